Source: an optimization exercise on an open RTL-to-GDS flow (aim: small area, a short achievable clock period and few clock cycles per item). Production flows keep margins and buffers that such runs may drop.
At most, simulation tests tie the RTL to the original design; equivalence was not proved.
The runs stand in the order in which they began. Some may have run side by side, so a run need not build on the results above it, and the first need not be the original design.
The series may have gaps, and a smaller design here may also do less where the tests do not look.
For runs 5 and 10, only the layout was checked, not whether the RTL still works.

$ cat flow/design.v
module sm3_compress (
    input  logic         i_clk,
    input  logic         i_rst,
    input  logic         i_start,
    input  logic         i_first_block,
    input  logic         i_extend_valid,
    output logic [7:0]   o_rd_addr0,
    output logic [7:0]   o_rd_addr1,
    input  logic [31:0]  i_rd_data0,
    input  logic [31:0]  i_rd_data1,
    output logic         o_busy,
    output logic [255:0] o_hash,
    output logic         o_hash_valid
);
    localparam logic [255:0] InitVector = {
        32'h7380166F, 32'h4914B2B9, 32'h172442D7, 32'hDA8A0600,
        32'hA96F30BC, 32'h163138AA, 32'hE38DEE4D, 32'hB0FB0E4E
    };
    localparam logic [31:0] TjLow    = 32'h79CC4519;
    localparam logic [31:0] TjHigh16 = 32'h9D8A7A87;   
    function automatic logic [31:0] rotl(input logic [31:0] x, input logic [4:0] n);
        logic [63:0] t;
        t = {x, x} << n;
        rotl = t[63:32];
    endfunction
    function automatic logic [31:0] p0(input logic [31:0] x);
        p0 = x ^ rotl(x, 5'd9) ^ rotl(x, 5'd17);
    endfunction
    logic         busy_q, valid_q, have_q, iv_q;
    logic [5:0]   j_q;
    logic [31:0]  tp_q;                  
    logic [31:0]  a_q, b_q, c_q, d_q, e_q, f_q, g_q, h_q;
    logic [255:0] hash_q;
    logic         accept, last, iv_now;
    logic [255:0] base, v_cur, next_state;
    assign iv_now = i_first_block | ~have_q;
    assign accept = ~i_rst & i_start & i_extend_valid & ~busy_q;
    assign last   = busy_q & (j_q == 6'd63);
    assign base   = iv_now ? InitVector : hash_q;
    assign v_cur  = iv_q ? InitVector : hash_q;
    logic [31:0] a_rot12, ss1, ss2, ff, gg, tt1, tt2;
    always_comb begin
        a_rot12 = rotl(a_q, 5'd12);
        ss1     = rotl(a_rot12 + e_q + tp_q, 5'd7);
        ss2     = ss1 ^ a_rot12;
        if (j_q[5:4] == 2'd0) begin
            ff = a_q ^ b_q ^ c_q;
            gg = e_q ^ f_q ^ g_q;
        end else begin
            ff = (a_q & b_q) | (a_q & c_q) | (b_q & c_q);
            gg = (e_q & f_q) | (~e_q & g_q);
        end
        tt1 = ff + d_q + ss2 + i_rd_data1;
        tt2 = gg + h_q + ss1 + i_rd_data0;
        next_state = {tt1, a_q, rotl(b_q, 5'd9), c_q, p0(tt2), e_q, rotl(f_q, 5'd19), g_q};
    end
    always_ff @(posedge i_clk) begin
        if (accept) {a_q, b_q, c_q, d_q, e_q, f_q, g_q, h_q} <= base;
        else        {a_q, b_q, c_q, d_q, e_q, f_q, g_q, h_q} <= next_state;
        if (accept)           tp_q <= TjLow;
        else if (j_q == 6'd15) tp_q <= TjHigh16;
        else                  tp_q <= rotl(tp_q, 5'd1);
        if (accept) iv_q <= iv_now;
    end
    always_ff @(posedge i_clk) begin
        if (i_rst) begin
            busy_q  <= 1'b0;
            valid_q <= 1'b0;
            have_q  <= 1'b0;
            j_q     <= 6'd0;
            hash_q  <= '0;
        end else begin
            valid_q <= last;
            if (accept)    busy_q <= 1'b1;
            else if (last) busy_q <= 1'b0;
            if (last) have_q <= 1'b1;
            j_q <= accept ? 6'd0 : j_q + 6'd1;
            if (last) hash_q <= v_cur ^ next_state;
        end
    end
    assign o_rd_addr0   = {2'b00, j_q};
    assign o_rd_addr1   = 8'd68 + {2'b00, j_q};
    assign o_busy       = busy_q;
    assign o_hash       = hash_q;
    assign o_hash_valid = valid_q;
endmodule
$ cat flow/run.sh
#!/bin/bash
# synth_recipe.tcl (not shown) runs the flow's synth.tcl, then flattens the netlist and writes it again
# the make line also repeats each setting of config.mk as NAME=value (left out here)
make -C /OpenROAD-flow-scripts/flow DESIGN_CONFIG=/design/flow/config.mk WORK_HOME=/design/flow/orfs CLKGATE_MAP_FILE= SYNTH_SCRIPT=/design/flow/synth_recipe.tcl finish
$ cat flow/config.mk
export PLATFORM = sky130hd
export DESIGN_NAME = sm3_compress
export DESIGN_NICKNAME = sm3_compress
export VERILOG_FILES = /design/flow/design.v
export SDC_FILE = /design/flow/constraint.sdc
export NUM_CORES = 4
export LEC_CHECK = 0
export CAP_MARGIN = 20
export CORE_MARGIN = 2
export CORE_UTILIZATION = 40
export SLEW_MARGIN = 20
$ cat flow/constraint.sdc
create_clock -name core_clock -period 10.0 [get_ports {i_clk}]
set_input_delay 2.0000 -clock core_clock [delete_from_list [all_inputs] [get_ports {i_clk}]]
set_output_delay 2.0000 -clock core_clock [all_outputs]
set_load 0.01 [all_outputs]
==> impl_results.md, run 1 <==
- Slew HR: 21.4%
- GR Util All Layers: 31.1%
- Slew Viols, Final: 0
- WL/cell: 24.5 um
- Die area: 88500 um^2
- DP Worst Slack: 1660 ps
- Period minus WS final: 8530 ps
- TritonCTS Sinks: 554
- CP Max Fanout: 8
- Fin. Hold Viols: 0
- First-pass GRT wire length: 205 mm
- Largest net degree at the start of global routing: 155
- Worst Max-Slew Pin Slew: 1170 ps
- Htree depth: 3
- Critical path arrival: 9060 ps
- # fillers: 8326
- Crit. End Element: register
- Post-synth ARST share: 0%
- Share of post-route cells with drive strength above 1: 4.17%
- Post-DRT Antenna Nets: 0
- Top Ports: 343
- TritonCTS Buffers: 68
- WP data required: 10530 ps
- Routed WL: 142 mm
- Unique masters post-synth: 85
- Synth area leaders: dfxtp_1, fa_1, nand2_1, o21ai_0, nor2_1
- Fin crit share: 85.3%
- Setup Buffers After CTS: 0
- Clock Skews: 18.8 ps
- Detailed-route via count: 32900
- Worst setup margin: 1470 ps
- Final setup fails: 0
- Yosys warnings: 1
- PortBufs: 340
- P&R area growth vs syn: 18.5%
- Vias/cell: 5.68
- Count of maximum capacitance violations: 0
- CTS tree: built
- Drt drc: 0
- Worst-Skew Late Latency: 620 ps
- Core Box Area: 85300 um^2
- Synth Cell Area: 34500 um^2
- Post-synth EDFFs: 1
- Placer congestion estimate: 0.955
- Hold-fix buffers, CTS: 0
- Sequential area share after synthesis: 32.2%
- Die width: 298 um
- Vias in the first global route: 29200
- Die Y: 298 um
- Average size of a mapped cell: 7.78 um^2
- DRT Pass-1 Iters: 6
- Seq cells post-synth: 554
- Gr ovfl total: 0
- Setup TNS: 0 ps
- WS Path Type: reg2reg
- Initial Utilization: 40.4%
- Synth Instances: 4432
- Initial antenna violation count: 9
- Outcome: finished clean
- Post-cts repair resize count: 0
- Top_reg_cell synth: dfxtp_1
- HP Class: reg2reg
- Synth area leader: dfxtp_1
- Max Clk Rate: 0.117 GHz
- Top cell type's share of synthesized area: 32.1%
- Row Count: 107
- HPWL after detailed placement: 104 mm
- Clock Tree Root: clkbuf_16
- Unrepaired setup endpoints after global routing: no
- Final core utilization: 47.9%
- Min Hold Slack: 472 ps
- DR iter-0 viols: 3720
- Worst setup SP type: register
- Nets@finish: 4950
- Clock transition at the registers of the reported paths: 60 ps
- CTS Buffer Depth: 3
==> final timing paths <==
| kind | from | to | slack, ps | depth (start not counted) |
|---|---|---|---|---|
| min | tp_q[3] | tp_q[4] | 470 | 2 |
| max | e_q[13] | hash_q[254] | 1470 | 25 |
| min reg2reg | tp_q[3] | tp_q[4] | 470 | 2 |
| max reg2reg | e_q[13] | hash_q[254] | 1470 | 25 |
==> layout make-up <==
cell class	count	area [um^2]	area share, %
Antenna cell	1	2.50	0.00613
Clock buffer	97	2000	4.90
Clock inverter	27	299	0.732
Inverter	249	945	2.31
Multi-Input combinational cell	3353	21400	52.4
Sequential cell	554	11100	27.2
Tap cell	1144	1430	3.51
Timing Repair Buffer	373	3670	8.98
==> stage by stage <==
stage	cell area, um^2	cells
after floorplan	34500	4433
after global placement	38500	5673
after detailed placement	38500	5673
after CTS	40800	5797
after global routing	40800	5797
final	40800	5798
==> placed cells by master, fill, tap and decap left out, types with 118 or more instances in the layout <==
master	n
o21ai_0	592
nand2_1	841
inv_1	245
a22oi_1	132
fa_1	188
nand3_1	161
clkdlybuf4s50_1	339
dfxtp_1	553
a21oi_1	232
xnor2_1	118
nor2_1	363
==> layer usage <==
| layer | global-route usage, % | vias to the layer above | share of wire [%] | wire length (um) |
|---|---|---|---|---|
| met5 | 0 | - | 0 | 0 |
| met4 | 9.22 | 0 | 2.9 | 4190 |
| met1 | 46.0 | 15800 | 45 | 63800 |
| li1 | - | 15400 | - | - |
| met3 | 7.77 | 158 | 11 | 15300 |
| met2 | 44.2 | 1548 | 41 | 58700 |
==> registers in the layout, summed over array words and instances, names as in the netlist, 6 cells and up <==
name and cells:
a_q 32, h_q 32, tp_q 32, c_q 32
j_q 6, hash_q 256, d_q 32, e_q 32
f_q 32, b_q 32, g_q 32
==> cells in the mapped netlist, types with 5 or more instances <==
cell type and number:
o21bai_1 9, o211ai_1 8, a211oi_1 32, nand2b_1 6, a211o_1 12, o31a_1 5
xnor2_1 119, nor2_1 365, o21ai_0 592, nor3_1 71, buf_1 14, clkbuf_1 243
and3_1 21, a31oi_1 47, xnor3_1 12, fa_1 188, nand4_1 7, mux2_2 13
o21a_1 16, nand3_1 161, mux2i_1 26, clkbuf_2 14, or3_1 16, inv_1 246
a22oi_1 132, nand2_1 841, a21oi_1 232, ha_1 94, xor2_1 46, dfxtp_1 553
or4_1 12, o31ai_1 8, a21o_1 37, nor2b_1 32, and2_1 14, nor3b_1 91
buf_4 5
==> cells by family after synthesis <==
logic type / synth area share [%]
mux: 1.18
compound gates: 20.4
simple gates: 20.8
flops: 32.2
other cells: 0.0109
fa+ha+maj: 14.3
buf+inv: 5.84
xor+xnor: 5.20
==> worst max-delay path, stage by stage, from the launching register on <==
cell       delay (ps)
dfxtp_1           610
fa_1              520
ha_1              400
and4_1            300
nand4_1           150
o31a_1            310
a21boi_0          500
o21ai_0           240
a311oi_1          440
a31oi_1           160
a211o_1           330
xnor3_1           410
fa_1              490
inv_1              50
fa_1              430
ha_1              330
nor3_1            320
o32ai_1           170
a2111oi_0         480
o21bai_1          220
a31o_2            290
o311a_1           330
nor3_1            190
nor3b_1           110
or4_1             470
a31oi_1           160
Testbench counts, summed over its fixed seeds: cycles 24,968, blocks 384.
Power of run 1 is not shown: default switching activity piles up to over one toggle a cycle in this logic, so the estimate is an artifact.
==> run 2: changes to the inputs <==
==> flow/design.v (replaced) <==
module sm3_compress (
    input  logic         i_clk,
    input  logic         i_rst,
    input  logic         i_start,
    input  logic         i_first_block,
    input  logic         i_extend_valid,
    output logic [7:0]   o_rd_addr0,
    output logic [7:0]   o_rd_addr1,
    input  logic [31:0]  i_rd_data0,
    input  logic [31:0]  i_rd_data1,
    output logic         o_busy,
    output logic [255:0] o_hash,
    output logic         o_hash_valid
);
    localparam logic [255:0] InitVector = {
        32'h7380166F, 32'h4914B2B9, 32'h172442D7, 32'hDA8A0600,
        32'hA96F30BC, 32'h163138AA, 32'hE38DEE4D, 32'hB0FB0E4E
    };
    localparam logic [31:0] TjLow    = 32'h79CC4519;
    localparam logic [31:0] TjHigh16 = 32'h9D8A7A87;   
    function automatic logic [31:0] rotl(input logic [31:0] x, input logic [4:0] n);
        logic [63:0] t;
        t = {x, x} << n;
        rotl = t[63:32];
    endfunction
    function automatic logic [31:0] p0(input logic [31:0] x);
        p0 = x ^ rotl(x, 5'd9) ^ rotl(x, 5'd17);
    endfunction
    function automatic logic [31:0] add_ks(input logic [31:0] x, input logic [31:0] y);
        logic [31:0] g, p, gn, pn;
        g = x & y;
        p = x ^ y;
        for (int d = 1; d < 32; d = d * 2) begin
            gn = g;
            pn = p;
            for (int i = d; i < 32; i++) begin
                gn[i] = g[i] | (p[i] & g[i-d]);
                pn[i] = p[i] & p[i-d];
            end
            g = gn;
            p = pn;
        end
        add_ks = (x ^ y) ^ {g[30:0], 1'b0};
    endfunction
    logic         busy_q, valid_q, have_q, iv_q, low_q;
    logic [5:0]   addr_q;                
    logic [31:0]  tp_q;                  
    logic [31:0]  a_q, b_q, c_q, e_q, f_q, g_q;
    logic [31:0]  dw_q, hw_q;            
    logic [255:0] hash_q;
    logic         accept, last, iv_now;
    logic [255:0] base, v_cur, next_state;
    assign iv_now = i_first_block | ~have_q;
    assign accept = ~i_rst & i_start & i_extend_valid & ~busy_q;
    assign last   = busy_q & (addr_q == 6'd0);
    assign base   = iv_now ? InitVector : hash_q;
    assign v_cur  = iv_q ? InitVector : hash_q;
    logic [31:0] a_rot12, x_s, x_c, ss1, ss2, ff, gg, y, z, tt1, tt2;
    always_comb begin
        a_rot12 = rotl(a_q, 5'd12);
        x_s     = a_rot12 ^ e_q ^ tp_q;
        x_c     = ((a_rot12 & e_q) | (a_rot12 & tp_q) | (e_q & tp_q)) << 1;
        ss1     = rotl(x_s + x_c, 5'd7);
        ss2     = ss1 ^ a_rot12;
        if (low_q) begin
            ff = a_q ^ b_q ^ c_q;
            gg = e_q ^ f_q ^ g_q;
        end else begin
            ff = (a_q & b_q) | (a_q & c_q) | (b_q & c_q);
            gg = (e_q & f_q) | (~e_q & g_q);
        end
        y   = add_ks(ff, dw_q);
        z   = add_ks(gg, hw_q);
        tt1 = y + ss2;
        tt2 = z + ss1;
        next_state = {tt1, a_q, rotl(b_q, 5'd9), c_q, p0(tt2), e_q, rotl(f_q, 5'd19), g_q};
    end
    logic [31:0] d_src, h_src;
    assign d_src = accept ? base[159:128] : c_q;
    assign h_src = accept ? base[31:0]    : g_q;
    always_ff @(posedge i_clk) begin
        if (accept) begin
            {a_q, b_q, c_q} <= base[255:160];
            {e_q, f_q, g_q} <= base[127:32];
        end else begin
            {a_q, b_q, c_q} <= next_state[255:160];
            {e_q, f_q, g_q} <= next_state[127:32];
        end
        dw_q <= d_src + i_rd_data1;
        hw_q <= h_src + i_rd_data0;
        if (accept)              tp_q <= TjLow;
        else if (addr_q == 6'd16) tp_q <= TjHigh16;
        else                     tp_q <= rotl(tp_q, 5'd1);
        if (accept)              low_q <= 1'b1;
        else if (addr_q == 6'd16) low_q <= 1'b0;
        if (accept) iv_q <= iv_now;
    end
    always_ff @(posedge i_clk) begin
        if (i_rst) begin
            busy_q  <= 1'b0;
            valid_q <= 1'b0;
            have_q  <= 1'b0;
            addr_q  <= 6'd0;
            hash_q  <= '0;
        end else begin
            valid_q <= last;
            if (accept)    busy_q <= 1'b1;
            else if (last) busy_q <= 1'b0;
            if (last) have_q <= 1'b1;
            if (accept)                                           addr_q <= 6'd1;
            else if (busy_q && addr_q != 6'd0 && addr_q != 6'd63) addr_q <= addr_q + 6'd1;
            else                                                  addr_q <= 6'd0;
            if (last) hash_q <= v_cur ^ next_state;
        end
    end
    assign o_rd_addr0   = {2'b00, addr_q};
    assign o_rd_addr1   = 8'd68 + {2'b00, addr_q};
    assign o_busy       = busy_q;
    assign o_hash       = hash_q;
    assign o_hash_valid = valid_q;
endmodule
--- a/flow/config.mk
+++ b/flow/config.mk
@@ -5,6 +5,7 @@
 export SDC_FILE = /design/flow/constraint.sdc
 export NUM_CORES = 4
 export LEC_CHECK = 0
+export ABC_AREA = 1
 export CAP_MARGIN = 20
 export CORE_MARGIN = 2
 export CORE_UTILIZATION = 40
==> run 2 against run 1 <==
Net effect: clock skew rose by 6.9 ps; core utilization shrank 0.37 points; still clean on timing, DRC and antenna; hold slack worse by 25 ps; final cell count increased by 14%; synthesized area grew 6.6%; critical endpoint is now e_q[16]; die area grew 6.6%.
==> impl_results.md, run 2 <==
- Outcome: finished clean
- First-pass GRT wire length: 231 mm (+12%)
- Placer congestion estimate: 1.00 (+4.8%)
- CP Max Fanout: 43 (+35)
- Largest net degree at the start of global routing: 176 (+14%)
- TritonCTS Sinks: 555 (+0.18%)
- Initial Utilization: 40.2% (-0.19 points)
- Xor/xnor cell area share of the yosys netlist: 6.64% (+1.4 points)
- Synth Cell Area: 36800 um^2 (+6.6%)
- Average size of a mapped cell: 7.18 um^2 (-7.6%)
- Initial antenna violation count: 8 (-1)
- DRT Pass-1 Iters: 7 (+1)
- Routed WL: 160 mm (+12%)
- PortBufs: 340 (unchanged)
- Fin crit share: 66.0% (-19 points)
- TritonCTS Buffers: 68 (unchanged)
- WL/cell: 24.2 um (-1.2%)
- WS Path Type: reg2reg
- HPWL after detailed placement: 120 mm (+15%)
- Htree depth: 3 (unchanged)
- Post-DRT Antenna Nets: 0 (unchanged)
- Synth area leaders: dfxtp_1, nand2_1, inv_1, ha_1, xor2_1
- Core Box Area: 91400 um^2 (+7.2%)
- Post-synth ARST share: 0% (unchanged)
- Detailed-route via count: 37700 (+15%)
- Fin. Hold Viols: 0 (unchanged)
- Nets@finish: 5709 (+15%)
- Wire length on met2: 66.0 mm (+12%)
- Worst-Skew Late Latency: 640 ps (+20 ps)
- Met3 WL post-DR: 16.2 mm (+6.1%)
- Share of post-route cells with drive strength above 1: 3.92% (-0.25 points)
- Synth area leader: dfxtp_1
- GR Util All Layers: 32.8% (+1.7 points)
- Commonest non-fill, non-tap cell in the layout: nand2_1
- Unrepaired setup endpoints after global routing: no
- M1 wire length: 72.2 mm (+13%)
- Clock Skews: 25.7 ps (+6.88 ps)
- Largest register FFs: 256 (unchanged)
- Synth top cells by count: nand2_1, inv_1, dfxtp_1, nor2_1, a21oi_1
- Yosys warnings: 1 (unchanged)
- Clock transition at the registers of the reported paths: 60 ps (about the same)
- Seq cells post-synth: 555 (+0.18%)
- Top cell type's share of synthesized area: 30.2% (-1.9 points)
- Top Ports: 343 (unchanged)
- Setup Buffers After CTS: 0 (unchanged)
- Unique masters post-synth: 61 (-28%)
- HP Class: reg2reg
- Max Clk Rate: 0.152 GHz (+29%)
- Worst path cell trace: inv_2, buf_4, a21oi_1, xor2_1, ha_1, nand2_1, nor4_1, nand2_1, o211ai_1, nand3_1, nand2_1, xor2_1, ha_1, inv_1, nor3_1, a21oi_1, o21ai_0, inv_1, nand2_1, inv_1, nand3_1, nand3_1, a31oi_1
- Most frequent cell after synthesis: nand2_1
- Gr ovfl total: 0 (unchanged)
- Worst Max-Slew Pin Slew: 1070 ps (-97.4 ps)
- Slew HR: 28.6% (+7.2 points)
- Sequential area share after synthesis: 30.3% (-2.0 points)
- Worst setup SP type: register
- CTS tree: built
- Crit. End Element: register
- Largest family of logic cells by synthesized area: simple AND/OR/NAND/NOR gates
- Slew Viols, Final: 0 (unchanged)
- Top_reg_cell synth: dfxtp_1
- Post-synthesis compound-gate area fraction: 19.1% (-1.3 points)
- Drt drc: 0 (unchanged)
- Vias/cell: 5.73 (+0.91%)
- Post-synthesis simple-gate area fraction: 22.2% (+1.4 points)
- P&R area growth vs syn: 18.1%
- Worst path max stage delay: 630 ps (+20 ps)
- CTS Buffer Depth: 3 (unchanged)
- Most frequent cells in the layout: nand2_1, inv_1, dfxtp_1, nor2_1, clkdlybuf4s50_1
- Proportion of synthesized area in mux cells: 0% (-1.2 points)
- Period minus WS final: 6600 ps (-1940 ps)
- Clock Tree Root: clkbuf_16
- Row Count: 111 (+3.7%)
- DR iter-0 viols: 4507 (+21%)
- Critical path arrival: 7070 ps (-1990 ps)
- Biggest register: hash_q
- Die area: 94300 um^2 (+6.6%)
- Count of maximum capacitance violations: 0 (unchanged)
- CP max-delay cell: buf_4
- Ant. Diodes: 0 (-1)
- Hold-fix buffers, CTS: 0 (unchanged)
- WP data required: 10470 ps (-60 ps)
- Most numerous cell on the critical path: nand2_1
- Die Y: 307 um (+3.2%)
- Final setup fails: 0 (unchanged)
- Die width: 307 um (+3.2%)
- Post-cts repair resize count: 0 (unchanged)
- Synth Instances: 5117 (+15%)
- Adder-cell share of the synthesized area: 11.3% (-3.0 points)
- Vias in the first global route: 34500 (+18%)
- Setup TNS: 0 ps (unchanged)
- Post-synth EDFFs: 1 (unchanged)
- Top sig layer: met5
[run 2: cell types whose count changed after synthesis, sizes merged, moves of 89 or more]
cell and delta:
nor3b -89, fa -118, inv +534, nor3 +177
clkbuf -112, a211oi +143, nor4 +110, o21ai -389
ha +126, o22ai +108, xor2 +161
[run 2: metrics by stage]
stage	setup WS [ps]	utilization [%]	area [um^2]	hold WS, ps	instances
5_1_grt	3130	47.5	43400	469	6589
3_3_place_gp	3010	45.0	41100	444	6466
3_5_place_dp	2890	45.0	41100	446	6466
2_1_floorplan	4450	-	36800	434	5118
4_1_cts	3560	47.5	43400	455	6589
6_report	3400	47.5	43400	447	6589
[run 2: routing by layer]
metal	vias up	global-route usage (%)
met2	1837	47.8
met1	17900	47.9
met3	247	6.99
met5	-	0
met4	2	10.1
li1	17800	-
[run 2: worst max-delay path: cells and delay by family (launching register included)]
family	cells	cell delay, ps
adder cells (fa/ha/maj)	2	810
buffers and inverters	5	1390
AO/OA/AOI/OAI	5	1450
AND/OR/NAND/NOR	9	1440
XOR/XNOR	2	770
flip-flops	1	490
[run 2: final timing paths]
path,start,endpoint,slack (ps),depth (start not counted)
setup / recovery,low_q,e_q[16],3400,23
hold / removal,tp_q[15],tp_q[16],450,2
setup reg to reg,low_q,e_q[16],3400,23
hold reg to reg,tp_q[15],tp_q[16],450,2
[run 2: layout make-up]
cell class              count  area [um^2]
fillers                  9182        48000
well taps                1186         1480
inverters                 785         2960
flip-flops and latches    555        11100
clock inverters            30          407
multi-input cells        3568        21800
repair buffers            372         3690
clock buffers              93         1930
[run 2: cells by family (layout without fill, tap and decap cells)]
kind of cell,Yosys count,in the layout
compound gates,1124,1124
other cells,1,2
xor+xnor,272,272
simple gates,1880,1880
buf+inv,995,1280
flops,555,555
fa+ha+maj,290,290
Testbench counts for the RTL of run 2, summed over its fixed seeds: cycles 24,968, blocks 384.
Power of run 2 is left out for the same reason.
==> run 3: changes to the inputs <==
--- a/flow/config.mk
+++ b/flow/config.mk
@@ -9,4 +9,5 @@
 export CAP_MARGIN = 20
 export CORE_MARGIN = 2
 export CORE_UTILIZATION = 40
+export SETUP_SLACK_MARGIN = 5
 export SLEW_MARGIN = 20
==> run 3 against run 2 <==
Net effect: still clean on timing, DRC and antenna; first-iteration DRC count increased by 0.69%; critical path depth decreased by 5; count of clock-buffer cells in the layout increased by 1; maximum frequency increased by 32%; synthesized cell count unchanged; cell area increased by 9.3%; core utilization increased by 4.4 points; via count increased by 3.0%; register-to-register slack improved by 1700 ps; highest routed layer is now met4.
==> impl_results.md, run 3 <==
- WS Path Type: in2reg
- FF-to-FF Start: e_q[1]
- Most numerous cell on the critical path: nand2_1
- P&R area growth vs syn: 29.1%
- TritonCTS Sinks: 555 (unchanged)
- CP Max Fanout: 42 (-2.3%)
- Post-DRT Antenna Nets: 0 (unchanged)
- CTS tree: built
- Reg2Reg Setup Slack: 5080 ps (+1680 ps)
- Delay-heaviest family, CP: compound AO/OA/AOI/OAI gates
- Clock Tree Root: clkbuf_16
- WL/cell: 25.2 um (+3.9%)
- Outcome: finished clean
- Nets@finish: 5814 (+1.8%)
- Routed WL: 169 mm (+5.6%)
- HP Class: reg2reg
- CP max-delay cell: dlygate4sd2_1
- Detailed-route via count: 38900 (+3.0%)
- Synth Cell Area: 36800 um^2 (unchanged)
- Worst path max stage delay: 500 ps (-130 ps)
- Top_reg_cell synth: dfxtp_1
- Core Box Area: 91400 um^2 (unchanged)
- Hold-fix buffers, CTS: 0 (unchanged)
- Fin. Hold Viols: 0 (unchanged)
- Placer congestion estimate: 1.01 (+1.3%)
- Worst hold start: tp_q[5]
- Worst setup SP type: input port
- Average size of a mapped cell: 7.18 um^2 (unchanged)
- Die area: 94300 um^2 (unchanged)
- Sequential area share after synthesis: 30.3% (unchanged)
- Worst-Skew Late Latency: 650 ps (about the same)
- Fin crit share: 49.8% (-16 points)
- Period minus WS final: 4980 ps (-1610 ps)
- Gr ovfl total: 0 (unchanged)
- First-pass GRT wire length: 236 mm (+2.2%)
- Post-synth ARST share: 0% (unchanged)
- Post-synth EDFFs: 1 (unchanged)
- Most frequent cell after synthesis: nand2_1
- Hold path cells: 2 (unchanged)
- Unique masters post-synth: 61 (unchanged)
- Critical path arrival: 5510 ps (-1560 ps)
- Setup TNS: 0 ps (unchanged)
- PortBufs: 340 (unchanged)
- Row Count: 111 (unchanged)
- Worst Max-Slew Pin Slew: 1120 ps (+45.6 ps)
- Clock Skews: 40.4 ps (+14.8 ps)
- Synth area leaders: dfxtp_1, nand2_1, inv_1, ha_1, xor2_1
- Share of post-route cells with drive strength above 1: 14.5% (+11 points)
- Synth top cells by count: nand2_1, inv_1, dfxtp_1, nor2_1, a21oi_1
- Slew Viols, Final: 0 (unchanged)
- Drt drc: 0 (unchanged)
- DRT Pass-1 Iters: 6 (-1)
- Count of maximum capacitance violations: 0 (unchanged)
- WP data required: 10530 ps (+60 ps)
- Worst path cell trace: dlygate4sd2_1, nand4_1, buf_6, nor2_4, buf_12, clkinv_16, buf_8, o22ai_1, ha_1, a21o_1, a21oi_1, nand2_1, a31oi_2, o21ai_0, a31oi_2, o21ai_0, nand2_1, nand2_1
- HPWL after detailed placement: 123 mm (+2.8%)
- Ant. Diodes: 0 (unchanged)
- CTS Buffer Depth: 3 (unchanged)
- Seq cells post-synth: 555 (unchanged)
- Initial antenna violation count: 4 (-4)
- Top cell type's share of synthesized area: 30.2% (unchanged)
- Synth area leader: dfxtp_1
- Yosys warnings: 1 (unchanged)
- Clock transition at the registers of the reported paths: 70 ps (about the same)
- GR Util All Layers: 33.7% (+0.88 points)
- Top Ports: 343 (unchanged)
- Initial Utilization: 40.2% (unchanged)
- Final setup fails: 0 (unchanged)
- Die Y: 307 um (unchanged)
- Vias/cell: 5.80 (+1.3%)
- Worst r2r dst: hash_q[250]
- Sum of buffers and inverters on the critical path: 5 (unchanged)
- Min Hold Slack: 434 ps (-13.0 ps)
- Most frequent cells in the layout: nand2_1, inv_1, dfxtp_1, nor2_1, clkdlybuf4s50_1
- Die width: 307 um (unchanged)
- Slew HR: 25.6% (-3.0 points)
- DR iter-0 viols: 4538 (+0.69%)
- Htree depth: 3 (unchanged)
- Vias in the first global route: 34900 (+1.2%)
- Largest register FFs: 256 (unchanged)
- Synth Instances: 5117 (unchanged)
- Max Clk Rate: 0.201 GHz (+32%)
- Worst Hold End: tp_q[6]
- Reg2Reg Depth: 25 (+8.7%)
- Biggest register: hash_q
- Unrepaired setup endpoints after global routing: yes
- Crit. End Element: register
- Commonest non-fill, non-tap cell in the layout: nand2_1
- TritonCTS Buffers: 68 (unchanged)
- Largest net degree at the start of global routing: 148 (-16%)
run 3: cell counts after synthesis:
No cell type changed its count.
run 3: metal layers:
metal  share of wire [%]  vias up  track usage [%]  wire [um]
met5                   0        -                0          0
met4                 4.4        0             13.4       7460
met3                  11      331             7.68      18800
met2                  41     2154             47.8      69100
met1                  43    18500             48.8      73100
li1                    -    17900                -          -
run 3: cells by family after synthesis:
group	share of synthesized area (%)
AOI/OAI and AO/OA	19.1
buffers and inverters	10.5
adders and majority gates	11.3
other	0.0102
xor gates and xnor gates	6.64
and+or+nand+nor	22.2
DFF	30.3
run 3: worst max-delay path by stage:
stage | from | slack [ps] | to | cells past startpoint
after floorplan | i_rst | 5020 | dw_q[22] | 19
final | i_start | 5020 | dw_q[26] | 18
after detailed placement | i_rst | 3380 | dw_q[26] | 18
after global routing | e_q[1] | 4900 | hash_q[100] | 30
after global placement | i_rst | 3460 | dw_q[30] | 14
after CTS | a_q[11] | 5000 | hash_q[247] | 29
run 3: final cells by class:
class,count,area (um^2)
Multi-Input combinational cell,3568,24300
Inverter,785,3030
Timing Repair Buffer,473,4860
Timing Repair inverter,4,37.5
Tap cell,1186,1480
Clock buffer,94,2050
Fill cell,8875,43900
Clock inverter,31,395
Sequential cell,555,11300
run 3: repair_timing:
action / CTS / global route
resized for setup: 258 / 457
pin swaps: 38 / 107
setup buffers: 32 / 56
endpoints found under the setup margin: 171 / 139
gates cloned: 3 / 8
run 3: per-stage QoR:
stage	area, um^2	worst slack (ps)	util (%)	std cells
2_1_floorplan	36800	5020	-	5118
3_3_place_gp	41100	3460	45.0	6472
3_5_place_dp	41100	3380	45.0	6472
4_1_cts	44800	5000	49.0	6632
5_1_grt	47400	4900	51.9	6696
6_report	47400	5020	51.9	6696
run 3: worst register-to-register path, delay by kind of cell (launching register included):
kind,cells,cell delay [ps]
and+or+nand+nor,10,1170
buffers and inverters,2,190
AOI/OAI and AO/OA,6,660
DFF,1,320
xor gates and xnor gates,3,1070
adders and majority gates,4,1390
Power of run 3 is left out for the same reason.
==> run 4: changes to the inputs <==
==> flow/flow/run.sh (new file) <==
#!/bin/bash
# Own layout flow: the standard layout (standard.sh, ORFS synth..finish) with a few extra
# make variables read from flow/extra.mk-style list in flow/extra_vars (one VAR=value per line).
# Each make run's full output goes to a log file in the work folder.
set -euo pipefail
here="$(cd "$(dirname "${BASH_SOURCE[0]}")" && pwd)"
work="$(cd "$here/.." && pwd)"
cd "$work"
extra=()
if [[ -f "$here/extra_vars" ]]; then
  while IFS= read -r line; do
    [[ -z "$line" || "$line" == \#* ]] && continue
    extra+=("$line")
  done < "$here/extra_vars"
fi
echo "extra make variables: ${extra[*]:-none}" | tee "$work/run_sh.log"
bash "$work/standard.sh" "${extra[@]}" finish > "$work/standard_make.log" 2>&1
echo "standard.sh finished" | tee -a "$work/run_sh.log"
==> flow/flow/extra_vars (new file) <==
ADDER_MAP_FILE=
SETUP_SLACK_MARGIN=6
BUFFER_PORTS_ARGS=-buffer_cell sky130_fd_sc_hd__buf_1
==> flow/standard.sh (new file) <==
#!/bin/bash
# synth_recipe.tcl (not shown) runs the flow's synth.tcl, then flattens the netlist and writes it again
# the make line also repeats each setting of config.mk as NAME=value (left out here)
make -C /OpenROAD-flow-scripts/flow DESIGN_CONFIG=/design/flow/config.mk WORK_HOME=/design/flow/orfs CLKGATE_MAP_FILE= SYNTH_SCRIPT=/design/flow/synth_recipe.tcl "${@:-finish}"
removed: flow/run.sh
==> run 4 against run 3 <==
Net effect: synthesized cell count is 46% higher; die area is 15% higher; sequential share of layout area is 6.5 points lower; still clean on timing, DRC and antenna; non-clock buffer count is 524 higher; routed wire length is 37% higher; clock skew is 1.2 ps higher; largest cell class unchanged; register-to-register slack better by 670 ps; core utilization is 10 points higher; hold slack better by 21 ps; count of clock-buffer cells in the layout is 7 higher; global-route usage is 5.5 points higher; critical endpoint is now dw_q[19]; cell area is 38% higher.
==> impl_results.md, run 4 <==
- CP max-delay cell: nor2_4
- Max Clk Rate: 0.222 GHz (+11%)
- DRT Pass-1 Iters: 7 (+1)
- P&R area growth vs syn: 54.3%
- Worst Max-Slew Pin Slew: 1170 ps (+56.4 ps)
- WL/cell: 23.6 um (-6.4%)
- Synth top cells by count: nand2_1, inv_1, nor2_1, dfxtp_1, nand3_1
- Average size of a mapped cell: 5.68 um^2 (-21%)
- Worst-Skew Late Latency: 690 ps (+40 ps)
- Fin. Hold Viols: 0 (unchanged)
- Worst setup margin: 5500 ps (+481 ps)
- Detailed-route via count: 54600 (+41%)
- Period minus WS final: 4500 ps (-481 ps)
- Die area: 109000 um^2 (+15%)
- Worst r2r dst: hash_q[127]
- Drt drc: 0 (unchanged)
- Final setup fails: 0 (unchanged)
- Most frequent cells in the layout: nand2_1, inv_1, nand2_2, nor2_1, dfxtp_1
- HP Class: reg2reg
- Commonest non-fill, non-tap cell in the layout: nand2_1
- Synth Cell Area: 42400 um^2 (+15%)
- TritonCTS Sinks: 555 (unchanged)
- DP Worst Slack: 3570 ps (+188 ps)
- Post-DRT Antenna Nets: 0 (unchanged)
- Placer congestion estimate: 1.02 (+0.77%)
- Initial antenna violation count: 6 (+2)
- Reg2Reg Setup Slack: 5750 ps (+670 ps)
- Top cell type's share of synthesized area: 26.2% (-4.0 points)
- Synth Instances: 7458 (+46%)
- Reg2Reg Depth: 32 (+28%)
- Most numerous cell on the critical path: nand2_2
- HPWL after detailed placement: 165 mm (+34%)
- Crit path from: i_rst
- CTS Buffer Depth: 3 (unchanged)
- Slew HR: 21.7% (-3.8 points)
- GR Util All Layers: 39.2% (+5.5 points)
- Nets@finish: 8392 (+44%)
- Htree depth: 3 (unchanged)
- Routed WL: 230 mm (+37%)
- Post-synth ARST share: 0% (unchanged)
- Gr ovfl total: 0 (unchanged)
- Die Y: 329 um (+7.3%)
- Vias in the first global route: 48200 (+38%)
- Unrepaired setup endpoints after global routing: yes
- PortBufs: 340 (unchanged)
- Seq cells post-synth: 555 (unchanged)
- Biggest register: hash_q
- Outcome: finished clean
- Clock transition at the registers of the reported paths: 60 ps (about the same)
- WP data required: 10530 ps (about the same)
- Vias/cell: 5.59 (-3.7%)
- Yosys warnings: 1 (unchanged)
- Hold-fix buffers, CTS: 0 (unchanged)
- WS Path Type: in2reg
- Clock Tree Root: clkbuf_16
- Unique masters post-synth: 65 (+6.6%)
- Synth area leader: dfxtp_1
- Most frequent cell after synthesis: nand2_1
- Hold path cells: 2 (unchanged)
- Fin crit share: 45.0% (-4.8 points)
- Slew Viols, Final: 0 (unchanged)
- Top Ports: 343 (unchanged)
- Synth area leaders: dfxtp_1, nand2_1, inv_1, nor2_1, nand3_1
- Largest net degree at the start of global routing: 115 (-22%)
- # fillers: 9753 (+9.9%)
- Die width: 329 um (+7.3%)
- DR iter-0 viols: 4787 (+5.5%)
- Crit. End Element: register
- Worst path max stage delay: 220 ps (-280 ps)
- Largest register FFs: 256 (unchanged)
- Clock Skews: 41.7 ps (+1.25 ps)
- Critical path arrival: 5030 ps (-480 ps)
- Row Count: 119 (+7.2%)
- Share of post-route cells with drive strength above 1: 37.3% (+23 points)
- First-pass GRT wire length: 314 mm (+33%)
- CTS tree: built
- FF-to-FF Start: low_q
- TritonCTS Buffers: 71 (+4.4%)
- Initial Utilization: 40.3% (+0.079 points)
- Setup TNS: 0 ps (unchanged)
- Worst setup SP type: input port
- Core Box Area: 105000 um^2 (+15%)
- Post-synth EDFFs: 1 (unchanged)
- Top_reg_cell synth: dfxtp_1
- CP endpoint: dw_q[19]
- Sequential area share after synthesis: 26.3% (-4.0 points)
- CP Max Fanout: 7 (-83%)
- Count of maximum capacitance violations: 0 (unchanged)
==> run 4: cell types whose count changed after synthesis, sizes merged, moves of 211 or more <==
| cell | delta |
|---|---|
| nor3 | -211 |
| inv | +265 |
| nor2 | +468 |
| nand3 | +343 |
| ha | -220 |
| nand2 | +1944 |
==> run 4: area by class of cell <==
type / instances / area [um^2] / area share, %
Multi-Input combinational cell: 5644 / 37800 / 57.9
Sequential cell: 555 / 11300 / 17.3
Timing Repair Buffer: 997 / 7780 / 11.9
Inverter: 1053 / 4240 / 6.49
Clock buffer: 101 / 2020 / 3.09
Tap cell: 1391 / 1740 / 2.66
Clock inverter: 26 / 394 / 0.603
Timing Repair inverter: 1 / 8.76 / 0.0134
Antenna cell: 3 / 7.51 / 0.0115
==> run 4: layer usage <==
layer / global-route usage [%] / up-vias / share of wire (%)
met5: 0 / - / 0.011
met4: 22.8 / 4 / 7.8
met3: 7.85 / 714 / 9.7
li1: - / 25400 / -
met2: 61.7 / 2602 / 44
met1: 49.6 / 25900 / 38
==> run 4: repair_timing <==
item                                    in CTS  in global routing
endpoints found under the setup margin     194                169
pin swaps                                  203                886
cloned                                      15                  3
setup buffers                              264                342
gates resized for setup                   1036               2171
==> run 4: worst min path at each step <==
stage,endpoint,slack [ps],from
after floorplan,tp_q[0],410,tp_q[31]
after global placement,tp_q[0],430,tp_q[31]
after detailed placement,tp_q[0],430,tp_q[31]
after CTS,tp_q[0],450,tp_q[31]
after global routing,tp_q[0],460,tp_q[31]
final,tp_q[0],460,tp_q[31]
==> run 4: stage by stage <==
step | hold slack [ps] | utilization, % | area (um^2) | std cells
after floorplan | 410 | - | 42700 | 7459
after global placement | 430 | 42.8 | 45000 | 9017
after detailed placement | 435 | 42.8 | 45000 | 9017
after CTS | 449 | 51.4 | 54100 | 9423
after global routing | 462 | 62.2 | 65300 | 9768
final | 455 | 62.2 | 65300 | 9771
==> run 4: kinds of logic after synthesis <==
kind of cell	count (synthesis)	synth area share, %
XOR/XNOR	182	3.94
AO/OA/AOI/OAI	930	13.1
flip-flops	555	26.3
other	1	0.00885
adder cells (fa/ha/maj)	1	0.0236
AND/OR/NAND/NOR	4526	45.0
buffers and inverters	1263	11.6
==> run 4: worst max-delay path, delay by kind of cell <==
family                    cells  cell delay [ps]
AOI/OAI and AO/OA             6              870
xor gates and xnor gates      1              150
and+or+nand+nor              13             1290
buffers and inverters         6              720
Power of run 4 is left out for the same reason.
==> run 5: changes to the inputs <==
--- a/flow/design.v
+++ b/flow/design.v
@@ -45,8 +45,8 @@
     logic         busy_q, valid_q, have_q, iv_q, low_q;
     logic [5:0]   addr_q;                
     logic [31:0]  tp_q;                  
-    logic [31:0]  a_q, b_q, c_q, e_q, f_q, g_q;
-    logic [31:0]  dw_q, hw_q;            
+    logic [31:0]  a_q, b_q, c_q, d_q, e_q, f_q, g_q, h_q;
+    logic [31:0]  w_q, wp_q;             
     logic [255:0] hash_q;
     logic         accept, last, iv_now;
     logic [255:0] base, v_cur, next_state;
@@ -69,31 +69,23 @@
             ff = (a_q & b_q) | (a_q & c_q) | (b_q & c_q);
             gg = (e_q & f_q) | (~e_q & g_q);
         end
-        y   = add_ks(ff, dw_q);
-        z   = add_ks(gg, hw_q);
+        y   = add_ks(ff ^ d_q ^ wp_q, ((ff & d_q) | (ff & wp_q) | (d_q & wp_q)) << 1);
+        z   = add_ks(gg ^ h_q ^ w_q,  ((gg & h_q) | (gg & w_q)  | (h_q & w_q))  << 1);
         tt1 = y + ss2;
         tt2 = z + ss1;
         next_state = {tt1, a_q, rotl(b_q, 5'd9), c_q, p0(tt2), e_q, rotl(f_q, 5'd19), g_q};
     end
-    logic [31:0] d_src, h_src;
-    assign d_src = accept ? base[159:128] : c_q;
-    assign h_src = accept ? base[31:0]    : g_q;
     always_ff @(posedge i_clk) begin
-        if (accept) begin
-            {a_q, b_q, c_q} <= base[255:160];
-            {e_q, f_q, g_q} <= base[127:32];
-        end else begin
-            {a_q, b_q, c_q} <= next_state[255:160];
-            {e_q, f_q, g_q} <= next_state[127:32];
-        end
-        dw_q <= d_src + i_rd_data1;
-        hw_q <= h_src + i_rd_data0;
-        if (accept)              tp_q <= TjLow;
+        if (!busy_q) {a_q, b_q, c_q, d_q, e_q, f_q, g_q, h_q} <= base;
+        else         {a_q, b_q, c_q, d_q, e_q, f_q, g_q, h_q} <= next_state;
+        w_q  <= i_rd_data0;
+        wp_q <= i_rd_data1;
+        if (!busy_q)             tp_q <= TjLow;
         else if (addr_q == 6'd16) tp_q <= TjHigh16;
         else                     tp_q <= rotl(tp_q, 5'd1);
-        if (accept)              low_q <= 1'b1;
+        if (!busy_q)             low_q <= 1'b1;
         else if (addr_q == 6'd16) low_q <= 1'b0;
-        if (accept) iv_q <= iv_now;
+        if (!busy_q) iv_q <= iv_now;
     end
     always_ff @(posedge i_clk) begin
         if (i_rst) begin
==> flow/flow/run.sh (replaced) <==
#!/bin/bash
# Own layout flow: the standard layout (standard.sh) with extra make variables.
#  - flow/synth_vars: VAR=value lines used for the synthesis step only
#  - flow/extra_vars: VAR=value lines used for every step
#  - flow/abc.script: if present, replaces ORFS's abc_area.script for synthesis (through a copy
#    of ORFS's scripts folder in the work folder; nothing else in it changes)
# Each make run's full output goes to its own log file in the work folder.
set -euo pipefail
here="$(cd "$(dirname "${BASH_SOURCE[0]}")" && pwd)"
work="$(cd "$here/.." && pwd)"
cd "$work"
readvars() {
  local f="$1"
  [[ -f "$f" ]] || return 0
  while IFS= read -r line; do
    [[ -z "$line" || "$line" == \#* ]] && continue
    printf '%s\0' "$line"
  done < "$f"
}
extra=(); synth=()
while IFS= read -r -d '' v; do extra+=("$v"); done < <(readvars "$here/extra_vars")
while IFS= read -r -d '' v; do synth+=("$v"); done < <(readvars "$here/synth_vars")
if [[ -f "$here/abc.script" ]]; then
  rm -rf "$work/scripts_abc"
  cp -r "$FLOW_HOME/scripts" "$work/scripts_abc"
  cp "$here/abc.script" "$work/scripts_abc/abc_area.script"
  synth+=("SCRIPTS_DIR=$work/scripts_abc")
fi
{
  echo "synthesis variables: ${synth[*]:-none}"
  echo "extra variables: ${extra[*]:-none}"
} | tee "$work/run_sh.log"
bash "$work/standard.sh" "${extra[@]}" "${synth[@]}" synth > "$work/make_synth.log" 2>&1
echo "synthesis done" | tee -a "$work/run_sh.log"
bash "$work/standard.sh" "${extra[@]}" finish > "$work/make_finish.log" 2>&1
echo "layout done" | tee -a "$work/run_sh.log"
==> flow/flow/extra_vars (replaced) <==
SETUP_SLACK_MARGIN=5.5
BUFFER_PORTS_ARGS=-buffer_cell sky130_fd_sc_hd__buf_1
==> flow/flow/synth_vars (new file) <==
ADDER_MAP_FILE=
==> run 5 against run 4 <==
Net effect: via count fell by 7.5%; non-clock buffer count fell by 430; core utilization fell by 11 points; synthesized cell count fell by 0.97%; global-route usage fell by 2.0 points; first-iteration DRC count rose by 9.5%; maximum frequency rose by 1.4%; sequential cell count rose by 64; critical path depth fell by 2.
==> impl_results.md, run 5 <==
- Reg2Reg Setup Slack: 5560 ps (-190 ps)
- Unrepaired setup endpoints after global routing: yes
- CP max-delay cell: a31oi_4
- HPWL after detailed placement: 169 mm (+2.9%)
- Hold path cells: 2 (unchanged)
- Nets@finish: 7907 (-5.8%)
- GR Util All Layers: 37.2% (-2.0 points)
- Most frequent cell after synthesis: nand2_1
- Largest register FFs: 256 (unchanged)
- Setup TNS: 0 ps (unchanged)
- Worst-Skew Late Latency: 700 ps (about the same)
- Worst Hold End: tp_q[27]
- Dpl cell area: 45900 um^2 (+1.9%)
- Synth Instances: 7386 (-0.97%)
- DR iter-0 viols: 5243 (+9.5%)
- Min Hold Slack: 454 ps (-0.764 ps)
- Critical path arrival: 4960 ps (-70 ps)
- Clock Tree Root: clkbuf_16
- Most numerous cell on the critical path: nand3_1
- WS Path Type: reg2reg
- Average size of a mapped cell: 5.87 um^2 (+3.3%)
- Crit path from: a_q[29]
- Synth top cells by count: nand2_1, inv_1, nand3_1, dfxtp_1, nor2_1
- Seq cells post-synth: 619 (+12%)
- Core Box Area: 107000 um^2 (+2.0%)
- Hold-fix buffers, CTS: 0 (unchanged)
- Die Y: 333 um (+1.1%)
- Initial Utilization: 40.4% (+0.13 points)
- FF-to-FF Start: a_q[29]
- Top Ports: 343 (unchanged)
- WL/cell: 23.3 um (-1.3%)
- Post-synth EDFFs: 1 (unchanged)
- Slew Viols, Final: 0 (unchanged)
- # fillers: 11200 (+15%)
- Row Count: 120 (+0.84%)
- Post-synth ARST share: 0% (unchanged)
- Clock Skews: 48.3 ps (+6.58 ps)
- Die width: 333 um (+1.1%)
- Synth area leader: dfxtp_1
- Outcome: finished clean
- WP data required: 10520 ps (about the same)
- Count of maximum capacitance violations: 0 (unchanged)
- Biggest register: hash_q
- Commonest non-fill, non-tap cell in the layout: nand2_1
- Top cell type's share of synthesized area: 28.5% (+2.4 points)
- Worst Max-Slew Pin Slew: 1120 ps (-55.8 ps)
- Synth Cell Area: 43300 um^2 (+2.3%)
- CTS Buffer Depth: 3 (unchanged)
- Routed WL: 216 mm (-6.0%)
- Htree depth: 3 (unchanged)
- Period minus WS final: 4440 ps (-62.8 ps)
- TritonCTS Sinks: 619 (+12%)
- Sequential area share after synthesis: 28.6% (+2.4 points)
- First-pass GRT wire length: 302 mm (-3.6%)
- Unique masters post-synth: 61 (-6.2%)
- WP depth: 24 (-7.7%)
- Post-route cell area: 54600 um^2 (-16%)
- TritonCTS Buffers: 75 (+5.6%)
- Yosys warnings: 1 (unchanged)
- Vias/cell: 5.43 (-2.9%)
- Fin. Hold Viols: 0 (unchanged)
- Worst setup SP type: register
- Synth area leaders: dfxtp_1, nand2_1, inv_1, nand3_1, nor2_1
- Gr ovfl total: 0 (unchanged)
- Vias in the first global route: 44600 (-7.4%)
- P&R area growth vs syn: 25.9%
- Largest net degree at the start of global routing: 152 (+32%)
- Worst path cell trace: buf_8, clkinvlp_4, nand2_2, nand3_1, nand3_1, inv_1, o21ai_0, nand2_1, a21oi_1, nand2_2, a21oi_2, xor2_4, buf_12, xor2_4, inv_1, nand3_2, nand2_2, nor2_2, nand2_1, nor2_2, nand3_1, nand3_1, nand2_1, a31oi_4
- Worst hold start: tp_q[26]
- DRT Pass-1 Iters: 6 (-1)
- Max Clk Rate: 0.225 GHz (+1.4%)
- Fin crit share: 44.4% (-0.63 points)
- Most frequent cells in the layout: nand2_1, inv_1, dfxtp_1, nand3_1, nor2_1
- Post-DRT Antenna Nets: 0 (unchanged)
- Drt drc: 0 (unchanged)
- HP Class: reg2reg
- Crit. End Element: register
- Sum of buffers and inverters on the critical path: 5 (-1)
- Initial antenna violation count: 10 (+4)
- Slew HR: 25.5% (+3.8 points)
- Worst r2r dst: a_q[30]
- Final setup fails: 0 (unchanged)
- Final core utilization: 50.9% (-11 points)
- Detailed-route via count: 50500 (-7.5%)
- PortBufs: 340 (unchanged)
- Clock transition at the registers of the reported paths: 70 ps (about the same)
- CP Max Fanout: 5 (-2)
- Delay-heaviest family, CP: simple AND/OR/NAND/NOR gates
- Share of post-route cells with drive strength above 1: 18.9% (-18 points)
- Worst path max stage delay: 390 ps (+170 ps)
- Area of the multi-input gates: 29600 um^2 (-22%)
- Die area: 111000 um^2 (+2.3%)
- Reg2Reg Depth: 24 (-25%)
- Placer congestion estimate: 1.02 (-0.57%)
- Top_reg_cell synth: dfxtp_1
- Register area: 12600 um^2 (+11%)
- CTS tree: built
[run 5: cell types whose count changed after synthesis, moves of 27 or more]
cell and change:
nor2_1 -211, nand2_1 -204, nor3_1 +189, nand3_1 +119, nor3b_1 +106, a22oi_1 -103
nand4_1 -98, a21oi_1 +91, inv_1 +77, o21ai_0 -68, o22ai_1 +67, dfxtp_1 +64
xnor2_1 -28, a211oi_1 -27
[run 5: worst max-delay path by stage]
| stage | end | slack [ps] |
|---|---|---|
| floorplan | hash_q[127] | 6730 |
| global placement | e_q[10] | 3760 |
| detailed placement | e_q[10] | 3940 |
| CTS | a_q[30] | 5450 |
| global route | hash_q[247] | 5370 |
| finish | a_q[30] | 5560 |
[run 5: worst reg2reg max path: cells and delay by family (launching register included)]
family / cells / cell delay [ps]
AND/OR/NAND/NOR: 13 / 1570
AO/OA/AOI/OAI: 4 / 1130
buffers and inverters: 5 / 750
XOR/XNOR: 2 / 460
flip-flops: 1 / 350
[run 5: final cells by class]
class / count / area share, %
Multi-Input combinational cell: 5444 / 54.3
Sequential cell: 619 / 23.1
Inverter: 1131 / 8.09
Timing Repair Buffer: 567 / 6.35
Clock buffer: 102 / 3.94
Tap cell: 1403 / 3.22
Clock inverter: 37 / 0.993
Antenna cell: 3 / 0.0138
[run 5: logic make-up after synthesis]
family	Yosys count	synth area share, %
xor+xnor	167	3.54
fa+ha+maj	1	0.0231
compound gates	858	11.4
simple gates	4416	44.6
buf+inv	1324	11.8
other cells	1	0.00865
flops	619	28.6
[run 5: metal layers]
layer  vias up  global-route usage [%]  wire [um]
met4         0                    17.5      11000
met1     23700                    51.6      95300
met5         -                       0          0
met3       399                    6.89      18600
met2      2137                    55.4      91500
li1      24300                       -          -
[run 5: stage by stage]
stage | setup WS, ps | cells
after floorplan | 6730 | 7387
after global placement | 3760 | 8976
after detailed placement | 3940 | 8976
after CTS | 5450 | 9176
after global routing | 5370 | 9303
final | 5560 | 9306
[run 5: what timing repair did]
item,in CTS,in global routing
endpoints found under the setup margin,121,230
setup buffers,58,125
cloned,3,2
resized for setup,332,789
pin swaps,14,130
Power of run 5 is not shown: the default activity estimate is doubtful for this run.
==> run 6: changes to the inputs <==
--- a/flow/design.v
+++ b/flow/design.v
@@ -49,12 +49,11 @@
     logic [31:0]  w_q, wp_q;             
     logic [255:0] hash_q;
     logic         accept, last, iv_now;
-    logic [255:0] base, v_cur, next_state;
+    logic [255:0] base, next_state;
     assign iv_now = i_first_block | ~have_q;
     assign accept = ~i_rst & i_start & i_extend_valid & ~busy_q;
     assign last   = busy_q & (addr_q == 6'd0);
     assign base   = iv_now ? InitVector : hash_q;
-    assign v_cur  = iv_q ? InitVector : hash_q;
     logic [31:0] a_rot12, x_s, x_c, ss1, ss2, ff, gg, y, z, tt1, tt2;
     always_comb begin
         a_rot12 = rotl(a_q, 5'd12);
@@ -93,7 +92,6 @@
             valid_q <= 1'b0;
             have_q  <= 1'b0;
             addr_q  <= 6'd0;
-            hash_q  <= '0;
         end else begin
             valid_q <= last;
             if (accept)    busy_q <= 1'b1;
@@ -102,8 +100,14 @@
             if (accept)                                           addr_q <= 6'd1;
             else if (busy_q && addr_q != 6'd0 && addr_q != 6'd63) addr_q <= addr_q + 6'd1;
             else                                                  addr_q <= 6'd0;
-            if (last) hash_q <= v_cur ^ next_state;
         end
+    end
+    logic         keep, set_iv, take;
+    assign keep   = ~i_rst & ~(last & iv_q);
+    assign set_iv = ~i_rst & last & iv_q;
+    assign take   = ~i_rst & last;
+    always_ff @(posedge i_clk) begin
+        hash_q <= ((hash_q & {256{keep}}) | (InitVector & {256{set_iv}})) ^ (next_state & {256{take}});
     end
     assign o_rd_addr0   = {2'b00, addr_q};
     assign o_rd_addr1   = 8'd68 + {2'b00, addr_q};
==> flow/run.sh (new file) <==
#!/bin/bash
# synth_recipe.tcl (not shown) runs the flow's synth.tcl, then flattens the netlist and writes it again
# the make line also repeats each setting of config.mk as NAME=value (left out here)
make -C /OpenROAD-flow-scripts/flow DESIGN_CONFIG=/design/flow/config.mk WORK_HOME=/design/flow/orfs CLKGATE_MAP_FILE= SYNTH_SCRIPT=/design/flow/synth_recipe.tcl finish
removed: flow/flow/run.sh
removed: flow/flow/extra_vars
removed: flow/flow/synth_vars
removed: flow/standard.sh
==> run 6 against run 5 <==
Net effect: critical endpoint is now e_q[16]; still clean on timing, DRC and antenna; count of clock-buffer cells in the layout down 6; sequential share of layout area rose by 2.7 points; die area shrank 18%; critical path depth increased by 7; cell area fell by 11%; global-route usage is 6.0 points lower; hold slack worse by 4.6 ps.
==> impl_results.md, run 6 <==
- Outcome: finished clean
- WL/cell: 23.5 um (+0.89%)
- Xor/xnor cell area share of the yosys netlist: 9.79% (+6.3 points)
- Vias in the first global route: 31500 (-29%)
- Ant. Diodes: 0 (-3)
- Largest register FFs: 256 (unchanged)
- Slew HR: 21.6% (-3.9 points)
- CTS tree: built
- Proportion of synthesized area in mux cells: 0.846% (+0.85 points)
- Synth Instances: 4626 (-37%)
- Sum of buffers and inverters on the critical path: 5 (unchanged)
- Setup TNS: 0 ps (unchanged)
- Die width: 302 um (-9.4%)
- Post-DRT Antenna Nets: 0 (unchanged)
- Largest net degree at the start of global routing: 166 (+9.2%)
- Post-synthesis compound-gate area fraction: 13.1% (+1.7 points)
- Reg2Reg Depth: 31 (+29%)
- Post-synth ARST share: 0% (unchanged)
- Initial Utilization: 40.3% (-0.14 points)
- Gr ovfl total: 0 (unchanged)
- Clock Tree Root: clkbuf_16
- Routed WL: 148 mm (-32%)
- Detailed-route via count: 33800 (-33%)
- Placed insts: 6017 (-33%)
- Unrepaired setup endpoints after global routing: yes
- Sequential area share after synthesis: 34.9% (+6.3 points)
- WP data required: 10510 ps (about the same)
- Top_reg_cell synth: dfxtp_1
- CTS Buffer Depth: 3 (unchanged)
- First-pass GRT wire length: 210 mm (-31%)
- Synth Cell Area: 35500 um^2 (-18%)
- Drt drc: 0 (unchanged)
- Placer congestion estimate: 1.00 (-1.2%)
- Hold path cells: 2 (unchanged)
- Adder-cell share of the synthesized area: 12.8% (+13 points)
- Die Y: 302 um (-9.4%)
- Fin. Hold Viols: 0 (unchanged)
- Most numerous cell on the critical path: nand2_1
- Average size of a mapped cell: 7.67 um^2 (+31%)
- Period minus WS final: 5100 ps (+660 ps)
- Seq cells post-synth: 619 (unchanged)
- Critical path arrival: 5610 ps (+650 ps)
- Synth area leader: dfxtp_1
- PortBufs: 340 (unchanged)
- # fillers: 8183 (-27%)
- Post-synth EDFFs: 1 (unchanged)
- Area of the multi-input gates: 24400 um^2 (-18%)
- Row Count: 109 (-9.2%)
- Worst path max stage delay: 480 ps (+90 ps)
- TritonCTS Buffers: 72 (-4.0%)
- HP Class: reg2reg
- Slew Viols, Final: 0 (unchanged)
- P&R area growth vs syn: 37.2%
- Post-synthesis simple-gate area fraction: 19.3% (-25 points)
- HPWL after detailed placement: 110 mm (-35%)
- Clock Skews: 23.1 ps (-25.2 ps)
- Commonest non-fill, non-tap cell in the layout: nand2_1
- DRT Pass-1 Iters: 6 (unchanged)
- Most frequent cell after synthesis: nand2_1
- Min Hold Slack: 450 ps (-4.58 ps)
- Top Ports: 343 (unchanged)
- Synth area leaders: dfxtp_1, nand2_1, xor2_1, inv_1, fa_1
- Synth top cells by count: nand2_1, inv_1, dfxtp_1, xor2_1, nor2_1
- Yosys warnings: 1 (unchanged)
- Final setup fails: 0 (unchanged)
- Core Box Area: 88100 um^2 (-18%)
- Worst Max-Slew Pin Slew: 1180 ps (+58.2 ps)
- WP depth: 31 (+29%)
- CP Max Fanout: 7 (+2)
- Clock transition at the registers of the reported paths: 60 ps (about the same)
- Biggest register: hash_q
- Die area: 91100 um^2 (-18%)
- GR Util All Layers: 31.2% (-6.0 points)
- Top cell type's share of synthesized area: 34.9% (+6.3 points)
- TritonCTS Sinks: 619 (unchanged)
- Crit. End Element: register
- Share of post-route cells with drive strength above 1: 21.8% (+2.9 points)
- Vias/cell: 5.35 (-1.4%)
- CP max-delay cell: fa_1
- Count of maximum capacitance violations: 0 (unchanged)
- Max Clk Rate: 0.196 GHz (-13%)
- Delay-heaviest family, CP: simple AND/OR/NAND/NOR gates
- Register area: 12600 um^2 (-0.14%)
- Finished Layout Cells: 6315 (-32%)
- DR iter-0 viols: 3158 (-40%)
- Fin crit share: 51.0% (+6.6 points)
- Worst-Skew Late Latency: 630 ps (-70 ps)
- Htree depth: 3 (unchanged)
- Most frequent cells in the layout: nand2_1, inv_1, dfxtp_1, clkdlybuf4s50_1, nor2_1
- Unique masters post-synth: 59 (-3.3%)
- Nets@finish: 5449 (-31%)
- WS Path Type: reg2reg
- Initial antenna violation count: 5 (-5)
- Worst setup SP type: register
- Largest family of logic cells by synthesized area: simple AND/OR/NAND/NOR gates
run 6: changes by cell type in the layout (fill, tap and decap cells not counted), sizes merged, moves of 156 or more:
| cell | change |
|---|---|
| nand3 | -480 |
| clkdlybuf4s50 | +340 |
| nand2 | -1597 |
| ha | +156 |
| buf | -368 |
| inv | -387 |
| xor2 | +184 |
| nor2 | -330 |
| nor3 | -195 |
run 6: final timing paths:
path | startpoint | end | slack, ps
max reg2reg | low_q | e_q[16] | 4900
min | tp_q[15] | tp_q[16] | 450
min reg2reg | tp_q[15] | tp_q[16] | 450
max | low_q | e_q[16] | 4900
run 6: cells by family (layout without fill, tap and decap cells):
kind of cell,count (synthesis),count (layout)
and+or+nand+nor,1660,1660
buffers and inverters,856,1379
AOI/OAI and AO/OA,783,783
DFF,619,619
xor gates and xnor gates,391,391
adders and majority gates,286,286
muxes,30,30
other,1,2
run 6: final cells by class:
class	count	area share (%)
Multi-Input combinational cell	3152	50.0
Sequential cell	619	25.8
Timing Repair Buffer	538	10.6
Tap cell	1165	2.99
Clock buffer	96	4.20
Clock inverter	34	0.819
Inverter	711	5.51
run 6: per-stage QoR:
| stage | utilization [%] | worst slack [ps] | area (um^2) |
|---|---|---|---|
| floorplan | - | 5080 | 35500 |
| global placement | 45.4 | 3350 | 40000 |
| detailed placement | 45.4 | 3380 | 40000 |
| CTS | 51.3 | 4950 | 45200 |
| global route | 55.3 | 4720 | 48700 |
| finish | 55.3 | 4900 | 48700 |
run 6: timing repair:
| item | 4_1_cts | 5_1_grt |
|---|---|---|
| setup buffers | 76 | 88 |
| hold buffers | 0 | 0 |
| gates cloned | 2 | 2 |
| pin swaps | 165 | 276 |
| gates resized for setup | 515 | 649 |
| endpoints found under the setup margin | 117 | 113 |
run 6: worst reg2reg max path, delay by kind of cell, from the launching register on:
kind	cells	cell delay (ps)
xor gates and xnor gates	2	330
adders and majority gates	3	1010
DFF	1	430
AOI/OAI and AO/OA	6	890
and+or+nand+nor	15	1600
buffers and inverters	5	720
run 6: routing by layer:
metal / global-route usage, % / vias to the layer above / share of wire [%] / wire length (um)
met5: 0 / - / 0.018 / 26
met4: 9.76 / 4 / 3.1 / 4610
met3: 4.84 / 221 / 8.4 / 12400
met2: 46.9 / 1458 / 44 / 64500
met1: 45.8 / 16500 / 45 / 66500
li1: - / 15600 / - / -
Testbench counts for the RTL of run 6, summed over its fixed seeds: cycles 24,968, blocks 384.
Power of run 6 is not shown: default switching activity piles up to over one toggle a cycle in this logic, so the estimate is an artifact.
==> run 7: changes to the inputs <==
--- a/flow/design.v
+++ b/flow/design.v
@@ -26,21 +26,41 @@
     function automatic logic [31:0] p0(input logic [31:0] x);
         p0 = x ^ rotl(x, 5'd9) ^ rotl(x, 5'd17);
     endfunction
-    function automatic logic [31:0] add_ks(input logic [31:0] x, input logic [31:0] y);
+    function automatic logic [31:0] add_bk(input logic [31:0] x, input logic [31:0] y);
+        logic [31:0] g, p;
+        g = x & y;
+        p = x ^ y;
+        for (int d = 1; d < 32; d = d * 2) begin
+            for (int i = 2 * d - 1; i < 32; i = i + 2 * d) begin
+                g[i] = g[i] | (p[i] & g[i-d]);
+                p[i] = p[i] & p[i-d];
+            end
+        end
+        for (int d = 8; d >= 1; d = d / 2) begin
+            for (int i = 3 * d - 1; i < 32; i = i + 2 * d) begin
+                g[i] = g[i] | (p[i] & g[i-d]);
+                p[i] = p[i] & p[i-d];
+            end
+        end
+        add_bk = (x ^ y) ^ {g[30:0], 1'b0};
+    endfunction
+    function automatic logic [31:0] add_sk(input logic [31:0] x, input logic [31:0] y);
         logic [31:0] g, p, gn, pn;
         g = x & y;
         p = x ^ y;
         for (int d = 1; d < 32; d = d * 2) begin
             gn = g;
             pn = p;
-            for (int i = d; i < 32; i++) begin
-                gn[i] = g[i] | (p[i] & g[i-d]);
-                pn[i] = p[i] & p[i-d];
+            for (int i = 0; i < 32; i++) begin
+                if ((i / d) % 2 == 1) begin
+                    gn[i] = g[i] | (p[i] & g[(i / d) * d - 1]);
+                    pn[i] = p[i] & p[(i / d) * d - 1];
+                end
             end
             g = gn;
             p = pn;
         end
-        add_ks = (x ^ y) ^ {g[30:0], 1'b0};
+        add_sk = (x ^ y) ^ {g[30:0], 1'b0};
     endfunction
     logic         busy_q, valid_q, have_q, iv_q, low_q;
     logic [5:0]   addr_q;                
@@ -59,7 +79,7 @@
         a_rot12 = rotl(a_q, 5'd12);
         x_s     = a_rot12 ^ e_q ^ tp_q;
         x_c     = ((a_rot12 & e_q) | (a_rot12 & tp_q) | (e_q & tp_q)) << 1;
-        ss1     = rotl(x_s + x_c, 5'd7);
+        ss1     = rotl(add_sk(x_s, x_c), 5'd7);
         ss2     = ss1 ^ a_rot12;
         if (low_q) begin
             ff = a_q ^ b_q ^ c_q;
@@ -68,10 +88,10 @@
             ff = (a_q & b_q) | (a_q & c_q) | (b_q & c_q);
             gg = (e_q & f_q) | (~e_q & g_q);
         end
-        y   = add_ks(ff ^ d_q ^ wp_q, ((ff & d_q) | (ff & wp_q) | (d_q & wp_q)) << 1);
-        z   = add_ks(gg ^ h_q ^ w_q,  ((gg & h_q) | (gg & w_q)  | (h_q & w_q))  << 1);
-        tt1 = y + ss2;
-        tt2 = z + ss1;
+        y   = add_bk(ff ^ d_q ^ wp_q, ((ff & d_q) | (ff & wp_q) | (d_q & wp_q)) << 1);
+        z   = add_bk(gg ^ h_q ^ w_q,  ((gg & h_q) | (gg & w_q)  | (h_q & w_q))  << 1);
+        tt1 = add_sk(y, ss2);
+        tt2 = add_sk(z, ss1);
         next_state = {tt1, a_q, rotl(b_q, 5'd9), c_q, p0(tt2), e_q, rotl(f_q, 5'd19), g_q};
     end
     always_ff @(posedge i_clk) begin
==> flow/flow/run.sh (new file) <==
#!/bin/bash
# Own layout flow: the standard layout (standard.sh) with extra make variables.
#  - flow/synth_vars: VAR=value lines used for the synthesis step only
#  - flow/extra_vars: VAR=value lines used for every step
#  - flow/abc.script: if present, replaces ORFS's abc_area.script for synthesis (through a copy
#    of ORFS's scripts folder in the work folder; nothing else in it changes)
# Each make run's full output goes to its own log file in the work folder.
set -euo pipefail
here="$(cd "$(dirname "${BASH_SOURCE[0]}")" && pwd)"
work="$(cd "$here/.." && pwd)"
cd "$work"
readvars() {
  local f="$1"
  [[ -f "$f" ]] || return 0
  while IFS= read -r line; do
    [[ -z "$line" || "$line" == \#* ]] && continue
    printf '%s\0' "$line"
  done < "$f"
}
extra=(); synth=()
while IFS= read -r -d '' v; do extra+=("$v"); done < <(readvars "$here/extra_vars")
while IFS= read -r -d '' v; do synth+=("$v"); done < <(readvars "$here/synth_vars")
if [[ -f "$here/abc.script" ]]; then
  rm -rf "$work/scripts_abc"
  cp -r "$FLOW_HOME/scripts" "$work/scripts_abc"
  cp "$here/abc.script" "$work/scripts_abc/abc_area.script"
  synth+=("SCRIPTS_DIR=$work/scripts_abc")
fi
{
  echo "synthesis variables: ${synth[*]:-none}"
  echo "extra variables: ${extra[*]:-none}"
} | tee "$work/run_sh.log"
bash "$work/standard.sh" "${extra[@]}" "${synth[@]}" synth > "$work/make_synth.log" 2>&1
echo "synthesis done" | tee -a "$work/run_sh.log"
bash "$work/standard.sh" "${extra[@]}" finish > "$work/make_finish.log" 2>&1
echo "layout done" | tee -a "$work/run_sh.log"
==> flow/flow/extra_vars (new file) <==
SETUP_SLACK_MARGIN=5.5
BUFFER_PORTS_ARGS=-buffer_cell sky130_fd_sc_hd__buf_1
==> flow/flow/synth_vars (new file) <==
ADDER_MAP_FILE=
==> flow/standard.sh (new file) <==
#!/bin/bash
# synth_recipe.tcl (not shown) runs the flow's synth.tcl, then flattens the netlist and writes it again
# the make line also repeats each setting of config.mk as NAME=value (left out here)
make -C /OpenROAD-flow-scripts/flow DESIGN_CONFIG=/design/flow/config.mk WORK_HOME=/design/flow/orfs CLKGATE_MAP_FILE= SYNTH_SCRIPT=/design/flow/synth_recipe.tcl "${@:-finish}"
--- a/flow/config.mk
+++ b/flow/config.mk
@@ -8,6 +8,6 @@
 export ABC_AREA = 1
 export CAP_MARGIN = 20
 export CORE_MARGIN = 2
-export CORE_UTILIZATION = 40
+export CORE_UTILIZATION = 45
 export SETUP_SLACK_MARGIN = 5
 export SLEW_MARGIN = 20
removed: flow/run.sh
==> run 7 against run 6 <==
Net effect: still clean; synthesized cell count up 23%; critical path depth increased by 4; via count is 14% higher; hold slack improved by 2.2 ps; core utilization is 2.1 points higher; global-route usage increased by 3.4 points; synthesized area increased by 2.5%; first-iteration DRC count grew 18%; routed wire length is 2.8% higher; sequential cell count is the same; non-clock buffer count rose by 10; clock skew is 12 ps higher; critical path type unchanged; critical endpoint is now e_q[30].
==> impl_results.md, run 7 <==
- Outcome: finished clean
- Adder-cell share of the synthesized area: 0.0550% (-13 points)
- HPWL after detailed placement: 110 mm (+0.34%)
- Die Y: 288 um (-4.5%)
- DR iter-0 viols: 3730 (+18%)
- Drt drc: 0 (unchanged)
- Final setup fails: 0 (unchanged)
- Setup TNS: 0 ps (unchanged)
- P&R area growth vs syn: 26.6%
- Critical path arrival: 4950 ps (-660 ps)
- Top Usage Layer GRT: met2
- Core Box Area: 80300 um^2 (-8.9%)
- Synth area leaders: dfxtp_1, nand2_1, xor2_1, inv_1, nand3_1
- Share of post-route cells with drive strength above 1: 18.8% (-3.0 points)
- Sum of buffers and inverters on the critical path: 4 (-1)
- Largest register FFs: 256 (unchanged)
- Die area: 83100 um^2 (-8.8%)
- Proportion of synthesized area in mux cells: 0% (-0.85 points)
- Slew HR: 23.6% (+1.9 points)
- Synth Instances: 5682 (+23%)
- Initial antenna violation count: 7 (+2)
- CTS Buffer Depth: 3 (unchanged)
- Post-synthesis compound-gate area fraction: 10.0% (-3.0 points)
- CTS tree: built
- Most frequent cell after synthesis: nand2_1
- Most numerous cell on the critical path: nand2_1
- Post-DRT Antenna Nets: 0 (unchanged)
- Largest net degree at the start of global routing: 110 (-34%)
- DRT Pass-1 Iters: 5 (-1)
- Synth top cells by count: nand2_1, inv_1, dfxtp_1, nand3_1, xor2_1
- Worst-Skew Late Latency: 660 ps (+30 ps)
- Worst path max stage delay: 420 ps (-60 ps)
- First-pass GRT wire length: 213 mm (+1.4%)
- Post-synthesis simple-gate area fraction: 35.9% (+17 points)
- Unique masters post-synth: 62 (+5.1%)
- Fin crit share: 44.5% (-6.5 points)
- Met1 GRT Util: 47.7% (+1.9 points)
- Clock transition at the registers of the reported paths: 60 ps (about the same)
- Vias in the first global route: 33700 (+7.1%)
- Biggest register: hash_q
- WP data required: 10500 ps (about the same)
- HP Class: reg2reg
- Sequential area share after synthesis: 34.1% (-0.85 points)
- Max Clk Rate: 0.225 GHz (+15%)
- Gr ovfl total: 0 (unchanged)
- Clock Tree Root: clkbuf_16
- Hold-fix buffers, CTS: 0 (unchanged)
- Unrepaired setup endpoints after global routing: yes
- Commonest non-fill, non-tap cell in the layout: nand2_1
- Placer congestion estimate: 0.999 (-0.41%)
- CP max-delay cell: dfxtp_4
- Period minus WS final: 4450 ps (-648 ps)
- Worst hold start: tp_q[31]
- Worst Max-Slew Pin Slew: 1150 ps (-29.1 ps)
- Post-synth EDFFs: 1 (unchanged)
- Vias/cell: 5.31 (-0.77%)
- Fin. Hold Viols: 0 (unchanged)
- Top_reg_cell synth: dfxtp_1
- Htree depth: 3 (unchanged)
- Seq cells post-synth: 619 (unchanged)
- Detailed-route via count: 38700 (+14%)
- Xor/xnor cell area share of the yosys netlist: 9.94% (+0.15 points)
- Met3 usage in global routing: 5.26% (+0.42 points)
- PortBufs: 340 (unchanged)
- Clock Skews: 34.9 ps (+11.9 ps)
- Synth Cell Area: 36400 um^2 (+2.5%)
- Post-route cell area: 46000 um^2 (-5.5%)
- Dpl cell area: 38600 um^2 (-3.7%)
- CP Max Fanout: 6 (-1)
- GRT met2 Usage: 53.3% (+6.4 points)
- TritonCTS Buffers: 73 (+1.4%)
- WL/cell: 20.9 um (-11%)
- Most frequent cells in the layout: nand2_1, inv_1, dfxtp_1, nand3_1, buf_1
- Count of maximum capacitance violations: 0 (unchanged)
- Yosys warnings: 1 (unchanged)
- Crit. End Element: register
- Top Ports: 343 (unchanged)
- Largest family of logic cells by synthesized area: simple AND/OR/NAND/NOR gates
- Die width: 288 um (-4.5%)
- Delay-heaviest family, CP: simple AND/OR/NAND/NOR gates
- Worst setup SP type: register
- GR Util All Layers: 34.6% (+3.4 points)
- Synth area leader: dfxtp_1
- Min Hold Slack: 452 ps (+2.19 ps)
- Slew Viols, Final: 0 (unchanged)
- Row Count: 104 (-4.6%)
- Nets@finish: 6224 (+14%)
- Top cell type's share of synthesized area: 34.0% (-0.85 points)
- Routed WL: 152 mm (+2.8%)
- Post-synth ARST share: 0% (unchanged)
- TritonCTS Sinks: 619 (unchanged)
- Crit path from: e_q[2]
- FF-to-FF Start: e_q[2]
- WS Path Type: reg2reg
- Average size of a mapped cell: 6.40 um^2 (-17%)
- Initial Utilization: 45.3% (+5.0 points)
run 7: changes by cell type in the layout (fill, tap and decap cells not counted), sizes merged, moves of 24 or more:
cell | before | now
nand2 | 1012 | 2141
buf | 196 | 542
clkdlybuf4s50 | 340 | 0
nand3 | 224 | 489
ha | 156 | 0
fa | 130 | 0
a21oi | 231 | 109
a22o | 86 | 5
o21ai | 309 | 354
inv | 713 | 749
mux2i | 30 | 0
clkinvlp | 2 | 26
run 7: cell type report:
cell class              count  area (um^2)
multi-input cells        4141        23300
clock inverters            29          413
repair buffers            548         3260
well taps                1060         1330
flip-flops and latches    619        12600
fillers                  7776        34200
inverters                 772         3010
clock buffers             103         2100
diodes                      5         12.5
run 7: stage by stage:
step	std cells	utilization (%)	setup WS [ps]
floorplan	5683	-	6480
global placement	6959	48.0	4370
detailed placement	6959	48.0	4350
CTS	7122	52.4	5500
global route	7272	57.3	5350
finish	7277	57.4	5550
run 7: worst min-delay path, delay by kind of cell, from the launching register on:
kind / cells / cell delay, ps
flip-flops: 1 / 300
buffers and inverters: 1 / 60
AND/OR/NAND/NOR: 1 / 60
run 7: repair_timing:
action	CTS	global route
pin swaps	12	218
gates resized for setup	168	718
setup endpoints to repair	123	113
setup buffers	27	142
cloned	4	8
run 7: layer usage:
layer | up-vias | wire length, um | part of all wire [%]
met5 | - | 0 | 0
met4 | 0 | 8250 | 5.4
met3 | 325 | 13400 | 8.8
met2 | 1708 | 65600 | 43
met1 | 18000 | 65100 | 43
li1 | 18700 | - | -
run 7: worst paths after layout:
path | end | cells past startpoint | slack [ps]
worst max-delay path | e_q[30] | 35 | 5550
worst min-delay path | tp_q[0] | 2 | 450
worst max register to register | e_q[30] | 35 | 5550
worst min register to register | tp_q[0] | 2 | 450
run 7: cell families (layout without fill, tap and decap cells):
group,count (synthesis),after routing
xor+xnor,398,398
flops,619,619
simple gates,3105,3108
buf+inv,926,1452
fa+ha+maj,2,2
other cells,1,7
compound gates,631,631
Testbench counts for the RTL of run 7, summed over its fixed seeds: cycles 24,968, blocks 384.
Power of run 7 is not shown: the default activity estimate is doubtful for this run.
==> run 8: changes to the inputs <==
==> flow/design.v: back to that of run 6 <==
==> run 8 against run 7 <==
Net effect: core utilization decreased by 1.1 points; still clean; die area increased by 14%; cell area increased by 12%; synthesized cell count increased by 26%; first-iteration DRC count increased by 31%; clock skew increased by 3.4 ps; routed wire length increased by 29%; critical path depth decreased by 5; via count increased by 24%; sequential share of layout area decreased by 2.9 points; synthesized area increased by 14%; count of clock-buffer cells in the layout decreased by 2.
==> impl_results.md, run 8 <==
- Most frequent cell after synthesis: nand2_1
- Post-synth EDFFs: 1 (unchanged)
- WL/cell: 22.3 um (+6.6%)
- Fin crit share: 43.6% (-0.91 points)
- Final setup fails: 0 (unchanged)
- Clock Tree Root: clkbuf_16
- Initial antenna violation count: 8 (+1)
- Row Count: 111 (+6.7%)
- P&R area growth vs syn: 24.3%
- Critical path arrival: 4910 ps (-40 ps)
- Drt drc: 0 (unchanged)
- Routed WL: 197 mm (+29%)
- Hold path cells: 2 (unchanged)
- Largest register FFs: 256 (unchanged)
- Initial Utilization: 45.3% (about the same)
- Die area: 94500 um^2 (+14%)
- Worst hold start: hash_q[237]
- Slew HR: 26.1% (+2.5 points)
- Largest net degree at the start of global routing: 93 (-15%)
- FF-to-FF Start: e_q[11]
- Synth area leader: dfxtp_1
- Period minus WS final: 4360 ps (-90.6 ps)
- Worst-Skew Late Latency: 660 ps (about the same)
- HP Class: reg2reg
- Vias/cell: 5.44 (+2.3%)
- Clock transition at the registers of the reported paths: 70 ps (about the same)
- Sequential area share after synthesis: 29.9% (-4.2 points)
- Share of post-route cells with drive strength above 1: 16.0% (-2.9 points)
- Worst Hold End: a_q[13]
- Worst setup SP type: register
- Post-DRT Antenna Nets: 0 (unchanged)
- CTS tree: built
- Synth area leaders: dfxtp_1, nand2_1, nand3_1, inv_1, xor2_1
- Yosys warnings: 1 (unchanged)
- DR iter-0 viols: 4893 (+31%)
- CP Max Fanout: 5 (-1)
- Fin. Hold Viols: 0 (unchanged)
- Synth top cells by count: nand2_1, inv_1, nand3_1, dfxtp_1, nor2_1
- Top_reg_cell synth: dfxtp_1
- CP max-delay cell: dfxtp_1
- Seq cells post-synth: 619 (unchanged)
- Core Box Area: 91500 um^2 (+14%)
- PortBufs: 340 (unchanged)
- Outcome: finished clean
- Synth Cell Area: 41400 um^2 (+14%)
- Htree depth: 3 (unchanged)
- GR Util All Layers: 39.9% (+5.3 points)
- WP data required: 10550 ps (+50 ps)
- Worst path max stage delay: 350 ps (-70 ps)
- Nets@finish: 7626 (+23%)
- Synth Instances: 7131 (+26%)
- Worst r2r dst: hash_q[124]
- Detailed-route via count: 47900 (+24%)
- Clock Skews: 38.4 ps (+3.44 ps)
- Commonest non-fill, non-tap cell in the layout: nand2_1
- WS Path Type: reg2reg
- Reg2Reg Setup Slack: 5640 ps (+90 ps)
- CTS Buffer Depth: 3 (unchanged)
- TritonCTS Buffers: 75 (+2.7%)
- TritonCTS Sinks: 619 (unchanged)
- Reg2Reg Depth: 30 (-14%)
- First-pass GRT wire length: 278 mm (+30%)
- Crit. End Element: register
- Unrepaired setup endpoints after global routing: yes
- HPWL after detailed placement: 154 mm (+40%)
- Placer congestion estimate: 1.04 (+4.1%)
- Die Y: 307 um (+6.6%)
- Die width: 307 um (+6.6%)
- Average size of a mapped cell: 5.81 um^2 (-9.2%)
- Unique masters post-synth: 53 (-15%)
- DRT Pass-1 Iters: 8 (+3)
- Setup TNS: 0 ps (unchanged)
- Most numerous cell on the critical path: nand2_1
- Count of maximum capacitance violations: 0 (unchanged)
- Max Clk Rate: 0.229 GHz (+2.1%)
- Worst Max-Slew Pin Slew: 1110 ps (-37.2 ps)
- Top cell type's share of synthesized area: 29.9% (-4.1 points)
- Post-synth ARST share: 0% (unchanged)
- Vias in the first global route: 43000 (+27%)
- Slew Viols, Final: 0 (unchanged)
- Biggest register: hash_q
- Gr ovfl total: 0 (unchanged)
- Most frequent cells in the layout: nand2_1, inv_1, nand3_1, dfxtp_1, buf_1
- Top Ports: 343 (unchanged)
==> run 8: cell types whose count changed after synthesis, sizes merged, moves of 88 or more <==
cell	delta
inv	+211
nand2	+880
nand3	+281
nor2	+166
xor2	-88
==> run 8: cell type report <==
| type | count | area [um^2] |
|---|---|---|
| clock inverters | 36 | 490 |
| diodes | 2 | 5.00 |
| repair buffers | 499 | 2850 |
| multi-input cells | 5379 | 28100 |
| well taps | 1186 | 1480 |
| inverters | 983 | 3810 |
| flip-flops and latches | 619 | 12600 |
| fillers | 9379 | 40000 |
| clock buffers | 101 | 2200 |
==> run 8: critical path: cells and delay by family (launching register included) <==
| family | cells | cell delay, ps |
|---|---|---|
| AND/OR/NAND/NOR | 23 | 2580 |
| buffers and inverters | 3 | 490 |
| flip-flops | 1 | 350 |
| AO/OA/AOI/OAI | 4 | 760 |
==> run 8: through the flow <==
step                      util, %  hold WS, ps  setup WS, ps  std cells  area, um^2
final                        56.3          471          5640       8805       51500
after global routing         56.3          496          5380       8803       51500
after CTS                    52.3          465          5480       8720       47900
after detailed placement     47.9          453          4150       8543       43800
after global placement       47.9          445          4140       8543       43800
after floorplan                 -          436          6650       7132       41400
==> run 8: routing by layer <==
metal	up-vias	global-route usage, %	part of all wire, %
li1	23100	-	-
met1	22400	50.6	41
met2	1924	63.7	45
met3	444	7.24	8.2
met4	12	23.1	6.5
met5	-	0	0.035
==> run 8: worst max path at each step <==
stage               startpoint          end
floorplan                i_rst  hash_q[128]
global placement         low_q       e_q[5]
detailed placement       low_q      e_q[18]
CTS                    a_q[30]  hash_q[253]
global route            a_q[8]  hash_q[124]
finish                 e_q[11]  hash_q[124]
==> run 8: what timing repair did <==
item | in CTS | in global routing
endpoints found under the setup margin | 119 | 110
pin swaps | 14 | 94
gates cloned | 2 | 4
hold buffers | 0 | 0
setup buffers | 38 | 79
gates resized for setup | 264 | 775
==> run 8: cell families after synthesis <==
logic type	share of synthesized area (%)
fa+ha+maj	0.0242
buf+inv	10.6
xor+xnor	5.93
other cells	0.00905
flops	29.9
simple gates	44.7
compound gates	8.87
Testbench counts for the RTL of run 8, summed over its fixed seeds: cycles 24,968, blocks 384.
Power of run 8 is not shown: the default activity estimate is doubtful for this run.
==> run 9: changes to the inputs <==
==> flow/design.v: back to that of run 7 <==
--- a/flow/config.mk
+++ b/flow/config.mk
@@ -6,8 +6,9 @@
 export NUM_CORES = 4
 export LEC_CHECK = 0
 export ABC_AREA = 1
-export CAP_MARGIN = 20
+export CAP_MARGIN = 10
 export CORE_MARGIN = 2
 export CORE_UTILIZATION = 45
+export CTS_BUF_LIST = sky130_fd_sc_hd__clkbuf_4 sky130_fd_sc_hd__clkbuf_8
 export SETUP_SLACK_MARGIN = 5
-export SLEW_MARGIN = 20
+export SLEW_MARGIN = 10
==> run 9 against run 8 <==
Net effect: routed wire length is 23% lower; critical path type unchanged; sequential cell count unchanged; global-route usage shrank 5.4 points; worst setup slack worse by 120 ps; critical endpoint is now hash_q[100]; synthesized cell count fell by 20%; highest routed layer is now met4; critical path depth rose by 4; count of clock-buffer cells in the layout up 74.
==> impl_results.md, run 9 <==
- Sum of buffers and inverters on the critical path: 2 (-1)
- Row Count: 104 (-6.3%)
- HP Class: reg2reg
- Synth area leaders: dfxtp_1, nand2_1, xor2_1, inv_1, nand3_1
- Routed WL: 151 mm (-23%)
- Most frequent cells in the layout: nand2_1, inv_1, dfxtp_1, nand3_1, buf_1
- Commonest non-fill, non-tap cell in the layout: nand2_1
- Synth top cells by count: nand2_1, inv_1, dfxtp_1, nand3_1, xor2_1
- Initial antenna violation count: 9 (+1)
- Top Ports: 343 (unchanged)
- Average size of a mapped cell: 6.40 um^2 (+10%)
- Clock Skews: 31.7 ps (-6.71 ps)
- Setup TNS: 0 ps (unchanged)
- Synth Cell Area: 36400 um^2 (-12%)
- # fillers: 7884 (-16%)
- DR iter-0 viols: 3789 (-23%)
- Largest register FFs: 256 (unchanged)
- WL/cell: 20.7 um (-7.3%)
- Share of post-route cells with drive strength above 1: 18.1% (+2.1 points)
- Die width: 288 um (-6.2%)
- Slew Viols, Final: 0 (unchanged)
- Largest net degree at the start of global routing: 110 (+18%)
- Synth area leader: dfxtp_1
- DRT Pass-1 Iters: 6 (-2)
- Seq cells post-synth: 619 (unchanged)
- Post-synth ARST share: 0% (unchanged)
- Unrepaired setup endpoints after global routing: yes
- Crit. End Element: register
- Worst Max-Slew Pin Slew: 1110 ps (+1.35 ps)
- Worst path max stage delay: 420 ps (+70 ps)
- Crit path from: e_q[2]
- Fin crit share: 44.8% (+1.2 points)
- Die Y: 288 um (-6.2%)
- Critical path arrival: 5120 ps (+210 ps)
- Yosys warnings: 1 (unchanged)
- HPWL after detailed placement: 110 mm (-29%)
- Vias in the first global route: 33900 (-21%)
- First-pass GRT wire length: 213 mm (-23%)
- TritonCTS Sinks: 619 (unchanged)
- Max Clk Rate: 0.223 GHz (-2.6%)
- Synth Instances: 5682 (-20%)
- Post-DRT Antenna Nets: 0 (unchanged)
- Clock Tree Root: clkbuf_8
- CP max-delay cell: dfxtp_4
- GR Util All Layers: 34.5% (-5.4 points)
- WP data required: 10650 ps (+100 ps)
- CTS tree: built
- Drt drc: 0 (unchanged)
- Die area: 83100 um^2 (-12%)
- CTS Buffer Depth: 3 (unchanged)
- Most frequent cell after synthesis: nand2_1
- P&R area growth vs syn: 24.2%
- FF-to-FF Start: e_q[2]
- Biggest register: hash_q
- Detailed-route via count: 38400 (-20%)
- Outcome: finished clean
- Core Box Area: 80300 um^2 (-12%)
- Nets@finish: 6232 (-18%)
- Period minus WS final: 4480 ps (+116 ps)
- Htree depth: 3 (unchanged)
- Gr ovfl total: 0 (unchanged)
- Placer congestion estimate: 0.999 (-4.0%)
- Top_reg_cell synth: dfxtp_1
- Vias/cell: 5.26 (-3.3%)
- Post-synth EDFFs: 1 (unchanged)
- Delay-heaviest family, CP: simple AND/OR/NAND/NOR gates
- WS Path Type: reg2reg
- Register area: 12600 um^2 (about the same)
- Worst hold start: tp_q[31]
- Worst-Skew Late Latency: 760 ps (+100 ps)
- Area of the multi-input gates: 22900 um^2 (-19%)
- PortBufs: 340 (unchanged)
- Worst setup SP type: register
- Count of maximum capacitance violations: 0 (unchanged)
- Unique masters post-synth: 62 (+17%)
- Fin. Hold Viols: 0 (unchanged)
- Final setup fails: 0 (unchanged)
- CP Max Fanout: 6 (+1)
- Initial Utilization: 45.3% (about the same)
- Most numerous cell on the critical path: nand2_1
- TritonCTS Buffers: 112 (+49%)
- Clock transition at the registers of the reported paths: 60 ps (about the same)
- Sequential area share after synthesis: 34.1% (+4.2 points)
- Top cell type's share of synthesized area: 34.0% (+4.1 points)
- Slew HR: 25.4% (-0.62 points)
-- run 9: cell types whose count changed after synthesis, moves of 33 or more --
| cell | change |
|---|---|
| a21oi_1 | -38 |
| xor2_1 | +78 |
| nand3_1 | -282 |
| nor2_1 | -135 |
| nor2_2 | -33 |
| nand2_1 | -899 |
| inv_1 | -232 |
-- run 9: path summary, 6_finish.rpt --
kind	endpoint	cells after the start	slack [ps]
min	tp_q[0]	2	460
max	hash_q[100]	34	5520
max reg2reg	hash_q[100]	34	5520
min reg2reg	tp_q[0]	2	460
-- run 9: stage by stage --
step | utilization [%] | hold slack (ps) | area, um^2 | worst slack, ps | std cells
floorplan | - | 410 | 36400 | 6480 | 5683
global placement | 48.0 | 429 | 38600 | 4370 | 6959
detailed placement | 48.0 | 427 | 38600 | 4350 | 6959
CTS | 52.2 | 448 | 41900 | 5490 | 7190
global route | 56.3 | 476 | 45200 | 5320 | 7310
finish | 56.3 | 456 | 45200 | 5520 | 7313
-- run 9: cell type report --
cell class | count | share of cell area (%)
clock inverter | 25 | 0.404
antenna | 4 | 0.0222
tap | 1060 | 2.94
inverter | 772 | 6.66
sequential | 619 | 27.8
clock buffer | 175 | 4.82
timing repair buffer | 517 | 6.65
multi-input combinational | 4141 | 50.7
-- run 9: what timing repair did --
| item | 4_1_cts | 5_1_grt |
|---|---|---|
| setup buffers | 27 | 112 |
| pin swaps | 10 | 169 |
| hold buffers | 0 | 0 |
| setup endpoints to repair | 123 | 113 |
| gates resized for setup | 167 | 589 |
| gates cloned | 4 | 7 |
-- run 9: routing by layer --
metal  wire, um  GRT usage [%]  up-vias
met2      64900           53.0     1648
met1      64300           47.2    17800
met4       8220           16.1        0
li1           -              -    18700
met5          0              0        -
met3      13900           6.05      325
-- run 9: kinds of logic (layout without fill, tap and decap cells) --
family | after synthesis | in the layout | share of synthesized area, %
adder cells (fa/ha/maj) | 2 | 2 | 0.0550
XOR/XNOR | 398 | 398 | 9.94
buffers and inverters | 926 | 1489 | 9.99
flip-flops | 619 | 619 | 34.1
AND/OR/NAND/NOR | 3105 | 3108 | 35.9
other | 1 | 6 | 0.0103
AO/OA/AOI/OAI | 631 | 631 | 10.0
-- run 9: tightest hold or removal path: stages, from the launching register on --
cell and delay, ps:
dfxtp_1 310, inv_1 60, nand2_1 60
Testbench counts for the RTL of run 9, summed over its fixed seeds: cycles 24,968, blocks 384.
Power of run 9 is not shown: the default activity estimate is doubtful for this run.
==> run 10: changes to the inputs <==
--- a/flow/design.v
+++ b/flow/design.v
@@ -44,24 +44,6 @@
         end
         add_bk = (x ^ y) ^ {g[30:0], 1'b0};
     endfunction
-    function automatic logic [31:0] add_sk(input logic [31:0] x, input logic [31:0] y);
-        logic [31:0] g, p, gn, pn;
-        g = x & y;
-        p = x ^ y;
-        for (int d = 1; d < 32; d = d * 2) begin
-            gn = g;
-            pn = p;
-            for (int i = 0; i < 32; i++) begin
-                if ((i / d) % 2 == 1) begin
-                    gn[i] = g[i] | (p[i] & g[(i / d) * d - 1]);
-                    pn[i] = p[i] & p[(i / d) * d - 1];
-                end
-            end
-            g = gn;
-            p = pn;
-        end
-        add_sk = (x ^ y) ^ {g[30:0], 1'b0};
-    endfunction
     logic         busy_q, valid_q, have_q, iv_q, low_q;
     logic [5:0]   addr_q;                
     logic [31:0]  tp_q;                  
@@ -79,7 +61,7 @@
         a_rot12 = rotl(a_q, 5'd12);
         x_s     = a_rot12 ^ e_q ^ tp_q;
         x_c     = ((a_rot12 & e_q) | (a_rot12 & tp_q) | (e_q & tp_q)) << 1;
-        ss1     = rotl(add_sk(x_s, x_c), 5'd7);
+        ss1     = rotl(add_bk(x_s, x_c), 5'd7);
         ss2     = ss1 ^ a_rot12;
         if (low_q) begin
             ff = a_q ^ b_q ^ c_q;
@@ -90,8 +72,8 @@
         end
         y   = add_bk(ff ^ d_q ^ wp_q, ((ff & d_q) | (ff & wp_q) | (d_q & wp_q)) << 1);
         z   = add_bk(gg ^ h_q ^ w_q,  ((gg & h_q) | (gg & w_q)  | (h_q & w_q))  << 1);
-        tt1 = add_sk(y, ss2);
-        tt2 = add_sk(z, ss1);
+        tt1 = add_bk(y, ss2);
+        tt2 = add_bk(z, ss1);
         next_state = {tt1, a_q, rotl(b_q, 5'd9), c_q, p0(tt2), e_q, rotl(f_q, 5'd19), g_q};
     end
     always_ff @(posedge i_clk) begin
==> run 10 against run 9 <==
Net effect: largest cell class unchanged; routed wire length is 1.1% lower; synthesized area decreased by 4.3%; core utilization is 3.7 points higher; highest routed layer is now met5; sequential share of layout area decreased by 0.30 points; still clean; critical endpoint is now hash_q[118]; synthesized cell count down 6.5%; count of clock-buffer cells in the layout is 3 lower; critical path type unchanged.
==> impl_results.md, run 10 <==
- Die width: 282 um (-2.2%)
- Synth area leader: dfxtp_1
- Slew Viols, Final: 0 (unchanged)
- PortBufs: 340 (unchanged)
- Commonest non-fill, non-tap cell in the layout: nand2_1
- Top Ports: 343 (unchanged)
- TritonCTS Sinks: 619 (unchanged)
- Sum of buffers and inverters on the critical path: 4 (+2)
- Initial Utilization: 45.7% (+0.36 points)
- Delay-heaviest family, CP: simple AND/OR/NAND/NOR gates
- Synth Cell Area: 34800 um^2 (-4.3%)
- Post-synth ARST share: 0% (unchanged)
- Yosys warnings: 1 (unchanged)
- Share of post-route cells with drive strength above 1: 23.7% (+5.6 points)
- Period minus WS final: 4520 ps (+40.6 ps)
- Clock transition at the registers of the reported paths: 70 ps (about the same)
- Placer congestion estimate: 0.978 (-2.1%)
- HPWL after detailed placement: 105 mm (-4.5%)
- Most numerous cell on the critical path: nand2_2
- Largest register FFs: 256 (unchanged)
- DR iter-0 viols: 3360 (-11%)
- Area of the multi-input gates: 23100 um^2 (+1.0%)
- CTS Buffer Depth: 3 (unchanged)
- Most frequent cells in the layout: nand2_1, inv_1, dfxtp_1, buf_1, xor2_1
- Unique masters post-synth: 58 (-6.5%)
- DRT Pass-1 Iters: 7 (+1)
- Critical path arrival: 5130 ps (about the same)
- Slew HR: 25.7% (+0.29 points)
- CP max-delay cell: dfxtp_4
- TritonCTS Buffers: 110 (-1.8%)
- Worst r2r dst: hash_q[118]
- Worst setup SP type: register
- Core Box Area: 76200 um^2 (-5.1%)
- Worst Hold End: tp_q[0]
- Crit. End Element: register
- Row Count: 101 (-2.9%)
- Post-synth EDFFs: 1 (unchanged)
- CTS tree: built
- Reg2Reg Setup Slack: 5480 ps (-40 ps)
- Clock Skews: 60.0 ps (+28.3 ps)
- Synth top cells by count: nand2_1, inv_1, dfxtp_1, nand3_1, xor2_1
- Post-DRT Antenna Nets: 0 (unchanged)
- Htree depth: 3 (unchanged)
- Outcome: finished clean
- GR Util All Layers: 35.3% (+0.72 points)
- Vias/cell: 5.30 (+0.82%)
- HP Class: reg2reg
- Routed WL: 150 mm (-1.1%)
- Biggest register: hash_q
- Worst-Skew Late Latency: 780 ps (+20 ps)
- Largest net degree at the start of global routing: 138 (+25%)
- Synth area leaders: dfxtp_1, nand2_1, xor2_1, inv_1, nand3_1
- Nets@finish: 5930 (-4.8%)
- Die Y: 282 um (-2.2%)
- Vias in the first global route: 32400 (-4.5%)
- Synth Instances: 5311 (-6.5%)
- Gr ovfl total: 0 (unchanged)
- Worst path max stage delay: 380 ps (-40 ps)
- P&R area growth vs syn: 31.3%
- WL/cell: 21.5 um (+3.7%)
- # fillers: 7199 (-8.7%)
- CP Max Fanout: 8 (+2)
- Most frequent cell after synthesis: nand2_1
- WS Path Type: reg2reg
- Worst Max-Slew Pin Slew: 1110 ps (+3.64 ps)
- FF-to-FF Start: low_q
- Die area: 79600 um^2 (-4.3%)
- Seq cells post-synth: 619 (unchanged)
- Register area: 12600 um^2 (about the same)
- Top_reg_cell synth: dfxtp_1
- Setup TNS: 0 ps (unchanged)
- Count of maximum capacitance violations: 0 (unchanged)
- Top cell type's share of synthesized area: 35.5% (+1.5 points)
- Fin crit share: 45.2% (+0.41 points)
- Reg2Reg Depth: 32 (-5.9%)
- Clock Tree Root: clkbuf_8
- First-pass GRT wire length: 206 mm (-3.3%)
- Fin. Hold Viols: 0 (unchanged)
- WP data required: 10610 ps (-40 ps)
- Detailed-route via count: 37000 (-3.8%)
- Worst hold start: tp_q[31]
- Final setup fails: 0 (unchanged)
- Average size of a mapped cell: 6.55 um^2 (+2.3%)
- Unrepaired setup endpoints after global routing: yes
- Max Clk Rate: 0.221 GHz (-0.90%)
- Hold path cells: 2 (unchanged)
- Drt drc: 0 (unchanged)
- Initial antenna violation count: 6 (-3)
- Sequential area share after synthesis: 35.6% (+1.5 points)
run 10: cell types whose count changed in the layout (fill, tap and decap cells not counted), moves of 13 or more:
cell     change
xor2_1      +14
xor2_2      +23
inv_2       -13
nor2_1      -26
nand2_2     +74
nand2_4     +48
nand3_1    -107
nand2_1    -356
nand4_1     -21
nand3_2     +48
or2_4       +13
buf_4       +69
inv_1       -66
run 10: logic make-up after synthesis:
group           synth area share, %
other cells                  0.0108
buf+inv                        9.46
compound gates                 10.1
simple gates                   33.4
xor+xnor                       11.3
fa+ha+maj                    0.0863
flops                          35.6
run 10: timing repair:
item	CTS	global route
pin swaps	33	281
hold endpoints to repair	0	0
cloned	5	8
hold buffers	0	0
endpoints found under the setup margin	142	108
resized for setup	205	952
setup buffers	47	162
run 10: per-layer routing:
| metal | GRT usage, % | up-vias | share of wire (%) |
|---|---|---|---|
| li1 | - | 17600 | - |
| met1 | 45.8 | 17300 | 41 |
| met2 | 55.1 | 1655 | 44 |
| met3 | 6.20 | 398 | 8.3 |
| met4 | 20.1 | 2 | 6.7 |
| met5 | 0 | - | 0.0094 |
run 10: worst min-delay path, delay by kind of cell, from the launching register on:
family,cells,cell delay [ps]
buffers and inverters,1,50
AND/OR/NAND/NOR,1,60
flip-flops,1,300
run 10: through the flow:
step           setup WS, ps  utilization [%]  std cells  area, um^2  hold WS [ps]
2_1_floorplan          6280                -       5312       34800           410
3_3_place_gp           4230             48.4       6557       36900           430
3_5_place_dp           4150             48.4       6557       36900           433
4_1_cts                5500             53.2       6806       40500           451
5_1_grt                5200             60.0       6977       45700           474
6_report               5480             60.0       6978       45700           451
run 10: worst max-delay path by stage:
stage | cells past startpoint | endpoint | slack [ps] | start
2_1_floorplan | 33 | hash_q[124] | 6280 | low_q
3_3_place_gp | 8 | hash_q[232] | 4230 | i_rst
3_5_place_dp | 8 | hash_q[101] | 4150 | i_rst
4_1_cts | 37 | hash_q[255] | 5500 | low_q
5_1_grt | 39 | hash_q[126] | 5200 | low_q
6_report | 32 | hash_q[118] | 5480 | low_q
run 10: final cells by class:
type                    instances  area share [%]
diodes                          2          0.0109
clock buffers                 172            4.80
clock inverters                25           0.599
inverters                     685            5.81
multi-input cells            3858            50.6
flip-flops and latches        619            27.6
well taps                    1030            2.82
repair buffers                587            7.82
Power of run 10 is not shown: the default activity estimate is doubtful for this run.
==> run 11: changes to the inputs <==
--- a/flow/design.v
+++ b/flow/design.v
@@ -44,6 +44,24 @@
         end
         add_bk = (x ^ y) ^ {g[30:0], 1'b0};
     endfunction
+    function automatic logic [31:0] add_sk(input logic [31:0] x, input logic [31:0] y);
+        logic [31:0] g, p, gn, pn;
+        g = x & y;
+        p = x ^ y;
+        for (int d = 1; d < 32; d = d * 2) begin
+            gn = g;
+            pn = p;
+            for (int i = 0; i < 32; i++) begin
+                if ((i / d) % 2 == 1) begin
+                    gn[i] = g[i] | (p[i] & g[(i / d) * d - 1]);
+                    pn[i] = p[i] & p[(i / d) * d - 1];
+                end
+            end
+            g = gn;
+            p = pn;
+        end
+        add_sk = (x ^ y) ^ {g[30:0], 1'b0};
+    endfunction
     logic         busy_q, valid_q, have_q, iv_q, low_q;
     logic [5:0]   addr_q;                
     logic [31:0]  tp_q;                  
@@ -61,7 +79,7 @@
         a_rot12 = rotl(a_q, 5'd12);
         x_s     = a_rot12 ^ e_q ^ tp_q;
         x_c     = ((a_rot12 & e_q) | (a_rot12 & tp_q) | (e_q & tp_q)) << 1;
-        ss1     = rotl(add_bk(x_s, x_c), 5'd7);
+        ss1     = rotl(add_sk(x_s, x_c), 5'd7);
         ss2     = ss1 ^ a_rot12;
         if (low_q) begin
             ff = a_q ^ b_q ^ c_q;
@@ -72,8 +90,8 @@
         end
         y   = add_bk(ff ^ d_q ^ wp_q, ((ff & d_q) | (ff & wp_q) | (d_q & wp_q)) << 1);
         z   = add_bk(gg ^ h_q ^ w_q,  ((gg & h_q) | (gg & w_q)  | (h_q & w_q))  << 1);
-        tt1 = add_bk(y, ss2);
-        tt2 = add_bk(z, ss1);
+        tt1 = add_sk(y, ss2);
+        tt2 = add_sk(z, ss1);
         next_state = {tt1, a_q, rotl(b_q, 5'd9), c_q, p0(tt2), e_q, rotl(f_q, 5'd19), g_q};
     end
     always_ff @(posedge i_clk) begin
==> flow/flow/extra_vars (replaced) <==
SETUP_SLACK_MARGIN=5.3
BUFFER_PORTS_ARGS=-buffer_cell sky130_fd_sc_hd__buf_1
==> run 11 against run 10 <==
Net effect: non-clock buffer count decreased by 137; register-to-register slack got worse by 50 ps; still clean on timing, DRC and antenna; highest routed layer is now met4; first-iteration DRC count up 17%; die area increased by 4.5%; count of clock-buffer cells in the layout rose by 3; worst setup slack lost 47 ps; critical path depth fell by 5; clock skew down 23 ps; synthesized cell count is 7.0% higher.
==> impl_results.md, run 11 <==
- Initial antenna violation count: 7 (+1)
- Top cell type's share of synthesized area: 34.0% (-1.5 points)
- Critical path arrival: 5190 ps (+60 ps)
- HPWL after detailed placement: 110 mm (+4.7%)
- DR iter-0 viols: 3933 (+17%)
- Vias in the first global route: 33800 (+4.3%)
- Worst path max stage delay: 390 ps (about the same)
- Post-synth ARST share: 0% (unchanged)
- Core Box Area: 80300 um^2 (+5.4%)
- Synth area leader: dfxtp_1
- HP Class: reg2reg
- Gr ovfl total: 0 (unchanged)
- Period minus WS final: 4560 ps (+47.5 ps)
- Most numerous cell on the critical path: nand2_1
- DRT Pass-1 Iters: 8 (+1)
- Synth top cells by count: nand2_1, inv_1, dfxtp_1, nand3_1, xor2_1
- Top Ports: 343 (unchanged)
- Seq cells post-synth: 619 (unchanged)
- Reg2Reg Depth: 27 (-16%)
- Count of maximum capacitance violations: 0 (unchanged)
- Delay-heaviest family, CP: simple AND/OR/NAND/NOR gates
- FF-to-FF Start: a_q[4]
- Outcome: finished clean
- Fin. Hold Viols: 0 (unchanged)
- Initial Utilization: 45.3% (-0.36 points)
- Share of post-route cells with drive strength above 1: 13.2% (-11 points)
- CP Max Fanout: 7 (-1)
- Setup TNS: 0 ps (unchanged)
- Die area: 83100 um^2 (+4.5%)
- P&R area growth vs syn: 19.2%
- WL/cell: 20.6 um (-4.1%)
- WP data required: 10630 ps (+20 ps)
- PortBufs: 340 (unchanged)
- First-pass GRT wire length: 211 mm (+2.8%)
- Post-synth EDFFs: 1 (unchanged)
- GR Util All Layers: 34.3% (-0.92 points)
- WS Path Type: reg2reg
- Placer congestion estimate: 0.999 (+2.1%)
- Average size of a mapped cell: 6.40 um^2 (-2.3%)
- Drt drc: 0 (unchanged)
- Final setup fails: 0 (unchanged)
- Most frequent cells in the layout: nand2_1, inv_1, dfxtp_1, nand3_1, buf_1
- Synth area leaders: dfxtp_1, nand2_1, xor2_1, inv_1, nand3_1
- Clock Skews: 37.4 ps (-22.5 ps)
- CTS Buffer Depth: 3 (unchanged)
- TritonCTS Sinks: 619 (unchanged)
- Yosys warnings: 1 (unchanged)
- Die Y: 288 um (+2.2%)
- Max Clk Rate: 0.219 GHz (-1.0%)
- Final core utilization: 54.0% (-6.0 points)
- Vias/cell: 5.25 (-0.99%)
- Routed WL: 149 mm (-0.41%)
- Slew Viols, Final: 0 (unchanged)
- Synth Instances: 5682 (+7.0%)
- Dpl cell area: 38600 um^2 (+4.5%)
- Largest net degree at the start of global routing: 110 (-20%)
- TritonCTS Buffers: 112 (+1.8%)
- Largest register FFs: 256 (unchanged)
- Worst r2r dst: hash_q[115]
- Sequential area share after synthesis: 34.1% (-1.5 points)
- Htree depth: 3 (unchanged)
- Commonest non-fill, non-tap cell in the layout: nand2_1
- Most frequent cell after synthesis: nand2_1
- Slew HR: 27.0% (+1.3 points)
- Worst setup SP type: register
- Worst-Skew Late Latency: 760 ps (-20 ps)
- Biggest register: hash_q
- Clock Tree Root: clkbuf_8
- Worst hold start: tp_q[31]
- Clock transition at the registers of the reported paths: 70 ps (about the same)
- Worst Max-Slew Pin Slew: 1090 ps (-23.5 ps)
- Sum of buffers and inverters on the critical path: 2 (-2)
- Unrepaired setup endpoints after global routing: yes
- Reg2Reg Setup Slack: 5440 ps (-50 ps)
- Hold path cells: 2 (unchanged)
- CP max-delay cell: dfxtp_4
- CTS tree: built
- Nets@finish: 6164 (+3.9%)
- Detailed-route via count: 38000 (+2.8%)
- Die width: 288 um (+2.2%)
- Crit. End Element: register
- Post-route cell area: 43400 um^2 (-5.2%)
- Post-DRT Antenna Nets: 0 (unchanged)
- Unique masters post-synth: 62 (+6.9%)
- Synth Cell Area: 36400 um^2 (+4.5%)
- Top_reg_cell synth: dfxtp_1
- Worst Hold End: tp_q[0]
- Row Count: 104 (+3.0%)
- Fin crit share: 45.6% (+0.47 points)
## run 11: cell types whose count changed after synthesis, sizes merged, moves of 6 or more
cell / change
a21boi: +9
xnor2: -12
o22ai: +6
nand2: +225
nand4: +22
inv: +88
clkbuf: +7
xor2: -28
a31oi: +6
or2: -18
nand3: +50
nor2: +18
## run 11: through the flow
stage / hold WS [ps] / cells / worst slack (ps)
after detailed placement: 427 / 6959 / 4350
after floorplan: 410 / 5683 / 6480
final: 455 / 7245 / 5440
after global placement: 429 / 6959 / 4370
after global routing: 471 / 7242 / 5220
after CTS: 448 / 7174 / 5260
## run 11: cells by family after synthesis
logic type	synth area share (%)
buffers and inverters	9.99
AND/OR/NAND/NOR	35.9
AO/OA/AOI/OAI	10.0
flip-flops	34.1
other	0.0103
adder cells (fa/ha/maj)	0.0550
XOR/XNOR	9.94
## run 11: worst min-delay path: cells and delay by family, from the launching register on
kind          cells  cell delay [ps]
buf+inv           1               60
flops             1              300
simple gates      1               70
## run 11: how the worst max path moves through the flow
stage,cells past startpoint,slack (ps),startpoint,endpoint
3_5_place_dp,31,4350,e_q[14],hash_q[242]
2_1_floorplan,36,6480,a_q[23],hash_q[254]
4_1_cts,34,5260,a_q[26],hash_q[242]
6_report,27,5440,a_q[4],hash_q[115]
5_1_grt,34,5220,a_q[6],hash_q[251]
3_3_place_gp,31,4370,e_q[14],hash_q[242]
## run 11: per-layer routing
metal  vias to the layer above  part of all wire (%)  wire, um  GRT usage [%]
met5                         -                     0         0              0
li1                      18600                     -         -              -
met1                     17500                    43     64200           47.3
met3                       273                   9.1     13600           5.34
met2                      1712                    43     64500           52.7
met4                         0                   4.5      6760           15.9
## run 11: repair_timing
item                                    CTS  global route
hold buffers                              0             0
pin swaps                                 1            63
cloned                                    1             8
endpoints found under the setup margin  119           112
setup buffers                            14            59
resized for setup                        84           338
## run 11: final cells by class
cell class / instances / area (um^2)
clock buffer: 175 / 2180
inverter: 772 / 2980
tap: 1060 / 1330
fill: 8045 / 36900
clock inverter: 25 / 183
sequential: 619 / 12600
multi-input combinational: 4140 / 21700
timing repair buffer: 450 / 2400
antenna: 4 / 10.0
Testbench counts for the RTL of run 11, summed over its fixed seeds: cycles 24,968, blocks 384.
Power of run 11 is not shown: the default activity estimate is doubtful for this run.
==> run 12: changes to the inputs <==
==> flow/flow/extra_vars (replaced) <==
SETUP_SLACK_MARGIN=5.5
BUFFER_PORTS_ARGS=-buffer_cell sky130_fd_sc_hd__buf_1
--- a/flow/config.mk
+++ b/flow/config.mk
@@ -8,7 +8,8 @@
 export ABC_AREA = 1
 export CAP_MARGIN = 10
 export CORE_MARGIN = 2
-export CORE_UTILIZATION = 45
+export CORE_UTILIZATION = 50
 export CTS_BUF_LIST = sky130_fd_sc_hd__clkbuf_4 sky130_fd_sc_hd__clkbuf_8
+export PLACE_DENSITY = 0.68
 export SETUP_SLACK_MARGIN = 5
 export SLEW_MARGIN = 10
==> run 12 against run 11 <==
Net effect: still clean; critical path type unchanged; count of clock-buffer cells in the layout down 12; highest routed layer unchanged; critical endpoint is now e_q[10]; first-iteration DRC count up 15%; non-clock buffer count up 54.
==> impl_results.md, run 12 <==
- Sum of buffers and inverters on the critical path: 7 (+5)
- Vias in the first global route: 34200 (+1.3%)
- Fin crit share: 44.6% (-1.1 points)
- Vias/cell: 5.48 (+4.5%)
- Top Ports: 343 (unchanged)
- CP endpoint: e_q[10]
- Commonest non-fill, non-tap cell in the layout: nand2_1
- WS Path Type: reg2reg
- Final setup fails: 0 (unchanged)
- Initial antenna violation count: 6 (-1)
- FF-to-FF Start: e_q[2]
- Outcome: finished clean
- Reg2Reg Setup Slack: 5540 ps (+110 ps)
- Slew Viols, Final: 0 (unchanged)
- Synth area leader: dfxtp_1
- CP max-delay cell: dfxtp_4
- Drt drc: 0 (unchanged)
- TritonCTS Sinks: 619 (unchanged)
- GR Util All Layers: 37.4% (+3.1 points)
- Worst Max-Slew Pin Slew: 1120 ps (+31.2 ps)
- Unique masters post-synth: 62 (unchanged)
- CTS Buffer Depth: 3 (unchanged)
- Synth Cell Area: 36400 um^2 (unchanged)
- Max Clk Rate: 0.224 GHz (+2.4%)
- Clock Tree Root: clkbuf_8
- CTS tree: built
- DR iter-0 viols: 4519 (+15%)
- Unrepaired setup endpoints after global routing: yes
- Htree depth: 3 (unchanged)
- Average size of a mapped cell: 6.40 um^2 (unchanged)
- Most frequent cell after synthesis: nand2_1
- HP Class: reg2reg
- Period minus WS final: 4460 ps (-109 ps)
- Clock Skews: 60.3 ps (+22.9 ps)
- Clock transition at the registers of the reported paths: 60 ps (about the same)
- Synth Instances: 5682 (unchanged)
- Top_reg_cell synth: dfxtp_1
- Crit. End Element: register
- WL/cell: 20.6 um (+0.33%)
- Worst setup SP type: register
- Area of the multi-input gates: 22800 um^2 (+5.0%)
- Most numerous cell on the critical path: nand2_2
- Sequential area share after synthesis: 34.1% (unchanged)
- Crit path from: e_q[2]
- First-pass GRT wire length: 209 mm (-1.2%)
- Largest net degree at the start of global routing: 185 (+68%)
- Synth top cells by count: nand2_1, inv_1, dfxtp_1, nand3_1, xor2_1
- Worst-Skew Late Latency: 770 ps (about the same)
- Routed WL: 148 mm (-0.57%)
- DRT Pass-1 Iters: 7 (-1)
- CP Max Fanout: 5 (-2)
- Row Count: 98 (-5.8%)
- Setup TNS: 0 ps (unchanged)
- Detailed-route via count: 39300 (+3.5%)
- Post-synth ARST share: 0% (unchanged)
- Reg2Reg Depth: 34 (+26%)
- WP data required: 10590 ps (-40 ps)
- Initial Utilization: 50.7% (+5.4 points)
- P&R area growth vs syn: 23.5%
- Worst r2r dst: e_q[10]
- Slew HR: 24.9% (-2.1 points)
- Post-DRT Antenna Nets: 0 (unchanged)
- Worst path max stage delay: 450 ps (+60 ps)
- Die Y: 274 um (-5.1%)
- Placer congestion estimate: 1.03 (+2.6%)
- TritonCTS Buffers: 108 (-3.6%)
- Synth area leaders: dfxtp_1, nand2_1, xor2_1, inv_1, nand3_1
- Top cell type's share of synthesized area: 34.0% (unchanged)
- WP depth: 34 (+26%)
- Register area: 12600 um^2 (+0.30%)
- Seq cells post-synth: 619 (unchanged)
- Most frequent cells in the layout: nand2_1, inv_1, dfxtp_1, nand3_1, buf_1
- Nets@finish: 6215 (+0.83%)
- Critical path arrival: 5040 ps (-150 ps)
- Die area: 74900 um^2 (-9.9%)
- # fillers: 6743 (-16%)
- Die width: 274 um (-5.1%)
- Yosys warnings: 1 (unchanged)
- PortBufs: 340 (unchanged)
- Share of post-route cells with drive strength above 1: 17.6% (+4.4 points)
- Fin. Hold Viols: 0 (unchanged)
- Count of maximum capacitance violations: 0 (unchanged)
- Biggest register: hash_q
- Largest register FFs: 256 (unchanged)
- Core Box Area: 71700 um^2 (-11%)
- Post-synth EDFFs: 1 (unchanged)
- Gr ovfl total: 0 (unchanged)
- HPWL after detailed placement: 107 mm (-2.8%)
- Delay-heaviest family, CP: simple AND/OR/NAND/NOR gates
## run 12: per-layer routing
metal	vias up	GRT usage, %	share of wire [%]
met5	-	0	0
met4	0	20.9	6.6
met3	439	7.82	11
met2	2090	55.3	42
met1	18200	50.5	41
li1	18700	-	-
## run 12: final cells by class
| type | count | area share (%) |
|---|---|---|
| clock inverter | 30 | 0.911 |
| multi-input combinational | 4141 | 50.8 |
| clock buffer | 163 | 4.62 |
| sequential | 619 | 28.0 |
| timing repair buffer | 504 | 6.33 |
| antenna | 1 | 0.00557 |
| inverter | 772 | 6.67 |
| tap | 950 | 2.65 |
## run 12: timing repair
action	4_1_cts	5_1_grt
endpoints found under the hold margin	0	0
hold buffers	0	0
gates resized for setup	131	598
gates cloned	2	5
setup buffers	18	114
pin swaps	5	143
endpoints found under the setup margin	117	111
## run 12: worst min path at each step
stage | start | end | cells after the start
final | tp_q[31] | tp_q[0] | 2
after global routing | tp_q[31] | tp_q[0] | 2
after CTS | tp_q[31] | tp_q[0] | 2
after detailed placement | tp_q[31] | tp_q[0] | 2
after global placement | tp_q[31] | tp_q[0] | 2
after floorplan | tp_q[31] | tp_q[0] | 2
## run 12: kinds of logic after synthesis
logic type      Yosys count  share of synthesized area, %
simple gates           3105                          35.9
buf+inv                 926                          9.99
compound gates          631                          10.0
flops                   619                          34.1
xor+xnor                398                          9.94
fa+ha+maj                 2                        0.0550
other cells               1                        0.0103
## run 12: through the flow
step | util (%) | cells | hold WS (ps) | area (um^2) | setup slack [ps]
2_1_floorplan | - | 5683 | 410 | 36400 | 6480
3_3_place_gp | 53.5 | 6847 | 426 | 38400 | 4500
3_5_place_dp | 53.5 | 6847 | 434 | 38400 | 4510
4_1_cts | 57.9 | 7060 | 443 | 41600 | 5500
5_1_grt | 62.6 | 7180 | 461 | 44900 | 5330
6_report | 62.6 | 7180 | 443 | 44900 | 5540
## run 12: worst register-to-register path, delay by kind of cell, from the launching register on
family | cells | cell delay, ps
and+or+nand+nor | 23 | 2320
buffers and inverters | 7 | 820
DFF | 1 | 450
xor gates and xnor gates | 2 | 410
AOI/OAI and AO/OA | 2 | 290
Power of run 12 is not shown: the default activity estimate is doubtful for this run.
==> run 13: changes to the inputs <==
==> flow/flow/extra_vars (replaced) <==
SETUP_SLACK_MARGIN=5.3
BUFFER_PORTS_ARGS=-buffer_cell sky130_fd_sc_hd__buf_1
==> run 13 against run 12 <==
Net effect: still clean on timing, DRC and antenna; core utilization down 2.9 points; via count down 2.1%; worst setup slack worse by 130 ps; first-iteration DRC count down 9.9%; die area unchanged; clock skew about the same; sequential share of layout area up 1.3 points; register-to-register slack worse by 130 ps; synthesized area unchanged; critical path type unchanged; largest cell class unchanged.
==> impl_results.md, run 13 <==
- Yosys warnings: 1 (unchanged)
- CP Max Fanout: 5 (unchanged)
- Routed WL: 145 mm (-2.0%)
- Die Y: 274 um (unchanged)
- Top cell type's share of synthesized area: 34.0% (unchanged)
- Worst Max-Slew Pin Slew: 1130 ps (+10.6 ps)
- Synth top cells by count: nand2_1, inv_1, dfxtp_1, nand3_1, xor2_1
- WP data required: 10650 ps (+60 ps)
- Synth Instances: 5682 (unchanged)
- Biggest register: hash_q
- Clock transition at the registers of the reported paths: 60 ps (about the same)
- Most numerous cell on the critical path: nand2_1
- Setup TNS: 0 ps (unchanged)
- Vias in the first global route: 34100 (-0.54%)
- Synth Cell Area: 36400 um^2 (unchanged)
- Top Ports: 343 (unchanged)
- CTS tree: built
- Count of maximum capacitance violations: 0 (unchanged)
- Commonest non-fill, non-tap cell in the layout: nand2_1
- Detailed-route via count: 38500 (-2.1%)
- Post-synth ARST share: 0% (unchanged)
- Most frequent cells in the layout: nand2_1, inv_1, dfxtp_1, nand3_1, buf_1
- Sequential area share after synthesis: 34.1% (unchanged)
- Largest net degree at the start of global routing: 185 (unchanged)
- Reg2Reg Depth: 34 (unchanged)
- Initial Utilization: 50.7% (unchanged)
- First-pass GRT wire length: 208 mm (-0.47%)
- P&R area growth vs syn: 17.8%
- Synth area leader: dfxtp_1
- WS Path Type: reg2reg
- Largest register FFs: 256 (unchanged)
- DR iter-0 viols: 4073 (-9.9%)
- Die width: 274 um (unchanged)
- Crit. End Element: register
- Critical path arrival: 5240 ps (+200 ps)
- TritonCTS Buffers: 108 (unchanged)
- Initial antenna violation count: 7 (+1)
- GR Util All Layers: 37.2% (-0.16 points)
- TritonCTS Sinks: 619 (unchanged)
- Outcome: finished clean
- Placer congestion estimate: 1.03 (unchanged)
- Share of post-route cells with drive strength above 1: 12.5% (-5.2 points)
- Unrepaired setup endpoints after global routing: yes
- Slew HR: 24.2% (-0.71 points)
- Unique masters post-synth: 62 (unchanged)
- HP Class: reg2reg
- Row Count: 98 (unchanged)
- Post-DRT Antenna Nets: 0 (unchanged)
- DRT Pass-1 Iters: 8 (+1)
- Max Clk Rate: 0.218 GHz (-2.8%)
- Most frequent cell after synthesis: nand2_1
- Slew Viols, Final: 0 (unchanged)
- Top_reg_cell synth: dfxtp_1
- Worst-Skew Late Latency: 760 ps (about the same)
- CTS Buffer Depth: 3 (unchanged)
- Average size of a mapped cell: 6.40 um^2 (unchanged)
- Core Box Area: 71700 um^2 (unchanged)
- Vias/cell: 5.43 (-0.95%)
- Final setup fails: 0 (unchanged)
- Fin crit share: 45.9% (+1.3 points)
- Drt drc: 0 (unchanged)
- Period minus WS final: 4590 ps (+130 ps)
- Clock Tree Root: clkbuf_8
- Die area: 74900 um^2 (unchanged)
- CP max-delay cell: dfxtp_4
- Hold path cells: 2 (unchanged)
- Post-synth EDFFs: 1 (unchanged)
- WL/cell: 20.5 um (-0.90%)
- Htree depth: 3 (unchanged)
- PortBufs: 340 (unchanged)
- Clock Skews: 60.5 ps (+0.225 ps)
- Seq cells post-synth: 619 (unchanged)
- Fin. Hold Viols: 0 (unchanged)
- HPWL after detailed placement: 107 mm (unchanged)
- Hold-fix buffers, CTS: 0 (unchanged)
- Worst setup SP type: register
- Nets@finish: 6132 (-1.3%)
- Gr ovfl total: 0 (unchanged)
- Worst path max stage delay: 390 ps (-60 ps)
- Synth area leaders: dfxtp_1, nand2_1, xor2_1, inv_1, nand3_1
run 13: cell counts after synthesis:
Identical to the previous run, type by type.
run 13: stage by stage:
stage	area (um^2)	hold WS, ps	setup slack [ps]	std cells	util (%)
global route	42900	461	5190	7097	59.7
finish	42900	446	5410	7099	59.7
detailed placement	38400	434	4510	6847	53.5
global placement	38400	426	4500	6847	53.5
CTS	41100	443	5290	7046	57.4
floorplan	36400	410	6480	5683	-
run 13: what timing repair did:
item,in CTS,in global routing
resized for setup,60,322
endpoints found under the setup margin,109,110
setup buffers,5,47
pin swaps,0,59
cloned,1,3
run 13: area by class of cell:
type / count / area, um^2
Antenna cell: 3 / 7.51
Inverter: 772 / 2960
Multi-Input combinational cell: 4140 / 21600
Fill cell: 7000 / 28900
Tap cell: 950 / 1190
Clock inverter: 30 / 409
Sequential cell: 619 / 12500
Clock buffer: 163 / 2070
Timing Repair Buffer: 422 / 2070
run 13: path summary, 6_finish.rpt:
path | slack, ps | end | startpoint
max | 5410 | e_q[3] | low_q
min | 450 | tp_q[0] | tp_q[31]
max reg2reg | 5410 | e_q[3] | low_q
min reg2reg | 450 | tp_q[0] | tp_q[31]
run 13: cell families after synthesis:
logic type	after synthesis	synth area share, %
AOI/OAI and AO/OA	631	10.0
xor gates and xnor gates	398	9.94
adders and majority gates	2	0.0550
buffers and inverters	926	9.99
DFF	619	34.1
other	1	0.0103
and+or+nand+nor	3105	35.9
run 13: per-layer routing:
| metal | track usage, % | vias to the layer above | routed length [um] |
|---|---|---|---|
| met2 | 55.2 | 1984 | 60900 |
| li1 | - | 18500 | - |
| met4 | 20.1 | 0 | 8730 |
| met3 | 8.27 | 391 | 16600 |
| met1 | 50.1 | 17600 | 59000 |
| met5 | 0 | - | 0 |
run 13: worst max-delay path, delay by kind of cell, from the launching register on:
kind | cells | cell delay [ps]
simple gates | 26 | 2870
buf+inv | 5 | 560
xor+xnor | 2 | 430
flops | 1 | 390
compound gates | 1 | 220
Power of run 13 is not shown: the default activity estimate is doubtful for this run.
==> run 14: changes to the inputs <==
==> flow/flow/extra_vars (replaced) <==
SETUP_SLACK_MARGIN=4.9
BUFFER_PORTS_ARGS=-buffer_cell sky130_fd_sc_hd__buf_1
==> run 14 against run 13 <==
Net effect: still clean; die area did not move; maximum frequency decreased by 5.8%; clock skew fell by 5.1 ps; routed wire length shrank 1.3%; critical endpoint unchanged; largest cell class unchanged; highest routed layer unchanged.
==> impl_results.md, run 14 <==
- Outcome: finished clean
- DRT Pass-1 Iters: 8 (unchanged)
- Seq cells post-synth: 619 (unchanged)
- CTS tree: built
- Most frequent cell after synthesis: nand2_1
- Fin crit share: 48.7% (+2.8 points)
- Final setup fails: 0 (unchanged)
- CP max-delay cell: o21ai_0
- WL/cell: 20.3 um (-0.67%)
- Finished Layout Cells: 7054 (-0.63%)
- Setup TNS: 0 ps (unchanged)
- Sum of buffers and inverters on the critical path: 2 (-3)
- Routed WL: 143 mm (-1.3%)
- Slew HR: 23.8% (-0.45 points)
- Dpl cell area: 38400 um^2 (unchanged)
- Clock Skews: 55.4 ps (-5.08 ps)
- Commonest non-fill, non-tap cell in the layout: nand2_1
- Vias in the first global route: 34000 (-0.31%)
- Gr ovfl total: 0 (unchanged)
- Initial Utilization: 50.7% (unchanged)
- Die area: 74900 um^2 (unchanged)
- Worst hold start: tp_q[31]
- Count of maximum capacitance violations: 0 (unchanged)
- Yosys warnings: 1 (unchanged)
- Worst setup margin: 5130 ps (-284 ps)
- HPWL after detailed placement: 107 mm (unchanged)
- TritonCTS Buffers: 108 (unchanged)
- Placer congestion estimate: 1.03 (unchanged)
- Synth Cell Area: 36400 um^2 (unchanged)
- CP Max Fanout: 7 (+2)
- Vias/cell: 5.40 (-0.53%)
- Top Ports: 343 (unchanged)
- PortBufs: 340 (unchanged)
- TritonCTS Sinks: 619 (unchanged)
- DP Worst Slack: 4510 ps (unchanged)
- Biggest register: hash_q
- Row Count: 98 (unchanged)
- Fin. Hold Viols: 0 (unchanged)
- Unrepaired setup endpoints after global routing: no
- Worst Max-Slew Pin Slew: 1140 ps (+6.80 ps)
- Top cell type's share of synthesized area: 34.0% (unchanged)
- Post-DRT Antenna Nets: 0 (unchanged)
- Die width: 274 um (unchanged)
- Synth area leader: dfxtp_1
- Crit path from: low_q
- Nets@finish: 6088 (-0.72%)
- Initial antenna violation count: 6 (-1)
- Max Clk Rate: 0.205 GHz (-5.8%)
- Unique masters post-synth: 62 (unchanged)
- First-pass GRT wire length: 207 mm (-0.45%)
- CTS Buffer Depth: 3 (unchanged)
- Placed insts: 6847 (unchanged)
- Worst setup SP type: register
- Die Y: 274 um (unchanged)
- Post-route cell area: 41400 um^2 (-3.4%)
- Clock transition at the registers of the reported paths: 60 ps (about the same)
- Synth Instances: 5682 (unchanged)
- Synth area leaders: dfxtp_1, nand2_1, xor2_1, inv_1, nand3_1
- WS Path Type: reg2reg
- DR iter-0 viols: 4439 (+9.0%)
- WP data required: 10640 ps (about the same)
- Detailed-route via count: 38100 (-1.2%)
- Htree depth: 3 (unchanged)
- HP Class: reg2reg
- Worst-Skew Late Latency: 760 ps (about the same)
- Sequential area share after synthesis: 34.1% (unchanged)
- Drt drc: 0 (unchanged)
- Post-synth ARST share: 0% (unchanged)
- Largest net degree at the start of global routing: 185 (unchanged)
- Share of post-route cells with drive strength above 1: 8.55% (-3.9 points)
- Worst path max stage delay: 620 ps (+230 ps)
- Most numerous cell on the critical path: nand2_1
- Period minus WS final: 4870 ps (+284 ps)
- Crit. End Element: register
- GR Util All Layers: 37.0% (-0.22 points)
- Core Box Area: 71700 um^2 (unchanged)
- Synth top cells by count: nand2_1, inv_1, dfxtp_1, nand3_1, xor2_1
- Critical path arrival: 5510 ps (+270 ps)
- P&R area growth vs syn: 13.8%
- Delay-heaviest family, CP: simple AND/OR/NAND/NOR gates
- Most frequent cells in the layout: nand2_1, inv_1, dfxtp_1, nand3_1, buf_1
- Slew Viols, Final: 0 (unchanged)
- Clock Tree Root: clkbuf_8
- Top_reg_cell synth: dfxtp_1
- # fillers: 7176 (+2.5%)
- Largest register FFs: 256 (unchanged)
- Post-synth EDFFs: 1 (unchanged)
- FF-to-FF Start: low_q
- Average size of a mapped cell: 6.40 um^2 (unchanged)
==> run 14: final cells by class <==
cell class                 instances  area [um^2]  share of cell area (%)
timing repair buffer             379         1640                    3.96
clock buffer                     163         2070                    5.01
tap                              950         1190                    2.87
inverter                         772         2930                    7.07
antenna                            2         5.00                  0.0121
multi-input combinational       4139        20700                    50.0
sequential                       619        12500                    30.1
clock inverter                    30          409                   0.988
==> run 14: stage by stage <==
step	util, %	hold slack (ps)
5_1_grt	57.7	461
3_5_place_dp	53.5	434
3_3_place_gp	53.5	426
6_report	57.7	443
2_1_floorplan	-	410
4_1_cts	57.1	443
==> run 14: final timing paths <==
| check | cells past startpoint | end | slack [ps] |
|---|---|---|---|
| worst max-delay path | 29 | e_q[3] | 5130 |
| worst min-delay path | 2 | tp_q[0] | 440 |
| worst max register to register | 29 | e_q[3] | 5130 |
| worst min register to register | 2 | tp_q[0] | 440 |
==> run 14: worst min-delay path, delay by kind of cell (launching register included) <==
family | cells | cell delay, ps
DFF | 1 | 310
and+or+nand+nor | 1 | 60
buffers and inverters | 1 | 50
==> run 14: cells by family (layout without fill, tap and decap cells) <==
group	Yosys count	after routing	synth area share, %
compound gates	631	631	10.0
xor+xnor	398	398	9.94
fa+ha+maj	2	2	0.0550
buf+inv	926	1344	9.99
flops	619	619	34.1
other cells	1	4	0.0103
simple gates	3105	3106	35.9
==> run 14: timing repair <==
| item | CTS | global route |
|---|---|---|
| gates resized for setup | 16 | 81 |
| pin swaps | 0 | 4 |
| endpoints found under the hold margin | 0 | 0 |
| setup endpoints to repair | 73 | 105 |
| setup buffers | 0 | 10 |
| cloned | 0 | 2 |
| hold buffers | 0 | 0 |
==> run 14: layer usage <==
layer  GRT usage [%]  vias to the layer above  part of all wire, %
met2            55.1                     1960                   41
met4            19.8                        0                  6.1
met1            50.3                    17400                   41
li1                -                    18400                    -
met3            7.37                      371                   11
met5               0                        -                    0
Power of run 14 is not shown: the default activity estimate is doubtful for this run.
==> run 15: changes to the inputs <==
==> flow/flow/extra_vars (replaced) <==
SETUP_SLACK_MARGIN=5.1
BUFFER_PORTS_ARGS=-buffer_cell sky130_fd_sc_hd__buf_1
--- a/flow/config.mk
+++ b/flow/config.mk
@@ -8,8 +8,7 @@
 export ABC_AREA = 1
 export CAP_MARGIN = 10
 export CORE_MARGIN = 2
-export CORE_UTILIZATION = 50
+export CORE_UTILIZATION = 45
 export CTS_BUF_LIST = sky130_fd_sc_hd__clkbuf_4 sky130_fd_sc_hd__clkbuf_8
-export PLACE_DENSITY = 0.68
 export SETUP_SLACK_MARGIN = 5
 export SLEW_MARGIN = 10
==> run 15 against run 14 <==
Net effect: routed wire length is 3.1% higher; die area is 11% higher; global-route usage is 2.8 points lower; sequential share of layout area is 0.52 points lower; final cell count is 2.2% higher; synthesized cell count stayed put; critical path type unchanged; highest routed layer unchanged.
==> impl_results.md, run 15 <==
- Outcome: finished clean
- Finished Layout Cells: 7206 (+2.2%)
- Post-synthesis simple-gate area fraction: 35.9% (unchanged)
- FF-to-FF Start: a_q[24]
- Post-synth EDFFs: 1 (unchanged)
- Commonest non-fill, non-tap cell in the layout: nand2_1
- Xor/xnor cell area share of the yosys netlist: 9.94% (unchanged)
- Count of maximum capacitance violations: 0 (unchanged)
- Post-route cell area: 42300 um^2 (+2.1%)
- Top_reg_cell synth: dfxtp_1
- Worst r2r dst: e_q[23]
- DRT Pass-1 Iters: 6 (-2)
- Average size of a mapped cell: 6.40 um^2 (unchanged)
- Die area: 83100 um^2 (+11%)
- CTS Buffer Depth: 3 (unchanged)
- Initial Utilization: 45.3% (-5.4 points)
- PortBufs: 340 (unchanged)
- Most numerous cell on the critical path: nand2_1
- Period minus WS final: 4640 ps (-235 ps)
- Sequential area share after synthesis: 34.1% (unchanged)
- Worst Hold End: tp_q[0]
- Worst-Skew Late Latency: 760 ps (about the same)
- Unrepaired setup endpoints after global routing: yes
- Drt drc: 0 (unchanged)
- Routed WL: 148 mm (+3.1%)
- Largest net degree at the start of global routing: 110 (-41%)
- Most frequent cells in the layout: nand2_1, inv_1, dfxtp_1, nand3_1, buf_1
- Sum of buffers and inverters on the critical path: 4 (+2)
- DR iter-0 viols: 3904 (-12%)
- Post-synth ARST share: 0% (unchanged)
- Unique masters post-synth: 62 (unchanged)
- Row Count: 104 (+6.1%)
- Vias/cell: 5.23 (-3.2%)
- Die width: 288 um (+5.3%)
- Slew Viols, Final: 0 (unchanged)
- Setup TNS: 0 ps (unchanged)
- Synth area leader: dfxtp_1
- Share of post-route cells with drive strength above 1: 10.5% (+2.0 points)
- Core Box Area: 80300 um^2 (+12%)
- Biggest register: hash_q
- Post-synthesis compound-gate area fraction: 10.0% (unchanged)
- Adder-cell share of the synthesized area: 0.0550% (unchanged)
- Placer congestion estimate: 0.999 (-2.6%)
- Final setup fails: 0 (unchanged)
- Yosys warnings: 1 (unchanged)
- Synth Instances: 5682 (unchanged)
- WL/cell: 20.5 um (+0.90%)
- Initial antenna violation count: 8 (+2)
- TritonCTS Sinks: 619 (unchanged)
- Top Usage Layer GRT: met2
- Fin crit share: 46.4% (-2.4 points)
- Dpl cell area: 38600 um^2 (+0.43%)
- Post-DRT Antenna Nets: 0 (unchanged)
- Max Clk Rate: 0.216 GHz (+5.1%)
- WS Path Type: reg2reg
- HP Class: reg2reg
- Most frequent cell after synthesis: nand2_1
- Clock transition at the registers of the reported paths: 60 ps (about the same)
- GR Util All Layers: 34.2% (-2.8 points)
- Clock Tree Root: clkbuf_8
- First-pass GRT wire length: 211 mm (+1.7%)
- Critical path arrival: 5210 ps (-300 ps)
- Synth top cells by count: nand2_1, inv_1, dfxtp_1, nand3_1, xor2_1
- Synth Cell Area: 36400 um^2 (unchanged)
- Clock Skews: 32.4 ps (-23.1 ps)
- Reg2Reg Depth: 34 (+17%)
- Largest register FFs: 256 (unchanged)
- Crit. End Element: register
- Top Ports: 343 (unchanged)
- TritonCTS Buffers: 112 (+3.7%)
- Slew HR: 26.1% (+2.3 points)
- Vias in the first global route: 33700 (-0.66%)
- Worst setup SP type: register
- Die Y: 288 um (+5.3%)
- Proportion of synthesized area in mux cells: 0% (unchanged)
- HPWL after detailed placement: 110 mm (+2.9%)
- P&R area growth vs syn: 16.1%
- Fin. Hold Viols: 0 (unchanged)
- Met3 usage in global routing: 5.36% (-2.0 points)
- Largest family of logic cells by synthesized area: simple AND/OR/NAND/NOR gates
- Reg2Reg Setup Slack: 5360 ps (+240 ps)
- Gr ovfl total: 0 (unchanged)
- Synth area leaders: dfxtp_1, nand2_1, xor2_1, inv_1, nand3_1
- GRT met2 Usage: 52.7% (-2.4 points)
- Met1 GRT Util: 47.2% (-3.1 points)
- CTS tree: built
- Worst hold start: tp_q[31]
- Worst path max stage delay: 520 ps (-100 ps)
- WP data required: 10570 ps (-70 ps)
- Hold path cells: 2 (unchanged)
- Placed insts: 6959 (+1.6%)
- Seq cells post-synth: 619 (unchanged)
- Nets@finish: 6126 (+0.62%)
- Htree depth: 3 (unchanged)
- Worst Max-Slew Pin Slew: 1110 ps (-30.7 ps)
- Top cell type's share of synthesized area: 34.0% (unchanged)
- Detailed-route via count: 37700 (-1.1%)
- CP max-delay cell: dfxtp_2
- Delay-heaviest family, CP: simple AND/OR/NAND/NOR gates
- CP Max Fanout: 11 (+4)
run 15: cell counts after synthesis:
Identical to the previous run, type by type.
run 15: area by class of cell:
| type | count | area, um^2 |
|---|---|---|
| diodes | 3 | 7.51 |
| clock buffers | 175 | 2180 |
| clock inverters | 25 | 183 |
| fillers | 8139 | 38000 |
| inverters | 772 | 2950 |
| multi-input cells | 4140 | 21100 |
| flip-flops and latches | 619 | 12500 |
| well taps | 1060 | 1330 |
| repair buffers | 412 | 2000 |
run 15: repair_timing:
item                       4_1_cts  5_1_grt
cloned                           0        7
pin swaps                        0       19
hold buffers                     0        0
setup buffers                    7       30
resized for setup               50      175
setup endpoints to repair      117      109
run 15: how the worst max path moves through the flow:
stage | startpoint | end | cells past startpoint
after floorplan | a_q[23] | hash_q[254] | 36
after global placement | e_q[14] | hash_q[242] | 31
after detailed placement | e_q[14] | hash_q[242] | 31
after CTS | e_q[8] | e_q[0] | 35
after global routing | e_q[4] | hash_q[102] | 39
final | a_q[24] | e_q[23] | 34
run 15: tightest hold or removal path, stage by stage, from the launching register on:
cell and delay, ps:
dfxtp_1 300, inv_1 50, nand2_1 60
run 15: metrics by stage:
step	hold slack, ps	utilization (%)	setup WS, ps
final	451	52.6	5360
after global routing	471	52.6	5070
after CTS	448	51.3	5110
after detailed placement	427	48.0	4350
after global placement	429	48.0	4370
after floorplan	410	-	6480
run 15: cells by family after synthesis:
family | after synthesis
buffers and inverters | 926
xor gates and xnor gates | 398
adders and majority gates | 2
other | 1
DFF | 619
AOI/OAI and AO/OA | 631
and+or+nand+nor | 3105
run 15: layer usage:
layer,routed length (um),vias to the layer above
li1,-,18500
met1,63800,17300
met2,63200,1644
met3,13700,299
met4,7030,0
met5,0,-
Power of run 15 is not shown: the default activity estimate is doubtful for this run.

==> port drivers added, routing unchanged <==
How much do the figures lean on ideal ports? The routed layouts below were timed once more, with nothing changed but the port constraints. Step 1 (the two cells are an assumption about what drives the block):
set clk [get_ports {i_clk}]
set_driving_cell -lib_cell sky130_fd_sc_hd__clkbuf_16 $clk
set_driving_cell -lib_cell sky130_fd_sc_hd__buf_2 [delete_from_list [all_inputs] $clk]
Step 2 times the ports against the registers' clock, not the clock port: input delays grow and output delays shrink by t, the midpoint of the rising clock arrivals with the driver on. a / b / c = ideal ports / drivers / drivers and shift; a / b = the first two.
run | t (ns) | setup WS [ns] | worst hold slack (ns) | pins driven straight from the clock port
run 1 | 0.676 | 1.467 / 1.467 / 1.467 | 0.472 / 0.472 / 0.472 | 1
run 2 | 0.706 | 3.403 / 3.403 / 2.821 | 0.447 / 0.447 / 0.447 | 1
run 3 | 0.695 | 5.016 / 5.035 / 4.340 | 0.434 / 0.434 / 0.434 | 1
run 4 | 0.742 | 5.498 / 5.553 / 4.811 | 0.455 / 0.455 / 0.455 | 1
run 5 | 0.754 | 5.560 / 5.560 / 5.036 | 0.454 / 0.454 / 0.454 | 1
run 6 | 0.693 | 4.901 / 4.901 / 4.901 | 0.450 / 0.450 / 0.450 | 1
run 7 | 0.713 | 5.549 / 5.549 / 4.953 | 0.452 / 0.452 / 0.452 | 1
run 8 | 0.716 | 5.639 / 5.639 / 5.004 | 0.471 / 0.471 / 0.471 | 1
run 9 | 0.819 | 5.523 / 5.523 / 4.995 | 0.456 / 0.456 / 0.456 | 1
run 10 | 0.819 | 5.483 / 5.483 / 4.908 | 0.451 / 0.451 / 0.451 | 1
run 11 | 0.814 | 5.435 / 5.435 / 5.020 | 0.455 / 0.455 / 0.455 | 1
run 12 | 0.807 | 5.544 / 5.544 / 5.037 | 0.443 / 0.443 / 0.443 | 1
run 13 | 0.802 | 5.414 / 5.414 / 5.033 | 0.446 / 0.446 / 0.446 | 1
run 14 | 0.806 | 5.129 / 5.129 / 5.033 | 0.443 / 0.443 / 0.443 | 1
run 15 | 0.815 | 5.364 / 5.364 / 5.014 | 0.451 / 0.451 / 0.451 | 1
After both steps setup and hold are still met in every run listed. The setup slack of run 4, which loses most, moves by +0.055 ns with the drivers and by -0.687 ns with both steps.
